What follows belongs to an exercise in optimizing a design on an open flow for small area; a production flow would make more cautious choices. RTL that was checked went through simulation tests only; none was proved equivalent to the original. The runs stand in the order in which they began. Some may have run side by side, so a run need not build on the results above it, and the first need not be the original design. Some runs may be left out. An edit can pass the tests and still lose a function that they never use. Function not checked in runs 1, 2 and 5: the RTL went through the layout flow alone.

==> design/flow/design.v <==
package motion_pkg;
    typedef logic [32-1:0] word_t;
    typedef logic [4-1:0] reg_adr_t;
    typedef logic signed [32-1:0] velocity_t;
    typedef logic [32-1:0] phase_t;
    typedef logic signed [32-1:0] position_t;
    typedef enum logic [1:0] {
        IDLE,
        RUN,
        FINISH
    } tick_state_t;
endpackage
`timescale 1ns/1ns
module motion_regs (
    input  logic                     clk,
    input  logic                     rst,
    input  logic                     wb_cyc,
    input  logic                     wb_stb,
    input  logic                     wb_we,
    input  motion_pkg::reg_adr_t     wb_adr,
    input  motion_pkg::word_t        wb_wdata,
    input  logic                     busy,
    input  logic                     done,
    input  logic                     abort,
    input  logic                     es_level,
    input  motion_pkg::position_t    pos0,
    input  motion_pkg::position_t    pos1,
    output motion_pkg::word_t        wb_rdata,
    output logic                     wb_ack,
    output motion_pkg::word_t        dt,
    output motion_pkg::word_t        steps,
    output motion_pkg::velocity_t    vel0,
    output motion_pkg::velocity_t    vel1,
    output motion_pkg::word_t        pulse_n,
    output logic                     start,
    output logic                     abort_en,
    output logic                     es_pol,
    output logic                     irq,
    output logic [2-1:0]  ctrl_inv,
    output logic [2-1:0]  axis_en
);
    motion_pkg::word_t ctrl;
    motion_pkg::word_t status;
    motion_pkg::word_t rd_mux;
    logic              done_st;
    logic              aborted_st;
    logic              req;
    logic              wr_en;
    assign req   = wb_cyc & wb_stb & ~wb_ack;
    assign wr_en = wb_cyc & wb_stb & wb_we & wb_ack;  
    always_comb begin
        status                = '0;
        status[0]      = busy;
        status[1]      = done_st;
        status[2]   = aborted_st;
        status[3]   = es_level;
    end
    always_comb begin
        case (wb_adr)
            4'd0:   rd_mux = ctrl;
            4'd1:     rd_mux = dt;
            4'd2:  rd_mux = steps;
            4'd3:   rd_mux = vel0;
            4'd4:   rd_mux = vel1;
            4'd5:  rd_mux = pulse_n;
            4'd6: rd_mux = status;
            4'd7:   rd_mux = pos0;
            4'd8:   rd_mux = pos1;
            default:     rd_mux = '0;
        endcase
    end
    always_ff @(posedge clk) begin
        if (rst) begin
            wb_ack   <= 1'b0;
            wb_rdata <= '0;
        end else begin
            wb_ack <= req;
            if (req) begin
                wb_rdata <= rd_mux;
            end
        end
    end
    always_ff @(posedge clk) begin
        if (rst) begin
            ctrl    <= '0;
            dt      <= '0;
            steps   <= '0;
            vel0    <= '0;
            vel1    <= '0;
            pulse_n <= '0;
            start   <= 1'b0;
        end else begin
            start <= wr_en && (wb_adr == 4'd9);
            if (wr_en) begin
                case (wb_adr)
                    4'd0:  ctrl    <= wb_wdata;
                    4'd1:    dt      <= wb_wdata;
                    4'd2: steps   <= wb_wdata;
                    4'd3:  vel0    <= wb_wdata;
                    4'd4:  vel1    <= wb_wdata;
                    4'd5: pulse_n <= wb_wdata;
                    default: ;           
                endcase
            end
        end
    end
    always_ff @(posedge clk) begin
        if (rst) begin
            done_st    <= 1'b0;
            aborted_st <= 1'b0;
        end else begin
            if (wr_en && (wb_adr == 4'd6)) begin
                done_st    <= 1'b0;
                aborted_st <= 1'b0;
            end
            if (done) done_st <= 1'b1;
            if (abort && busy) aborted_st <= 1'b1;
        end
    end
    assign irq      = done_st | aborted_st;
    assign axis_en  = {ctrl[1], ctrl[0]};
    assign ctrl_inv = {ctrl[3], ctrl[2]};
    assign abort_en = ctrl[4];
    assign es_pol   = ctrl[5];
endmodule
`timescale 1ns/1ns
module step_tick_gen (
    input  logic               clk,
    input  logic               rst,
    input  logic               start,
    input  logic               abort,
    input  motion_pkg::word_t  dt,
    input  motion_pkg::word_t  steps,
    output logic               tick,
    output logic               busy,
    output logic               done
);
    motion_pkg::tick_state_t state;
    motion_pkg::word_t       dt_q;       
    motion_pkg::word_t       per_cnt;
    motion_pkg::word_t       remain;     
    always_ff @(posedge clk) begin
        if (rst) begin
            state   <= motion_pkg::IDLE;
            tick    <= 1'b0;
            dt_q    <= '0;
            per_cnt <= '0;
            remain  <= '0;
        end else begin
            tick <= 1'b0;
            case (state)
                motion_pkg::IDLE: begin
                    if (start) begin
                        state   <= motion_pkg::RUN;
                        dt_q    <= dt;
                        remain  <= steps;
                        per_cnt <= motion_pkg::word_t'(1);
                    end
                end
                motion_pkg::RUN: begin
                    if (abort) begin
                        state <= motion_pkg::IDLE;       
                    end else if (remain == '0) begin
                        state <= motion_pkg::FINISH;
                    end else if (per_cnt >= dt_q) begin
                        tick    <= 1'b1;
                        remain  <= remain - 1'b1;
                        per_cnt <= motion_pkg::word_t'(1);
                    end else begin
                        per_cnt <= per_cnt + 1'b1;
                    end
                end
                motion_pkg::FINISH: state <= motion_pkg::IDLE;
                default:            state <= motion_pkg::IDLE;
            endcase
        end
    end
    assign busy = (state == motion_pkg::RUN);
    assign done = (state == motion_pkg::FINISH);
endmodule
`timescale 1ns/1ns
module axis_rate_gen (
    input  logic                   clk,
    input  logic                   rst,
    input  logic                   start,
    input  logic                   tick,
    input  logic                   enable,
    input  logic                   invert,
    input  motion_pkg::velocity_t  vel,
    output logic                   step_req,
    output logic                   step_dir,
    output motion_pkg::position_t  pos
);
    motion_pkg::phase_t phase;
    motion_pkg::phase_t mag;
    logic [32:0]        sum;         
    logic               neg;
    assign neg = vel[31];
    always_comb begin
        mag = neg ? motion_pkg::phase_t'(-vel) : motion_pkg::phase_t'(vel);
        sum = {1'b0, phase} + {1'b0, mag};
    end
    always_ff @(posedge clk) begin
        if (rst) begin
            phase    <= '0;
            step_req <= 1'b0;
            step_dir <= 1'b0;
            pos      <= '0;
        end else begin
            step_req <= 1'b0;
            if (start) begin
                phase <= '0;
            end else if (tick && enable) begin
                phase    <= sum[31:0];
                step_req <= sum[32];
                step_dir <= ~neg ^ invert;   
                if (sum[32]) begin
                    pos <= neg ? pos - motion_pkg::position_t'(1)
                               : pos + motion_pkg::position_t'(1);
                end
            end
        end
    end
endmodule
`timescale 1ns/1ns
module step_pulse_gen (
    input  logic               clk,
    input  logic               rst,
    input  logic               step_req,
    input  logic               step_dir,
    input  motion_pkg::word_t  pulse_n,
    output logic               step,
    output logic               dir
);
    logic              setup;    
    motion_pkg::word_t cnt;
    always_ff @(posedge clk) begin
        if (rst) begin
            setup <= 1'b0;
            step  <= 1'b0;
            dir   <= 1'b0;
            cnt   <= '0;
        end else if (step_req) begin
            dir   <= step_dir;
            setup <= 1'b1;
            cnt   <= motion_pkg::word_t'(2 - 1);
        end else if (setup) begin
            if (cnt == '0) begin
                setup <= 1'b0;
                step  <= 1'b1;
                cnt   <= (pulse_n == '0) ? '0 : pulse_n - 1'b1;
            end else begin
                cnt <= cnt - 1'b1;
            end
        end else if (step) begin
            if (cnt == '0) begin
                step <= 1'b0;
            end else begin
                cnt <= cnt - 1'b1;
            end
        end
    end
endmodule
`timescale 1ns/1ns
module endstop_guard (
    input  logic  clk,
    input  logic  rst,
    input  logic  endstop,
    input  logic  es_pol,
    input  logic  abort_en,
    output logic  es_level,
    output logic  abort
);
    localparam int DB_W = $clog2(4 + 1);
    logic            sync_a;
    logic            sync_b;
    logic [DB_W-1:0] db_cnt;
    always_ff @(posedge clk) begin
        if (rst) begin
            sync_a <= 1'b0;
            sync_b <= 1'b0;
        end else begin
            sync_a <= endstop;
            sync_b <= sync_a;
        end
    end
    always_ff @(posedge clk) begin
        if (rst) begin
            es_level <= 1'b0;
            db_cnt   <= '0;
        end else if (sync_b == es_level) begin
            db_cnt <= '0;                        
        end else if (db_cnt == DB_W'(4 - 1)) begin
            es_level <= sync_b;
            db_cnt   <= '0;
        end else begin
            db_cnt <= db_cnt + 1'b1;
        end
    end
    assign abort = abort_en & (es_level == es_pol);
endmodule
`timescale 1ns/1ns
module motion_top (
    input  logic                     clk,
    input  logic                     rst,
    input  logic                     wb_cyc,
    input  logic                     wb_stb,
    input  logic                     wb_we,
    input  motion_pkg::reg_adr_t     wb_adr,
    input  motion_pkg::word_t        wb_wdata,
    output motion_pkg::word_t        wb_rdata,
    output logic                     wb_ack,
    input  logic                     endstop,
    output logic [2-1:0]  mot_step,
    output logic [2-1:0]  mot_dir,
    output logic [2-1:0]  mot_enable,
    output logic                     irq
);
    motion_pkg::word_t      dt;
    motion_pkg::word_t      steps;
    motion_pkg::word_t      pulse_n;
    motion_pkg::velocity_t  vel0;
    motion_pkg::velocity_t  vel1;
    motion_pkg::position_t  pos0;
    motion_pkg::position_t  pos1;
    logic                   start;
    logic                   tick;
    logic                   busy;
    logic                   done;
    logic                   abort;
    logic                   abort_en;
    logic                   es_pol;
    logic                   es_level;
    logic [2-1:0] ctrl_inv;
    logic [2-1:0] axis_en;
    logic [2-1:0] step_req;
    logic [2-1:0] step_dir;
    assign mot_enable = ~axis_en;    
    motion_regs i_motion_regs (
        .clk(clk), .rst(rst),
        .wb_cyc(wb_cyc), .wb_stb(wb_stb), .wb_we(wb_we),
        .wb_adr(wb_adr), .wb_wdata(wb_wdata),
        .busy(busy), .done(done), .abort(abort), .es_level(es_level),
        .pos0(pos0), .pos1(pos1),
        .wb_rdata(wb_rdata), .wb_ack(wb_ack),
        .dt(dt), .steps(steps), .vel0(vel0), .vel1(vel1), .pulse_n(pulse_n),
        .start(start), .abort_en(abort_en), .es_pol(es_pol), .irq(irq),
        .ctrl_inv(ctrl_inv), .axis_en(axis_en)
    );
    step_tick_gen i_step_tick_gen (
        .clk(clk), .rst(rst), .start(start), .abort(abort),
        .dt(dt), .steps(steps),
        .tick(tick), .busy(busy), .done(done)
    );
    endstop_guard i_endstop_guard (
        .clk(clk), .rst(rst), .endstop(endstop), .es_pol(es_pol),
        .abort_en(abort_en), .es_level(es_level), .abort(abort)
    );
    axis_rate_gen i_axis_rate_gen_0 (
        .clk(clk), .rst(rst), .start(start), .tick(tick),
        .enable(axis_en[0]), .invert(ctrl_inv[0]), .vel(vel0),
        .step_req(step_req[0]), .step_dir(step_dir[0]), .pos(pos0)
    );
    axis_rate_gen i_axis_rate_gen_1 (
        .clk(clk), .rst(rst), .start(start), .tick(tick),
        .enable(axis_en[1]), .invert(ctrl_inv[1]), .vel(vel1),
        .step_req(step_req[1]), .step_dir(step_dir[1]), .pos(pos1)
    );
    step_pulse_gen i_step_pulse_gen_0 (
        .clk(clk), .rst(rst), .step_req(step_req[0]), .step_dir(step_dir[0]),
        .pulse_n(pulse_n), .step(mot_step[0]), .dir(mot_dir[0])
    );
    step_pulse_gen i_step_pulse_gen_1 (
        .clk(clk), .rst(rst), .step_req(step_req[1]), .step_dir(step_dir[1]),
        .pulse_n(pulse_n), .step(mot_step[1]), .dir(mot_dir[1])
    );
endmodule
==> design/flow/run.sh <==
#!/bin/bash
# synth_recipe.tcl (not shown) runs the flow's synth.tcl, then flattens the netlist and writes it again
# the make line also repeats each setting of config.mk as NAME=value (left out here)
make -C /OpenROAD-flow-scripts/flow DESIGN_CONFIG=/design/flow/config.mk WORK_HOME=/design/flow/orfs CLKGATE_MAP_FILE= SYNTH_SCRIPT=/design/flow/synth_recipe.tcl finish
==> design/flow/config.mk <==
export PLATFORM = sky130hd
export DESIGN_NAME = motion_top
export DESIGN_NICKNAME = motion_top
export VERILOG_FILES = /design/flow/design.v
export SDC_FILE = /design/flow/constraint.sdc
export NUM_CORES = 4
export LEC_CHECK = 0
export CAP_MARGIN = 20
export CORE_MARGIN = 2
export CORE_UTILIZATION = 40
export SLEW_MARGIN = 20
==> design/flow/constraint.sdc <==
create_clock -name core_clock -period 10.0 [get_ports {clk}]
set_input_delay 2.0000 -clock core_clock [delete_from_list [all_inputs] [get_ports {clk}]]
set_output_delay 2.0000 -clock core_clock [all_outputs]
set_load 0.01 [all_outputs]
==> results of run 1 <==
[logic make-up after synthesis]
logic type	synth area share, %
xor gates and xnor gates	5.772
and+or+nand+nor	22.81
buffers and inverters	4.115
DFF	33.93
muxes	1.681
AOI/OAI and AO/OA	24.82
adders and majority gates	6.874
[per-stage QoR]
step / hold WS [ps] / instances
floorplan: 399.0 / 4169
global placement: 413.2 / 5109
detailed placement: 420.4 / 5111
CTS: 431.7 / 5230
global route: 457.4 / 5230
finish: 423.7 / 5231
[state kept, by name, indices dropped and copies added (netlist names), 2 cells and up]
signal and count:
i_step_tick_gen.state 2, i_motion_regs.wb_rdata 32, i_axis_rate_gen_1.phase 32, i_step_pulse_gen_0.cnt 32
i_motion_regs.pulse_n 32, i_step_pulse_gen_1.cnt 32, i_motion_regs.ctrl 32, i_motion_regs.vel0 32
i_step_tick_gen.dt_q 32, i_step_tick_gen.remain 32, i_axis_rate_gen_1.pos 32, i_axis_rate_gen_0.pos 32
i_motion_regs.dt 32, i_step_tick_gen.per_cnt 32, i_endstop_guard.db_cnt 3, i_axis_rate_gen_0.phase 32
i_motion_regs.steps 32, i_motion_regs.vel1 32
[cell usage in the layout, fill, tap and decap left out, drive strengths merged, types with 25 or more instances in the layout]
master / n
or3: 36
buf: 55
a22oi: 162
o21a: 28
and3: 25
nand4: 59
nor3: 97
clkbuf: 95
mux2i: 53
o31ai: 45
inv: 100
a21oi: 505
a211oi: 44
clkdlybuf4s50: 80
xnor2: 134
nand2b: 32
nor2: 354
dfxtp: 535
nor2b: 28
a21o: 70
nand2: 756
xor2: 74
ha: 167
o21ai: 208
nor4: 42
nand3: 67
[critical path, cell delays in order, from the launching register on]
cell and delay, ps:
dfxtp_1 370, or4_4 570, or3_1 340, or3_4 390, or3_4 360, or3_4 350, or3_4 370, nand2_1 90
xnor2_1 80, ha_1 390, nand2_1 60, o21ai_0 250, nor4_1 80, o41a_1 430, o21ai_0 90, o211ai_1 120
buf_4 330, or4_1 610, a21oi_1 130
[routing by layer]
| layer | wire length (um) | GRT usage (%) | up-vias |
|---|---|---|---|
| li1 | - | - | 14880 |
| met4 | 5360 | 11.57 | 2 |
| met3 | 9507 | 5.040 | 233 |
| met5 | 13 | 0 | - |
| met1 | 49450 | 37.34 | 14530 |
| met2 | 49430 | 41.86 | 1148 |
[layout make-up]
class	instances	area [um^2]
fill	8010	43070
timing repair buffer	135	1236
tap	1050	1314
multi-input combinational	3294	19670
antenna	1	2.502
clock buffer	95	1953
sequential	535	10710
inverter	97	364.1
clock inverter	24	292.8
[worst min-delay path by stage]
stage	cells after the start	slack, ps	endpoint	start
after floorplan	1	400	i_endstop_guard.db_cnt[0]$_SDFF_PP0_	i_endstop_guard.db_cnt[0]$_SDFF_PP0_
after global placement	1	410	i_endstop_guard.db_cnt[0]$_SDFF_PP0_	i_endstop_guard.db_cnt[0]$_SDFF_PP0_
after detailed placement	1	420	i_endstop_guard.sync_b$_SDFF_PP0_	i_endstop_guard.sync_a$_SDFF_PP0_
after CTS	1	430	i_endstop_guard.db_cnt[0]$_SDFF_PP0_	i_endstop_guard.db_cnt[0]$_SDFF_PP0_
after global routing	1	460	i_endstop_guard.db_cnt[0]$_SDFF_PP0_	i_endstop_guard.db_cnt[0]$_SDFF_PP0_
final	1	420	i_endstop_guard.db_cnt[0]$_SDFF_PP0_	i_endstop_guard.db_cnt[0]$_SDFF_PP0_
==> results.yml, run 1 <==
timing:
  worst_pin_slew_ps: 1106
  maxSlewHeadroom_pct: 26.11
  finalHoldViolCount: 0
  finalSetupTns_ps: 0
  setup_viol: 0
  post-route-period-util_pct: 55.58
  maxSlewViolCount: 0
  finalCriticalPeriod_ps: 5558
  fin_ws_ps: 4442
  finalClockSkew_ps: 30.94
  fmax_mhz: 179.9
  rsz0062_at_grt: "no"
floorplanning:
  die_x_um: 284.9
  initial_utilization_pct: 40.15
  ios: 82
  num_rows: 103
  die-area_um2: 81170
  core_area_um2: 78610
  die-height_um: 284.9
drt:
  wl_per_cell_um: 21.75
  dr.pass1.iters: 6
  first_iter_violations: 3311
  route.detailed.drc: 0
  ant_nets: 0
  viasPerCell: 5.888
  drt-total-wl_um: 113800
  vias: 30800
setup_path:
  crit_start: "i_motion_regs.vel1[6]$_SDFFE_PP0P_"
  rrSetupSlack_ps: 4440
  cp-end-kind: "register"
  reg2reg_from: "i_motion_regs.vel1[6]$_SDFFE_PP0P_"
  r2r_cells: 18
  r2r-end: "i_axis_rate_gen_1.pos[28]$_SDFFE_PP0P_"
  cp_data_arrival_time_ps: 6100
  critPathCapture: "i_axis_rate_gen_1.pos[28]$_SDFFE_PP0P_"
  critPathRequiredTime_ps: 10540
  critPathMaxFanout: 55
  cp-start-kind: "register"
  crit_type: "register to register"
hold_path:
  hp-class: "register to register"
global_route:
  overflow: 0
  grt_pass1_vias: 27810
  grt_pass1_wl_um: 171700
  grt_max_degree: 92
  track_usage_pct: 27.23
  antenna_found_initial: 3
flow_run:
  maxCapViolCount: 0
logic_synthesis:
  synth.area.top_cells: "dfxtp_1 34%, nand2_1 9.0%, a21oi_1 8.0%, ha_1 6.6%, nor2_1 4.2%"
  async_reset_ff_share_pct: 0
  synthesis.nets: 4382
  syn_area_um2: 31560
  synth_area_per_cell_um2: 7.571
  synth.top_cell.area_share_pct: 33.93
  synth.distinct_cells: 76
  synthFlopType: "dfxtp_1"
  yosys_warnings: 5
  post-synth-top-count-cell: "nand2_1"
  ys_ff_latch: 535
  synth_commonest_cells: "756 x nand2_1, 535 x dfxtp_1, 505 x a21oi_1, 354 x nor2_1, 216 x clkbuf_1"
  syn_inst: 4169
  synth_edf_count: 0
  yosysSeqAreaShare_pct: 33.93
  synth_top_area_cell: "dfxtp_1"
final_layout:
  nets: 4343
  drive_gt1_share_pct: 5.455
  area_growth_pct: 12.61
  fin_util_pct: 45.21
  design_area_um2: 35540
clock_tree:
  cts_root_buffer: "clkbuf_16"
  clk-insertion-delay-late_ps: 620
  cts_setup_buffers: 0
  htreeDepth: 3
  cts_sinks: 535
  ctsResizeCount: 0
  cts_buffer_depth: 3
  cts_buffers: 67
  clk_pin_slew_ps: 60
  cts_tree: "built"
  holdBufCountCts: 0
run_status:
  status: "timing/DRC/antenna clean"
placement:
  dp_worst_setup_slack_ps: 4514
  place_area_um2: 33290
  place_hpwl_um: 81530
  gp_congestion: 0.9429
  port_buffers: 81
Power of run 1 is not shown: the default activity estimate is doubtful for this run.
==> run 2: changes to the inputs <==
--- a/design/flow/design.v
+++ b/design/flow/design.v
@@ -4,11 +4,40 @@
     typedef logic signed [32-1:0] velocity_t;
     typedef logic [32-1:0] phase_t;
     typedef logic signed [32-1:0] position_t;
-    typedef enum logic [1:0] {
-        IDLE,
-        RUN,
-        FINISH
-    } tick_state_t;
+    function automatic word_t dec(input word_t a);
+        logic b;
+        b = 1'b1;
+        for (int i = 0; i < 32; i++) begin
+            dec[i] = a[i] ^ b;
+            b      = b & ~a[i];
+        end
+    endfunction
+    function automatic word_t inc(input word_t a);
+        logic c;
+        c = 1'b1;
+        for (int i = 0; i < 32; i++) begin
+            inc[i] = a[i] ^ c;
+            c      = c & a[i];
+        end
+    endfunction
+    function automatic word_t incdec(input word_t a, input logic dn);
+        logic c;
+        c = 1'b1;
+        for (int i = 0; i < 32; i++) begin
+            incdec[i] = a[i] ^ c;
+            c         = c & (a[i] ^ dn);
+        end
+    endfunction
+    function automatic logic [32:0] add(input word_t a, input word_t b,
+                                                    input logic ci);
+        logic c;
+        c = ci;
+        for (int i = 0; i < 32; i++) begin
+            add[i] = a[i] ^ b[i] ^ c;
+            c      = (a[i] & b[i]) | (c & (a[i] ^ b[i]));
+        end
+        add[32] = c;
+    endfunction
 endpackage
 `timescale 1ns/1ns
 module motion_regs (
@@ -40,69 +69,43 @@
     output logic [2-1:0]  axis_en
 );
     motion_pkg::word_t ctrl;
-    motion_pkg::word_t status;
-    motion_pkg::word_t rd_mux;
+    motion_pkg::word_t wdata;
+    logic [3:0]        st_q;         
     logic              done_st;
     logic              aborted_st;
     logic              req;
     logic              wr_en;
     assign req   = wb_cyc & wb_stb & ~wb_ack;
     assign wr_en = wb_cyc & wb_stb & wb_we & wb_ack;  
-    always_comb begin
-        status                = '0;
-        status[0]      = busy;
-        status[1]      = done_st;
-        status[2]   = aborted_st;
-        status[3]   = es_level;
-    end
+    assign wdata = wb_wdata & {32{~rst}};
     always_comb begin
         case (wb_adr)
-            4'd0:   rd_mux = ctrl;
-            4'd1:     rd_mux = dt;
-            4'd2:  rd_mux = steps;
-            4'd3:   rd_mux = vel0;
-            4'd4:   rd_mux = vel1;
-            4'd5:  rd_mux = pulse_n;
-            4'd6: rd_mux = status;
-            4'd7:   rd_mux = pos0;
-            4'd8:   rd_mux = pos1;
-            default:     rd_mux = '0;
+            4'd0:   wb_rdata = ctrl;
+            4'd1:     wb_rdata = dt;
+            4'd2:  wb_rdata = steps;
+            4'd3:   wb_rdata = vel0;
+            4'd4:   wb_rdata = vel1;
+            4'd5:  wb_rdata = pulse_n;
+            4'd6: wb_rdata = {28'd0, st_q};
+            4'd7:   wb_rdata = pos0;
+            4'd8:   wb_rdata = pos1;
+            default:     wb_rdata = '0;
         endcase
     end
     always_ff @(posedge clk) begin
-        if (rst) begin
-            wb_ack   <= 1'b0;
-            wb_rdata <= '0;
-        end else begin
-            wb_ack <= req;
-            if (req) begin
-                wb_rdata <= rd_mux;
-            end
-        end
+        st_q <= {es_level, aborted_st, done_st, busy};
     end
     always_ff @(posedge clk) begin
-        if (rst) begin
-            ctrl    <= '0;
-            dt      <= '0;
-            steps   <= '0;
-            vel0    <= '0;
-            vel1    <= '0;
-            pulse_n <= '0;
-            start   <= 1'b0;
-        end else begin
-            start <= wr_en && (wb_adr == 4'd9);
-            if (wr_en) begin
-                case (wb_adr)
-                    4'd0:  ctrl    <= wb_wdata;
-                    4'd1:    dt      <= wb_wdata;
-                    4'd2: steps   <= wb_wdata;
-                    4'd3:  vel0    <= wb_wdata;
-                    4'd4:  vel1    <= wb_wdata;
-                    4'd5: pulse_n <= wb_wdata;
-                    default: ;           
-                endcase
-            end
-        end
+        wb_ack <= req & ~rst;
+        start  <= wr_en & (wb_adr == 4'd9) & ~rst;
+    end
+    always_ff @(posedge clk) begin
+        if (rst | (wr_en & (wb_adr == 4'd0)))  ctrl    <= wdata;
+        if (rst | (wr_en & (wb_adr == 4'd1)))    dt      <= wdata;
+        if (rst | (wr_en & (wb_adr == 4'd2))) steps   <= wdata;
+        if (rst | (wr_en & (wb_adr == 4'd3)))  vel0    <= wdata;
+        if (rst | (wr_en & (wb_adr == 4'd4)))  vel1    <= wdata;
+        if (rst | (wr_en & (wb_adr == 4'd5))) pulse_n <= wdata;
     end
     always_ff @(posedge clk) begin
         if (rst) begin
@@ -135,48 +138,37 @@
     output logic               busy,
     output logic               done
 );
-    motion_pkg::tick_state_t state;
-    motion_pkg::word_t       dt_q;       
-    motion_pkg::word_t       per_cnt;
-    motion_pkg::word_t       remain;     
+    motion_pkg::word_t dt_q;       
+    motion_pkg::word_t cnt_n;      
+    motion_pkg::word_t remain_n;   
+    logic              launch;
+    logic              more;
+    logic              fire;
+    assign launch = start & ~busy & ~done;
+    assign more   = ~&remain_n;
+    assign fire   = busy & ~abort & more & (&cnt_n[31:1]);
     always_ff @(posedge clk) begin
         if (rst) begin
-            state   <= motion_pkg::IDLE;
-            tick    <= 1'b0;
-            dt_q    <= '0;
-            per_cnt <= '0;
-            remain  <= '0;
-        end else begin
+            busy <= 1'b0;
+            done <= 1'b0;
             tick <= 1'b0;
-            case (state)
-                motion_pkg::IDLE: begin
-                    if (start) begin
-                        state   <= motion_pkg::RUN;
-                        dt_q    <= dt;
-                        remain  <= steps;
-                        per_cnt <= motion_pkg::word_t'(1);
-                    end
-                end
-                motion_pkg::RUN: begin
-                    if (abort) begin
-                        state <= motion_pkg::IDLE;       
-                    end else if (remain == '0) begin
-                        state <= motion_pkg::FINISH;
-                    end else if (per_cnt >= dt_q) begin
-                        tick    <= 1'b1;
-                        remain  <= remain - 1'b1;
-                        per_cnt <= motion_pkg::word_t'(1);
-                    end else begin
-                        per_cnt <= per_cnt + 1'b1;
-                    end
-                end
-                motion_pkg::FINISH: state <= motion_pkg::IDLE;
-                default:            state <= motion_pkg::IDLE;
-            endcase
+        end else begin
+            busy <= launch | (busy & ~abort & more);
+            done <= busy & ~abort & ~more;
+            tick <= fire;
         end
     end
-    assign busy = (state == motion_pkg::RUN);
-    assign done = (state == motion_pkg::FINISH);
+    always_ff @(posedge clk) begin
+        if (launch) begin
+            dt_q     <= dt;
+            remain_n <= ~steps;
+        end else if (fire) begin
+            remain_n <= motion_pkg::inc(remain_n);
+        end
+        if (launch)    cnt_n <= ~dt;
+        else if (fire) cnt_n <= ~dt_q;
+        else           cnt_n <= motion_pkg::inc(cnt_n);
+    end
 endmodule
 `timescale 1ns/1ns
 module axis_rate_gen (
@@ -192,34 +184,21 @@
     output motion_pkg::position_t  pos
 );
     motion_pkg::phase_t phase;
-    motion_pkg::phase_t mag;
     logic [32:0]        sum;         
     logic               neg;
+    logic               neg_q;
     assign neg = vel[31];
-    always_comb begin
-        mag = neg ? motion_pkg::phase_t'(-vel) : motion_pkg::phase_t'(vel);
-        sum = {1'b0, phase} + {1'b0, mag};
+    assign sum = motion_pkg::add(phase, vel ^ {32{neg}}, neg);
+    always_ff @(posedge clk) begin
+        if (start)               phase <= '0;
+        else if (tick && enable) phase <= sum[31:0];
+        step_req <= tick & enable & ~start & sum[32] & ~rst;
+        step_dir <= ~neg ^ invert;   
+        neg_q    <= neg;
     end
     always_ff @(posedge clk) begin
-        if (rst) begin
-            phase    <= '0;
-            step_req <= 1'b0;
-            step_dir <= 1'b0;
-            pos      <= '0;
-        end else begin
-            step_req <= 1'b0;
-            if (start) begin
-                phase <= '0;
-            end else if (tick && enable) begin
-                phase    <= sum[31:0];
-                step_req <= sum[32];
-                step_dir <= ~neg ^ invert;   
-                if (sum[32]) begin
-                    pos <= neg ? pos - motion_pkg::position_t'(1)
-                               : pos + motion_pkg::position_t'(1);
-                end
-            end
-        end
+        if (rst)           pos <= '0;
+        else if (step_req) pos <= motion_pkg::incdec(pos, neg_q);
     end
 endmodule
 `timescale 1ns/1ns
@@ -232,34 +211,29 @@
     output logic               step,
     output logic               dir
 );
-    logic              setup;    
-    motion_pkg::word_t cnt;
+    logic              setup1;   
+    logic              setup2;   
+    motion_pkg::word_t cnt_n;    
     always_ff @(posedge clk) begin
         if (rst) begin
-            setup <= 1'b0;
-            step  <= 1'b0;
-            dir   <= 1'b0;
-            cnt   <= '0;
-        end else if (step_req) begin
-            dir   <= step_dir;
-            setup <= 1'b1;
-            cnt   <= motion_pkg::word_t'(2 - 1);
-        end else if (setup) begin
-            if (cnt == '0) begin
-                setup <= 1'b0;
-                step  <= 1'b1;
-                cnt   <= (pulse_n == '0) ? '0 : pulse_n - 1'b1;
-            end else begin
-                cnt <= cnt - 1'b1;
-            end
-        end else if (step) begin
-            if (cnt == '0) begin
-                step <= 1'b0;
-            end else begin
-                cnt <= cnt - 1'b1;
+            setup1 <= 1'b0;
+            setup2 <= 1'b0;
+            step   <= 1'b0;
+            dir    <= 1'b0;
+        end else begin
+            setup1 <= step_req;
+            setup2 <= setup1 & ~step_req;
+            if (step_req) dir <= step_dir;
+            if (!step_req) begin
+                if (setup2)                                 step <= 1'b1;
+                else if (!setup1 && (&cnt_n[31:1]))      step <= 1'b0;
             end
         end
     end
+    always_ff @(posedge clk) begin
+        if (setup2) cnt_n <= ~pulse_n;
+        else        cnt_n <= motion_pkg::inc(cnt_n);
+    end
 endmodule
 `timescale 1ns/1ns
 module endstop_guard (
@@ -271,10 +245,9 @@
     output logic  es_level,
     output logic  abort
 );
-    localparam int DB_W = $clog2(4 + 1);
-    logic            sync_a;
-    logic            sync_b;
-    logic [DB_W-1:0] db_cnt;
+    logic       sync_a;
+    logic       sync_b;
+    logic [1:0] db_cnt;    
     always_ff @(posedge clk) begin
         if (rst) begin
             sync_a <= 1'b0;
@@ -287,16 +260,14 @@
     always_ff @(posedge clk) begin
         if (rst) begin
             es_level <= 1'b0;
-            db_cnt   <= '0;
-        end else if (sync_b == es_level) begin
-            db_cnt <= '0;                        
-        end else if (db_cnt == DB_W'(4 - 1)) begin
+        end else if (sync_b != es_level && db_cnt == 2'(4 - 1)) begin
             es_level <= sync_b;
-            db_cnt   <= '0;
-        end else begin
-            db_cnt <= db_cnt + 1'b1;
         end
     end
+    always_ff @(posedge clk) begin
+        if (rst || sync_b == es_level) db_cnt <= '0;
+        else                           db_cnt <= db_cnt + 1'b1;
+    end
     assign abort = abort_en & (es_level == es_pol);
 endmodule
 `timescale 1ns/1ns
==> results.yml, run 2 <==
drt:
  route.detailed.drc: 0
  first_iter_violations: 1651
  ant_nets: 0
  drt-total-wl_um: 67260
  wl_per_cell_um: 23.28
  dr.pass1.iters: 5
  vias: 16460
  viasPerCell: 5.696
floorplanning:
  initial_utilization_pct: 40.38
  die-area_um2: 61430
  ios: 82
  die-height_um: 247.9
  core_area_um2: 58910
  num_rows: 89
  die_x_um: 247.9
setup_path:
  cpPeakStageDelay_ps: 450
  critPathCapture: "i_axis_rate_gen_1.phase[31]$_SDFFE_PP0P_"
  r2r-end: "i_axis_rate_gen_1.phase[31]$_SDFFE_PP0P_"
  critical_path_buf_inv_count: 3
  cp-start-kind: "register"
  crit_start: "i_motion_regs.vel1[31]$_DFFE_PP_"
  rrSetupSlack_ps: -1760
  crit_slowest_cell: "edfxtp_1"
  cp_top_family: "adder cells"
  critPathMaxFanout: 3
  r2r_cells: 37
  cp_data_arrival_time_ps: 12210
  critPathRequiredTime_ps: 10460
  crit_top_cell: "fa_2"
  critical_path_cell_count: 37
  crit_type: "register to register"
  cp-end-kind: "register"
  reg2reg_from: "i_motion_regs.vel1[31]$_DFFE_PP_"
clock_tree:
  clk-insertion-delay-late_ps: 610
  cts_tree: "built"
  holdBufCountCts: 0
  htreeDepth: 2
  clk_pin_slew_ps: 60
  cts_buffers: 53
  cts_buffer_depth: 3
  cts_sinks: 510
  cts_root_buffer: "clkbuf_16"
logic_synthesis:
  synthFlopType: "edfxtp_1"
  syn_inst: 2031
  synth_commonest_cells: "256 x edfxtp_1, 254 x dfxtp_1, 150 x a22oi_1, 134 x nor2_1, 123 x ha_1"
  synthesis.nets: 2256
  ys_ff_latch: 510
  syn_area_um2: 23790
  yosys_warnings: 5
  synth.area.top_cells: "edfxtp_1 32%, dfxtp_1 21%, ha_1 6.5%, fa_1 5.0%, a22oi_1 4.7%"
  synth.top_cell.area_share_pct: 32.32
  post-synth-top-count-cell: "edfxtp_1"
  synth_area_per_cell_um2: 11.71
  synth_top_area_cell: "edfxtp_1"
  synth.distinct_cells: 61
  async_reset_ff_share_pct: 0
  yosysSeqAreaShare_pct: 53.70
  synth_edf_count: 256
final_layout:
  seq_area_um2: 12780
  layout_common_cells: "256 x edfxtp_1, 251 x dfxtp_1, 150 x a22oi_1, 132 x nor2_1, 121 x ha_1"
  drive_gt1_share_pct: 11.30
  nets: 2295
  final_cells: 2889
  area_growth_pct: 15.37
  final_common_cell: "edfxtp_1"
  multiInputGateArea_um2: 10290
  fillCellCount: 5229
timing:
  maxSlewHeadroom_pct: 27.51
  setup_viol: 14
  maxSlewViolCount: 0
  finalClockSkew_ps: 18.51
  finalCriticalPeriod_ps: 11760
  fmax_mhz: 85.04
  post-route-period-util_pct: 117.6
  rsz0062_at_grt: "yes"
  worst_pin_slew_ps: 1087
  finalHoldViolCount: 0
  fin_ws_ps: -1759
  finalSetupTns_ps: -15500
placement:
  gp_congestion: 0.8548
  port_buffers: 81
  dp.cells: 2787
  place_hpwl_um: 47500
global_route:
  grt_pass1_wl_um: 101000
  track_usage_pct: 22.00
  grt_use_met1_pct: 31.09
  grt_pass1_vias: 15960
  overflow: 0
  met3_usage_pct: 2.876
  antenna_found_initial: 1
  grt_use_met2_pct: 35.26
  grt_max_degree: 67
  grt_busiest_layer: "met2"
flow_run:
  maxCapViolCount: 0
hold_path:
  hp-class: "register to register"
  hold_depth: 0
run_status:
  status: "finished with violations"
  checkFailReasons: "setup timing"
[run 2: final cells by class]
cell class	instances	area share, %
Antenna cell	1	0.009119
Clock inverter	19	0.8982
Tap cell	773	3.525
Multi-Input combinational cell	1267	37.51
Sequential cell	510	46.56
Clock buffer	81	5.709
Timing Repair Buffer	127	4.277
Inverter	111	1.518
[run 2: worst min-delay path by stage]
| stage | from | endpoint |
|---|---|---|
| finish | i_motion_regs.aborted_st$_SDFFE_PP0P_ | i_motion_regs.st_q[2]$_DFF_P_ |
| CTS | i_motion_regs.done_st$_SDFFE_PP0P_ | i_motion_regs.st_q[1]$_DFF_P_ |
| global route | i_motion_regs.aborted_st$_SDFFE_PP0P_ | i_motion_regs.st_q[2]$_DFF_P_ |
| floorplan | i_motion_regs.done_st$_SDFFE_PP0P_ | i_motion_regs.st_q[1]$_DFF_P_ |
| detailed placement | i_motion_regs.aborted_st$_SDFFE_PP0P_ | i_motion_regs.st_q[2]$_DFF_P_ |
| global placement | i_motion_regs.aborted_st$_SDFFE_PP0P_ | i_motion_regs.st_q[2]$_DFF_P_ |
[run 2: kinds of logic (layout without fill, tap and decap cells)]
kind of cell,after synthesis,in the layout,synth area share (%)
other,0,1,0
and+or+nand+nor,450,450,10.55
adders and majority gates,183,183,11.52
buffers and inverters,254,338,4.182
muxes,73,73,3.119
DFF,510,510,53.70
xor gates and xnor gates,111,111,4.087
AOI/OAI and AO/OA,450,450,12.84
[run 2: metrics by stage]
step           setup WS, ps  util [%]  cell area (um^2)  hold WS [ps]
2_1_floorplan         -1430         -             24000         343.7
3_3_place_gp          -1670     43.38             25550         360.5
3_5_place_dp          -1776     43.42             25580         360.5
4_1_cts               -1774     46.53             27410         367.9
5_1_grt               -2005     46.58             27440         385.0
6_report              -1759     46.58             27440         373.6
[run 2: timing repair]
item | CTS | global route
setup endpoints to repair | 14 | 15
resized for setup | 3 | 2
setup buffers | 1 | 0
endpoints found under the hold margin | 0 | 0
[run 2: worst register-to-register path, delay by kind of cell (launching register included)]
| kind | cells | cell delay [ps] |
|---|---|---|
| multiplexers | 1 | 120 |
| XOR/XNOR | 1 | 180 |
| adder cells (fa/ha/maj) | 31 | 10620 |
| flip-flops | 1 | 450 |
| buffers and inverters | 3 | 180 |
| AND/OR/NAND/NOR | 1 | 60 |
[run 2: metal layers]
layer	wire length (um)	share of wire, %
met5	0	0
met4	1775	2.6
met3	4362	6.5
met2	31190	46
met1	29930	45
Power of run 2 is not shown: the default activity estimate is doubtful for this run.
==> run 3: changes to the inputs <==
--- a/design/flow/design.v
+++ b/design/flow/design.v
@@ -38,6 +38,31 @@
         end
         add[32] = c;
     endfunction
+    function automatic logic [32:0] add_cs(input word_t a, input word_t b,
+                                                       input logic ci);
+        localparam int L = 18;
+        logic  c, c0, c1;
+        word_t s0, s1;
+        c = ci;
+        for (int i = 0; i < L; i++) begin
+            add_cs[i] = a[i] ^ b[i] ^ c;
+            c         = (a[i] & b[i]) | (c & (a[i] ^ b[i]));
+        end
+        c0 = 1'b0;
+        c1 = 1'b1;
+        s0 = '0;
+        s1 = '0;
+        for (int i = L; i < 32; i++) begin
+            s0[i] = a[i] ^ b[i] ^ c0;
+            c0    = (a[i] & b[i]) | (c0 & (a[i] ^ b[i]));
+            s1[i] = a[i] ^ b[i] ^ c1;
+            c1    = (a[i] & b[i]) | (c1 & (a[i] ^ b[i]));
+        end
+        for (int i = L; i < 32; i++) begin
+            add_cs[i] = c ? s1[i] : s0[i];
+        end
+        add_cs[32] = c ? c1 : c0;
+    endfunction
 endpackage
 `timescale 1ns/1ns
 module motion_regs (
@@ -78,20 +103,20 @@
     assign req   = wb_cyc & wb_stb & ~wb_ack;
     assign wr_en = wb_cyc & wb_stb & wb_we & wb_ack;  
     assign wdata = wb_wdata & {32{~rst}};
+    logic [15:0] sel;
     always_comb begin
-        case (wb_adr)
-            4'd0:   wb_rdata = ctrl;
-            4'd1:     wb_rdata = dt;
-            4'd2:  wb_rdata = steps;
-            4'd3:   wb_rdata = vel0;
-            4'd4:   wb_rdata = vel1;
-            4'd5:  wb_rdata = pulse_n;
-            4'd6: wb_rdata = {28'd0, st_q};
-            4'd7:   wb_rdata = pos0;
-            4'd8:   wb_rdata = pos1;
-            default:     wb_rdata = '0;
-        endcase
+        sel = '0;
+        sel[wb_adr] = 1'b1;
     end
+    assign wb_rdata = ({32{sel[4'd0]}}   & ctrl)
+                    | ({32{sel[4'd1]}}     & dt)
+                    | ({32{sel[4'd2]}}  & steps)
+                    | ({32{sel[4'd3]}}   & vel0)
+                    | ({32{sel[4'd4]}}   & vel1)
+                    | ({32{sel[4'd5]}}  & pulse_n)
+                    | ({32{sel[4'd6]}} & {28'd0, st_q})
+                    | ({32{sel[4'd7]}}   & pos0)
+                    | ({32{sel[4'd8]}}   & pos1);
     always_ff @(posedge clk) begin
         st_q <= {es_level, aborted_st, done_st, busy};
     end
@@ -183,16 +208,48 @@
     output logic                   step_dir,
     output motion_pkg::position_t  pos
 );
-    motion_pkg::phase_t phase;
-    logic [32:0]        sum;         
+    localparam int LO = 16;
+    localparam int HI = 32 - LO;
+    logic [LO-1:0]      ph_lo;
+    logic [HI-1:0]      ph_hi;
+    logic               ph_k;
+    motion_pkg::phase_t mag;         
+    logic [LO-1:0]      s_lo;
+    logic [HI-1:0]      s_hi;
+    logic               c_lo;
+    logic               c_hi;
+    logic               c;
+    logic               wrap;        
     logic               neg;
     logic               neg_q;
     assign neg = vel[31];
-    assign sum = motion_pkg::add(phase, vel ^ {32{neg}}, neg);
+    assign mag = vel ^ {32{neg}};
+    always_comb begin
+        c = neg;
+        for (int i = 0; i < LO; i++) begin
+            s_lo[i] = ph_lo[i] ^ mag[i] ^ c;
+            c       = (ph_lo[i] & mag[i]) | (c & (ph_lo[i] ^ mag[i]));
+        end
+        c_lo = c;
+        c = ph_k;
+        for (int i = 0; i < HI; i++) begin
+            s_hi[i] = ph_hi[i] ^ mag[LO+i] ^ c;
+            c       = (ph_hi[i] & mag[LO+i]) | (c & (ph_hi[i] ^ mag[LO+i]));
+        end
+        c_hi = c;
+        wrap = c_lo & (&s_hi);
+    end
     always_ff @(posedge clk) begin
-        if (start)               phase <= '0;
-        else if (tick && enable) phase <= sum[31:0];
-        step_req <= tick & enable & ~start & sum[32] & ~rst;
+        if (start) begin
+            ph_lo <= '0;
+            ph_hi <= '0;
+            ph_k  <= 1'b0;
+        end else if (tick && enable) begin
+            ph_lo <= s_lo;
+            ph_hi <= wrap ? '0 : s_hi;
+            ph_k  <= c_lo & ~wrap;
+        end
+        step_req <= tick & enable & ~start & (c_hi | wrap) & ~rst;
         step_dir <= ~neg ^ invert;   
         neg_q    <= neg;
     end
==> design/flow/flow/run.sh (new file) <==
#!/bin/bash
# Layout flow: the standard synthesis and ORFS steps, with smaller port
# buffers and a clock tree built from fewer, larger buffers without dummy loads.
set -euo pipefail

bash standard.sh synth > synth.log 2>&1

CTS="-sink_clustering_enable -repair_clock_nets -dont_use_dummy_load"
CTS="$CTS -buf_list {sky130_fd_sc_hd__clkbuf_8 sky130_fd_sc_hd__clkbuf_16}"
CTS="$CTS -sink_clustering_size 24 -sink_clustering_max_diameter 60"

bash standard.sh \
    "BUFFER_PORTS_ARGS=-buffer_cell sky130_fd_sc_hd__buf_1" \
    "CTS_ARGS=$CTS" \
    finish > layout.log 2>&1
==> design/flow/standard.sh (new file) <==
#!/bin/bash
# synth_recipe.tcl (not shown) runs the flow's synth.tcl, then flattens the netlist and writes it again
# the make line also repeats each setting of config.mk as NAME=value (left out here)
make -C /OpenROAD-flow-scripts/flow DESIGN_CONFIG=/design/flow/config.mk WORK_HOME=/design/flow/orfs CLKGATE_MAP_FILE= SYNTH_SCRIPT=/design/flow/synth_recipe.tcl "${@:-finish}"
removed: design/flow/run.sh
==> results.yml, run 3 <==
run_status:
  status: "timing/DRC/antenna clean"
logic_synthesis:
  async_reset_ff_share_pct: 0
  synthFlopType: "edfxtp_1"
  synth.top_cell.area_share_pct: 30.72
  syn_inst: 2249
  synth_compound_area_share_pct: 14.55
  synth_top_area_cell: "edfxtp_1"
  synth_comb_area_leader: "compound AO/OA/AOI/OAI gates"
  ys_ff_latch: 512
  synthSimpleGateAreaFrac_pct: 12.75
  synth.distinct_cells: 70
  syn_area_um2: 25020
  synth_commonest_cells: "256 x dfxtp_1, 256 x edfxtp_1, 140 x a21oi_1, 137 x clkbuf_1, 135 x nand2_1"
  synth_area_per_cell_um2: 11.13
  yosysSeqAreaShare_pct: 51.20
  synthesis.nets: 2479
  synth_xor_xnor_area_share_pct: 4.130
  synth_fa_ha_area_share_pct: 11.20
  synth.area.top_cells: "edfxtp_1 31%, dfxtp_1 20%, ha_1 6.4%, fa_1 4.8%, a21oi_1 2.8%"
  synthMuxAreaShare_pct: 2.595
  synth_edf_count: 256
  yosys_warnings: 5
timing:
  finalSetupTns_ps: 0
  setup_viol: 0
  fmax_mhz: 113.2
  finalCriticalPeriod_ps: 8834
  worst_pin_slew_ps: 1146
  rsz0062_at_grt: "no"
  maxSlewHeadroom_pct: 22.92
  finalHoldViolCount: 0
  finalClockSkew_ps: 52.65
  maxSlewViolCount: 0
  timing.hold.ws_ps: 364.9
  post-route-period-util_pct: 88.34
setup_path:
  reg2reg_from: "i_motion_regs.vel0[16]$_DFFE_PP_"
  crit_type: "register to register"
  critPathRequiredTime_ps: 10420
  crit_slowest_cell: "nor4_1"
  cp-start-kind: "register"
  cp-end-kind: "register"
  r2r-end: "i_axis_rate_gen_0.ph_hi[13]$_SDFFE_PP0P_"
  rrSetupSlack_ps: 1170
  cpPeakStageDelay_ps: 500
  critPathMaxFanout: 16
  cp_data_arrival_time_ps: 9250
  cp_top_family: "adder cells"
  critical_path_buf_inv_count: 2
  crit_top_cell: "fa_1"
  r2r_cells: 24
  path_cells: "xor2_1 -> fa_1 -> fa_1 -> fa_1 -> fa_1 -> fa_1 -> fa_1 -> fa_1 -> fa_1 -> fa_1 -> fa_1 -> fa_1 -> fa_1 -> fa_1 -> inv_1 -> fa_1 -> inv_1 -> fa_1 -> ha_1 -> nand4_1 -> nor4_1 -> nand2_1 -> a22oi_1 -> nor2_1"
floorplanning:
  num_rows: 91
  ios: 82
  core_area_um2: 61830
  die-area_um2: 64570
  die-height_um: 254.1
  die_x_um: 254.1
  initial_utilization_pct: 40.47
global_route:
  grt_pass1_wl_um: 112900
  antenna_found_initial: 1
  grt_pass1_vias: 17730
  track_usage_pct: 23.51
  overflow: 0
  grt_max_degree: 96
drt:
  dr.pass1.iters: 9
  wl_per_cell_um: 24.52
  viasPerCell: 5.952
  ant_nets: 0
  vias: 18310
  drt-total-wl_um: 75440
  route.detailed.drc: 0
  first_iter_violations: 1942
flow_run:
  maxCapViolCount: 0
final_layout:
  area_growth_pct: 8.265
  nets: 2471
  layout_common_cells: "256 x edfxtp_1, 253 x dfxtp_1, 140 x a21oi_1, 133 x nor2_1, 133 x nand2_1"
  antenna_cells: 0
  final_common_cell: "edfxtp_1"
  design_area_um2: 27090
  drive_gt1_share_pct: 5.583
  final_cells: 3076
clock_tree:
  htreeDepth: 2
  cts_sinks: 512
  cts_buffers: 38
  cts_buffer_depth: 3
  cts_tree: "built"
  clk_pin_slew_ps: 100
  clk-insertion-delay-late_ps: 600
  ctsResizeCount: 0
  holdBufCountCts: 0
  cts_setup_buffers: 0
  cts_root_buffer: "clkbuf_16"
hold_path:
  hold_depth: 0
  hp-start: "i_motion_regs.aborted_st$_SDFFE_PP0P_"
  hp-class: "register to register"
  min_to: "i_motion_regs.st_q[2]$_DFF_P_"
placement:
  port_buffers: 81
  dp.cells: 3037
  gp_congestion: 0.9204
  place_hpwl_um: 55230
  place_area_um2: 26090
run 3: per-stage QoR:
| stage | worst slack (ps) | util (%) |
|---|---|---|
| 3_3_place_gp | 1352 | 42.20 |
| 6_report | 1166 | 43.82 |
| 4_1_cts | 1150 | 43.74 |
| 3_5_place_dp | 1240 | 42.20 |
| 2_1_floorplan | 1242 | - |
| 5_1_grt | 664.1 | 43.82 |
run 3: cells by family (layout without fill, tap and decap cells):
family          Yosys count  count (layout)
xor+xnor                118             118
mux                      63              63
flops                   512             512
compound gates          538             538
fa+ha+maj               188             188
buf+inv                 229             219
simple gates            601             601
run 3: area by class of cell:
| class | count | area [um^2] |
|---|---|---|
| Clock buffer | 38 | 950.9 |
| Timing Repair Buffer | 120 | 620.6 |
| Tap cell | 837 | 1047 |
| Fill cell | 5760 | 34730 |
| Sequential cell | 512 | 12820 |
| Multi-Input combinational cell | 1508 | 11420 |
| Inverter | 61 | 229.0 |
run 3: worst max path at each step:
stage	from	end	slack [ps]	cells after the start
CTS	i_motion_regs.vel0[16]$_DFFE_PP_	i_axis_rate_gen_0.ph_hi[13]$_SDFFE_PP0P_	1150	24
global route	i_motion_regs.vel0[31]$_DFFE_PP_	i_axis_rate_gen_0.ph_hi[7]$_SDFFE_PP0P_	660	24
detailed placement	i_motion_regs.vel0[16]$_DFFE_PP_	i_axis_rate_gen_0.ph_hi[13]$_SDFFE_PP0P_	1240	24
global placement	i_motion_regs.vel0[16]$_DFFE_PP_	i_axis_rate_gen_0.ph_hi[13]$_SDFFE_PP0P_	1350	24
floorplan	i_motion_regs.vel0[31]$_DFFE_PP_	i_axis_rate_gen_0.ph_hi[13]$_SDFFE_PP0P_	1240	27
finish	i_motion_regs.vel0[16]$_DFFE_PP_	i_axis_rate_gen_0.ph_hi[13]$_SDFFE_PP0P_	1170	24
run 3: routing by layer:
layer / up-vias / track usage, % / share of wire [%]
met5: - / 0 / 0.0093
met4: 2 / 9.176 / 3.8
met3: 147 / 2.796 / 6.6
met2: 745 / 38.85 / 47
met1: 9072 / 31.57 / 42
li1: 8343 / - / -
Power of run 3 is not shown: the default activity estimate is doubtful for this run.
==> run 4: changes to the inputs <==
==> design/flow/run.sh (new file) <==
#!/bin/bash
# synth_recipe.tcl (not shown) runs the flow's synth.tcl, then flattens the netlist and writes it again
# the make line also repeats each setting of config.mk as NAME=value (left out here)
make -C /OpenROAD-flow-scripts/flow DESIGN_CONFIG=/design/flow/config.mk WORK_HOME=/design/flow/orfs CLKGATE_MAP_FILE= SYNTH_SCRIPT=/design/flow/synth_recipe.tcl finish
removed: design/flow/flow/run.sh
removed: design/flow/standard.sh
==> results.yml, run 4 <==
timing:
  setup_viol: 0
  maxSlewViolCount: 0
  finalClockSkew_ps: 32.53
  finalSetupTns_ps: 0
  fmax_mhz: 113.2
  finalHoldViolCount: 0
  finalCriticalPeriod_ps: 8836
  maxSlewHeadroom_pct: 22.04
  worst_pin_slew_ps: 1159
  rsz0062_at_grt: "no"
  post-route-period-util_pct: 88.36
clock_tree:
  holdBufCountCts: 0
  cts_buffers: 55
  cts_sinks: 512
  cts_tree: "built"
  ctsResizeCount: 0
  cts_root_buffer: "clkbuf_16"
  cts_buffer_depth: 3
  clk-insertion-delay-late_ps: 640
  cts_setup_buffers: 0
  clk_pin_slew_ps: 60
  htreeDepth: 2
flow_run:
  maxCapViolCount: 0
drt:
  first_iter_violations: 1923
  vias: 18550
  wl_per_cell_um: 24.18
  dr.pass1.iters: 6
  drt-total-wl_um: 76020
  ant_nets: 0
  route.detailed.drc: 0
  viasPerCell: 5.900
floorplanning:
  die-height_um: 254.1
  core_area_um2: 61830
  die_x_um: 254.1
  ios: 82
  num_rows: 91
  initial_utilization_pct: 40.47
  die-area_um2: 64570
logic_synthesis:
  ys_ff_latch: 512
  yosys_warnings: 5
  yosysSeqAreaShare_pct: 51.20
  synth_commonest_cells: "256 x dfxtp_1, 256 x edfxtp_1, 140 x a21oi_1, 137 x clkbuf_1, 135 x nand2_1"
  synth_top_area_cell: "edfxtp_1"
  synthFlopType: "edfxtp_1"
  syn_area_um2: 25020
  synth.top_cell.area_share_pct: 30.72
  async_reset_ff_share_pct: 0
  synth.distinct_cells: 70
  syn_inst: 2249
  synthesis.nets: 2479
  synth_edf_count: 256
  synth.area.top_cells: "edfxtp_1 31%, dfxtp_1 20%, ha_1 6.4%, fa_1 4.8%, a21oi_1 2.8%"
  synth_area_per_cell_um2: 11.13
final_layout:
  area_growth_pct: 13.99
  design_area_um2: 28520
  layout_common_cells: "256 x edfxtp_1, 253 x dfxtp_1, 140 x a21oi_1, 133 x nor2_1, 133 x nand2_1"
  antenna_cells: 0
  drive_gt1_share_pct: 7.586
  final_common_cell: "edfxtp_1"
  nets: 2490
placement:
  place_hpwl_um: 54710
  port_buffers: 81
  place_area_um2: 26590
  gp_congestion: 0.9184
setup_path:
  crit_slowest_cell: "nor4_1"
  critPathMaxFanout: 33
  cp_data_arrival_time_ps: 9320
  crit_type: "register to register"
  path_cells: "buf_4 -> xor2_1 -> fa_1 -> fa_1 -> fa_1 -> fa_1 -> fa_1 -> fa_1 -> fa_1 -> fa_1 -> fa_1 -> fa_1 -> fa_1 -> fa_1 -> inv_1 -> fa_1 -> inv_1 -> fa_1 -> ha_1 -> nand4_1 -> nor4_1 -> nand2_1 -> a22oi_1 -> nor2_1"
  cp-end-kind: "register"
  cp-start-kind: "register"
  cp_top_family: "adder cells"
  critPathRequiredTime_ps: 10480
  crit_top_cell: "fa_1"
  cpPeakStageDelay_ps: 530
  critical_path_buf_inv_count: 3
global_route:
  overflow: 0
  antenna_found_initial: 0
  grt_pass1_vias: 18270
  grt_pass1_wl_um: 115000
  grt_max_degree: 93
  track_usage_pct: 23.72
hold_path:
  hp-class: "register to register"
run_status:
  status: "timing/DRC/antenna clean"
==> run 4: cell counts after synthesis <==
No cell type changed its count.
==> run 4: worst paths after layout <==
check	from	end	slack, ps	cells past startpoint
max reg2reg	i_motion_regs.vel0[31]$_DFFE_PP_	i_axis_rate_gen_0.ph_hi[13]$_SDFFE_PP0P_	1160	24
min	i_motion_regs.aborted_st$_SDFFE_PP0P_	i_motion_regs.st_q[2]$_DFF_P_	380	0
max	i_motion_regs.vel0[31]$_DFFE_PP_	i_axis_rate_gen_0.ph_hi[13]$_SDFFE_PP0P_	1160	24
min reg2reg	i_motion_regs.aborted_st$_SDFFE_PP0P_	i_motion_regs.st_q[2]$_DFF_P_	380	0
==> run 4: area by class of cell <==
cell class / instances / area, um^2
fillers: 5628 / 33300
flip-flops and latches: 512 / 12820
multi-input cells: 1508 / 11410
clock buffers: 77 / 1519
repair buffers: 122 / 1156
well taps: 837 / 1047
clock inverters: 27 / 339.1
inverters: 61 / 229.0
==> run 4: kinds of logic after synthesis <==
kind of cell	Yosys count	share of synthesized area, %
AOI/OAI and AO/OA	538	14.55
xor gates and xnor gates	118	4.130
adders and majority gates	188	11.20
buffers and inverters	229	3.575
DFF	512	51.20
muxes	63	2.595
and+or+nand+nor	601	12.75
==> run 4: worst reg2reg max path, delay by kind of cell, from the launching register on <==
| family | cells | cell delay, ps |
|---|---|---|
| xor+xnor | 1 | 200 |
| flops | 1 | 360 |
| fa+ha+maj | 15 | 6040 |
| buf+inv | 3 | 630 |
| simple gates | 4 | 1180 |
| compound gates | 1 | 270 |
==> run 4: per-layer routing <==
metal	routed length [um]	GRT usage [%]	part of all wire (%)	up-vias
li1	-	-	-	8450
met1	31970	31.77	42	9156
met2	35620	38.63	47	790
met3	5507	3.503	7.2	154
met4	2925	9.580	3.8	0
met5	0	0	0	-
==> run 4: per-stage QoR <==
stage | hold WS (ps) | utilization, % | cells | setup WS, ps
floorplan | 343.7 | - | 2249 | 1242
global placement | 365.7 | 43.02 | 3038 | 1376
detailed placement | 367.6 | 43.02 | 3038 | 1230
CTS | 374.4 | 46.02 | 3142 | 1186
global route | 376.8 | 46.13 | 3144 | 637.9
finish | 378.2 | 46.13 | 3144 | 1164
Power of run 4 is not shown: the default activity estimate is doubtful for this run.
==> run 5: changes to the inputs <==
--- a/design/flow/design.v
+++ b/design/flow/design.v
@@ -95,42 +95,54 @@
 );
     motion_pkg::word_t ctrl;
     motion_pkg::word_t wdata;
+    logic [7:0]        sel_q;        
     logic [3:0]        st_q;         
     logic              done_st;
     logic              aborted_st;
     logic              req;
     logic              wr_en;
+    localparam int S_CTRL  = 0;
+    localparam int S_DT    = 1;
+    localparam int S_STEPS = 2;
+    localparam int S_VEL0  = 3;
+    localparam int S_VEL1  = 4;
+    localparam int S_PULSE = 5;
+    localparam int S_POS0  = 6;
+    localparam int S_POS1  = 7;
     assign req   = wb_cyc & wb_stb & ~wb_ack;
     assign wr_en = wb_cyc & wb_stb & wb_we & wb_ack;  
     assign wdata = wb_wdata & {32{~rst}};
-    logic [15:0] sel;
-    always_comb begin
-        sel = '0;
-        sel[wb_adr] = 1'b1;
-    end
-    assign wb_rdata = ({32{sel[4'd0]}}   & ctrl)
-                    | ({32{sel[4'd1]}}     & dt)
-                    | ({32{sel[4'd2]}}  & steps)
-                    | ({32{sel[4'd3]}}   & vel0)
-                    | ({32{sel[4'd4]}}   & vel1)
-                    | ({32{sel[4'd5]}}  & pulse_n)
-                    | ({32{sel[4'd6]}} & {28'd0, st_q})
-                    | ({32{sel[4'd7]}}   & pos0)
-                    | ({32{sel[4'd8]}}   & pos1);
     always_ff @(posedge clk) begin
-        st_q <= {es_level, aborted_st, done_st, busy};
+        sel_q[S_CTRL]  <= (wb_adr == 4'd0);
+        sel_q[S_DT]    <= (wb_adr == 4'd1);
+        sel_q[S_STEPS] <= (wb_adr == 4'd2);
+        sel_q[S_VEL0]  <= (wb_adr == 4'd3);
+        sel_q[S_VEL1]  <= (wb_adr == 4'd4);
+        sel_q[S_PULSE] <= (wb_adr == 4'd5);
+        sel_q[S_POS0]  <= (wb_adr == 4'd7);
+        sel_q[S_POS1]  <= (wb_adr == 4'd8);
+        st_q <= {es_level, aborted_st, done_st, busy} & {4{wb_adr == 4'd6}};
     end
+    assign wb_rdata = ({32{sel_q[S_CTRL]}}  & ctrl)
+                    | ({32{sel_q[S_DT]}}    & dt)
+                    | ({32{sel_q[S_STEPS]}} & steps)
+                    | ({32{sel_q[S_VEL0]}}  & vel0)
+                    | ({32{sel_q[S_VEL1]}}  & vel1)
+                    | ({32{sel_q[S_PULSE]}} & pulse_n)
+                    | ({32{sel_q[S_POS0]}}  & pos0)
+                    | ({32{sel_q[S_POS1]}}  & pos1)
+                    | {28'd0, st_q};
     always_ff @(posedge clk) begin
         wb_ack <= req & ~rst;
         start  <= wr_en & (wb_adr == 4'd9) & ~rst;
     end
     always_ff @(posedge clk) begin
-        if (rst | (wr_en & (wb_adr == 4'd0)))  ctrl    <= wdata;
-        if (rst | (wr_en & (wb_adr == 4'd1)))    dt      <= wdata;
-        if (rst | (wr_en & (wb_adr == 4'd2))) steps   <= wdata;
-        if (rst | (wr_en & (wb_adr == 4'd3)))  vel0    <= wdata;
-        if (rst | (wr_en & (wb_adr == 4'd4)))  vel1    <= wdata;
-        if (rst | (wr_en & (wb_adr == 4'd5))) pulse_n <= wdata;
+        if (rst | (wr_en & sel_q[S_CTRL]))  ctrl    <= wdata;
+        if (rst | (wr_en & sel_q[S_DT]))    dt      <= wdata;
+        if (rst | (wr_en & sel_q[S_STEPS])) steps   <= wdata;
+        if (rst | (wr_en & sel_q[S_VEL0]))  vel0    <= wdata;
+        if (rst | (wr_en & sel_q[S_VEL1]))  vel1    <= wdata;
+        if (rst | (wr_en & sel_q[S_PULSE])) pulse_n <= wdata;
     end
     always_ff @(posedge clk) begin
         if (rst) begin
==> design/flow/flow/run.sh (new file) <==
#!/bin/bash
# Layout flow: the standard synthesis, then the standard ORFS steps with
# one-cell port buffers, a clock tree of fewer, larger buffers without dummy
# loads, and no extra margin on slew and capacitance repair.
set -euo pipefail

bash standard.sh synth > synth.log 2>&1

CTS="-sink_clustering_enable -repair_clock_nets -dont_use_dummy_load"
CTS="$CTS -buf_list {sky130_fd_sc_hd__clkbuf_8}"
CTS="$CTS -sink_clustering_size 20 -sink_clustering_max_diameter 60"

bash standard.sh \
    "BUFFER_PORTS_ARGS=-buffer_cell sky130_fd_sc_hd__buf_1" \
    "CTS_ARGS=$CTS" \
    SLEW_MARGIN=0 CAP_MARGIN=0 \
    finish > layout.log 2>&1
==> design/flow/standard.sh (new file) <==
#!/bin/bash
# synth_recipe.tcl (not shown) runs the flow's synth.tcl, then flattens the netlist and writes it again
# the make line also repeats each setting of config.mk as NAME=value (left out here)
make -C /OpenROAD-flow-scripts/flow DESIGN_CONFIG=/design/flow/config.mk WORK_HOME=/design/flow/orfs CLKGATE_MAP_FILE= SYNTH_SCRIPT=/design/flow/synth_recipe.tcl "${@:-finish}"
removed: design/flow/run.sh
==> results.yml, run 5 <==
logic_synthesis:
  async_reset_ff_share_pct: 0
  synth_edf_count: 256
  yosysSeqAreaShare_pct: 53.91
  syn_inst: 2092
  yosys_warnings: 5
  synth_top_area_cell: "edfxtp_1"
  ys_ff_latch: 520
  synth.distinct_cells: 63
  syn_area_um2: 24060
  synthesis.nets: 2317
  synth_commonest_cells: "264 x dfxtp_1, 256 x edfxtp_1, 145 x a22oi_1, 126 x a21oi_1, 126 x nor2_1"
  synthFlopType: "dfxtp_1"
  synth.top_cell.area_share_pct: 31.95
  post-synth-top-count-cell: "dfxtp_1"
  synth.area.top_cells: "edfxtp_1 32%, dfxtp_1 22%, ha_1 6.4%, fa_1 5.0%, a22oi_1 4.5%"
  synth_area_per_cell_um2: 11.50
setup_path:
  cp_top_family: "adder cells"
  critPathRequiredTime_ps: 10480
  cpPeakStageDelay_ps: 480
  path_cells: "buf_4 -> xor2_1 -> fa_1 -> fa_1 -> fa_1 -> fa_1 -> fa_1 -> fa_1 -> fa_1 -> fa_1 -> fa_1 -> fa_1 -> fa_1 -> fa_1 -> inv_1 -> fa_1 -> inv_1 -> fa_1 -> ha_1 -> nand4_1 -> nor4_1 -> nand2_1 -> a22oi_1 -> nor2_1"
  critPathMaxFanout: 33
  cp_data_arrival_time_ps: 9360
  r2r_cells: 24
  cp-end-kind: "register"
  crit_top_cell: "fa_1"
  crit_slowest_cell: "nor4_1"
  critical_path_buf_inv_count: 3
  critical_path_cell_count: 24
  crit_type: "register to register"
  crit_start: "i_motion_regs.vel1[31]$_DFFE_PP_"
  cp-start-kind: "register"
  reg2reg_from: "i_motion_regs.vel1[31]$_DFFE_PP_"
final_layout:
  area_growth_pct: 6.282
  final_common_cell: "dfxtp_1"
  fillCellCount: 5592
  design_area_um2: 25570
  layout_common_cells: "261 x dfxtp_1, 256 x edfxtp_1, 145 x a22oi_1, 126 x nor2_1, 126 x a21oi_1"
  drive_gt1_share_pct: 5.155
  nets: 2322
  fin_util_pct: 43.17
drt:
  wl_met2_um: 31910
  top_layer_used: "met4"
  dr.pass1.iters: 6
  first_iter_violations: 1677
  drt-total-wl_um: 67900
  route.detailed.drc: 0
  wl_per_cell_um: 23.66
  ant_nets: 0
  wl_met3_um: 4311
  vias: 16570
  wl_met1_um: 29360
  viasPerCell: 5.775
floorplanning:
  die-area_um2: 62130
  core_area_um2: 59240
  die-height_um: 249.3
  num_rows: 89
  ios: 82
  initial_utilization_pct: 40.62
  die_x_um: 249.3
clock_tree:
  htreeDepth: 2
  holdBufCountCts: 0
  clk_pin_slew_ps: 110
  cts_setup_buffers: 0
  ctsResizeCount: 0
  cts_buffer_depth: 3
  cts_buffers: 41
  clk-insertion-delay-late_ps: 680
  cts_root_buffer: "clkbuf_8"
  cts_sinks: 520
  cts_tree: "built"
hold_path:
  hp-start: "i_motion_regs.pulse_n[22]$_DFFE_PP_"
  hp-class: "register to register"
  hold_depth: 1
run_status:
  status: "timing/DRC/antenna clean"
global_route:
  overflow: 0
  antenna_found_initial: 1
  grt_max_degree: 70
  track_usage_pct: 21.44
  grt_pass1_vias: 15830
  grt_pass1_wl_um: 101200
placement:
  place_area_um2: 25000
  dp_worst_setup_slack_ps: 1165
  port_buffers: 81
  place_hpwl_um: 47670
  gp_congestion: 0.8434
timing:
  finalClockSkew_ps: 72.40
  post-route-period-util_pct: 88.85
  rsz0062_at_grt: "no"
  setup_viol: 0
  finalHoldViolCount: 0
  maxSlewHeadroom_pct: 22.38
  fmax_mhz: 112.5
  finalCriticalPeriod_ps: 8885
  worst_pin_slew_ps: 1160
  finalSetupTns_ps: 0
  fin_ws_ps: 1115
  maxSlewViolCount: 0
flow_run:
  maxCapViolCount: 0
==> run 5: final timing paths <==
kind | end | slack (ps)
worst max register to register | i_axis_rate_gen_1.ph_hi[13]$_SDFFE_PP0P_ | 1110
worst max-delay path | i_axis_rate_gen_1.ph_hi[13]$_SDFFE_PP0P_ | 1110
worst min-delay path | i_step_pulse_gen_0.cnt_n[22]$_DFF_P_ | 430
worst min register to register | i_step_pulse_gen_0.cnt_n[22]$_DFF_P_ | 430
==> run 5: cells by family (layout without fill, tap and decap cells) <==
group	Yosys count	count (layout)	share of synthesized area, %
simple gates	531	531	11.83
xor+xnor	111	111	4.040
other cells	0	2	0
fa+ha+maj	183	183	11.39
buf+inv	217	220	3.489
flops	520	520	53.91
mux	54	54	2.319
compound gates	476	476	13.02
==> run 5: through the flow <==
stage          instances  hold WS [ps]
2_1_floorplan       2092         346.2
3_3_place_gp        2827         414.4
3_5_place_dp        2827         425.1
4_1_cts             2868         435.9
5_1_grt             2870         455.3
6_report            2870         432.7
==> run 5: metal layers <==
metal	track usage, %	vias to the layer above
li1	-	7673
met1	29.37	8224
met2	34.82	577
met3	3.114	100
met4	7.315	0
met5	0	-
==> run 5: cell type report <==
| type | instances | area [um^2] | share of cell area (%) |
|---|---|---|---|
| flip-flops and latches | 520 | 12980 | 50.74 |
| multi-input cells | 1355 | 10270 | 40.17 |
| well taps | 773 | 967.2 | 3.782 |
| clock buffers | 41 | 564.3 | 2.207 |
| repair buffers | 111 | 533.0 | 2.084 |
| inverters | 68 | 255.2 | 0.9981 |
| diodes | 2 | 5.005 | 0.01957 |
Power of run 5 is not shown: the default activity estimate is doubtful for this run.
==> run 6: changes to the inputs <==
--- a/design/flow/design.v
+++ b/design/flow/design.v
@@ -12,17 +12,17 @@
             b      = b & ~a[i];
         end
     endfunction
-    function automatic word_t inc(input word_t a);
+    function automatic word_t inc(input word_t a, input logic ci);
         logic c;
-        c = 1'b1;
+        c = ci;
         for (int i = 0; i < 32; i++) begin
             inc[i] = a[i] ^ c;
             c      = c & a[i];
         end
     endfunction
-    function automatic word_t incdec(input word_t a, input logic dn);
+    function automatic word_t incdec(input word_t a, input logic dn, input logic ci);
         logic c;
-        c = 1'b1;
+        c = ci;
         for (int i = 0; i < 32; i++) begin
             incdec[i] = a[i] ^ c;
             c         = c & (a[i] ^ dn);
@@ -181,30 +181,30 @@
     logic              launch;
     logic              more;
     logic              fire;
+    logic              hold;
     assign launch = start & ~busy & ~done;
     assign more   = ~&remain_n;
     assign fire   = busy & ~abort & more & (&cnt_n[31:1]);
+    assign hold   = busy & ~abort & more;    
     always_ff @(posedge clk) begin
         if (rst) begin
             busy <= 1'b0;
             done <= 1'b0;
             tick <= 1'b0;
         end else begin
-            busy <= launch | (busy & ~abort & more);
+            busy <= launch | hold;
             done <= busy & ~abort & ~more;
             tick <= fire;
         end
     end
     always_ff @(posedge clk) begin
-        if (launch) begin
-            dt_q     <= dt;
-            remain_n <= ~steps;
-        end else if (fire) begin
-            remain_n <= motion_pkg::inc(remain_n);
-        end
-        if (launch)    cnt_n <= ~dt;
-        else if (fire) cnt_n <= ~dt_q;
-        else           cnt_n <= motion_pkg::inc(cnt_n);
+        if (!hold) dt_q <= dt;
+    end
+    always_ff @(posedge clk) begin
+        if (launch) remain_n <= ~steps;
+        else        remain_n <= motion_pkg::inc(remain_n, fire);
+        if (launch | fire) cnt_n <= ~dt_q;
+        else               cnt_n <= motion_pkg::inc(cnt_n, 1'b1);
     end
 endmodule
 `timescale 1ns/1ns
@@ -266,8 +266,8 @@
         neg_q    <= neg;
     end
     always_ff @(posedge clk) begin
-        if (rst)           pos <= '0;
-        else if (step_req) pos <= motion_pkg::incdec(pos, neg_q);
+        if (rst) pos <= '0;
+        else     pos <= motion_pkg::incdec(pos, neg_q, step_req);
     end
 endmodule
 `timescale 1ns/1ns
@@ -301,7 +301,7 @@
     end
     always_ff @(posedge clk) begin
         if (setup2) cnt_n <= ~pulse_n;
-        else        cnt_n <= motion_pkg::inc(cnt_n);
+        else        cnt_n <= motion_pkg::inc(cnt_n, 1'b1);
     end
 endmodule
 `timescale 1ns/1ns
==> design/flow/flow/run.sh (replaced) <==
#!/bin/bash
# Layout flow: the standard synthesis, then the standard ORFS steps with
# one-cell (buf_1) port buffers and a clock tree of clkbuf_8 leaves without
# dummy loads. Each step's full output goes to a log file in this folder
# (and ORFS's own per-stage logs under orfs/logs).
set -euo pipefail

bash standard.sh synth > synth.log 2>&1

CTS="-sink_clustering_enable -repair_clock_nets -dont_use_dummy_load"
CTS="$CTS -buf_list {sky130_fd_sc_hd__clkbuf_8}"
CTS="$CTS -sink_clustering_size 16 -sink_clustering_max_diameter 50"

bash standard.sh \
    "BUFFER_PORTS_ARGS=-buffer_cell sky130_fd_sc_hd__buf_1" \
    "CTS_ARGS=$CTS" \
    finish > layout.log 2>&1
==> design/flow/config.mk (replaced) <==
export PLATFORM = sky130hd
export DESIGN_NAME = motion_top
export DESIGN_NICKNAME = motion_top
export VERILOG_FILES = /design/flow/design.v
export SDC_FILE = /design/flow/constraint.sdc
export NUM_CORES = 4
export LEC_CHECK = 0
export CAP_MARGIN = 0
export CORE_MARGIN = 2
export CORE_UTILIZATION = 60
export PLACE_DENSITY = 0.7
export SLEW_MARGIN = 0
==> results.yml, run 6 <==
setup_path:
  reg2reg_from: "i_motion_regs.vel1[31]$_DFFE_PP_"
  cp-end-kind: "register"
  r2r_cells: 23
  critPathRequiredTime_ps: 10510
  r2r-end: "i_axis_rate_gen_1.step_req$_DFF_P_"
  crit_type: "register to register"
  cp_data_arrival_time_ps: 9330
  rrSetupSlack_ps: 1180
  cp-start-kind: "register"
  critPathMaxFanout: 33
floorplanning:
  die-height_um: 201.3
  core_area_um2: 38560
  die_x_um: 201.3
  initial_utilization_pct: 60.56
  num_rows: 72
  ios: 82
  die-area_um2: 40510
hold_path:
  min_to: "i_step_tick_gen.cnt_n[7]$_DFF_P_"
  hold_depth: 1
  hp-class: "register to register"
  hp-start: "i_step_tick_gen.dt_q[7]$_DFFE_PN_"
global_route:
  overflow: 0
  grt_max_degree: 70
  track_usage_pct: 29.95
  grt_pass1_wl_um: 91800
  antenna_found_initial: 1
  grt_pass1_vias: 15620
logic_synthesis:
  synth.area.top_cells: "edfxtp_1 29%, dfxtp_1 25%, ha_1 6.6%, fa_1 5.1%, a22oi_1 3.8%"
  yosys_warnings: 5
  syn_area_um2: 23350
  async_reset_ff_share_pct: 0
  synthFlopType: "dfxtp_1"
  synth_edf_count: 224
  synth_commonest_cells: "296 x dfxtp_1, 224 x edfxtp_1, 131 x a21oi_1, 128 x nor2_1, 124 x ha_1"
  syn_inst: 2023
  yosysSeqAreaShare_pct: 54.18
  synth.top_cell.area_share_pct: 28.81
  ys_ff_latch: 520
  post-synth-top-count-cell: "dfxtp_1"
  synth_area_per_cell_um2: 11.54
  synth_top_area_cell: "edfxtp_1"
  synth.distinct_cells: 56
  synthesis.nets: 2249
final_layout:
  fillCellCount: 3098
  area_growth_pct: 5.535
  nets: 2277
  layout_common_cells: "293 x dfxtp_1, 224 x edfxtp_1, 131 x a21oi_1, 128 x nor2_1, 124 x ha_1"
  final_cells: 2568
  seq_area_um2: 12660
  final_common_cell: "dfxtp_1"
  multiInputGateArea_um2: 9769
  drive_gt1_share_pct: 5.222
drt:
  drt-total-wl_um: 59580
  first_iter_violations: 1604
  wl_per_cell_um: 23.20
  route.detailed.drc: 0
  dr.pass1.iters: 6
  vias: 15820
  viasPerCell: 6.159
  ant_nets: 0
timing:
  fin_ws_ps: 1176
  maxSlewViolCount: 0
  rsz0062_at_grt: "no"
  maxSlewHeadroom_pct: 13.18
  finalHoldViolCount: 0
  post-route-period-util_pct: 88.24
  timing.hold.ws_ps: 405.3
  setup_viol: 0
  finalSetupTns_ps: 0
  worst_pin_slew_ps: 1300
  finalCriticalPeriod_ps: 8824
  finalClockSkew_ps: 57.98
  fmax_mhz: 113.3
clock_tree:
  htreeDepth: 2
  cts_tree: "built"
  ctsResizeCount: 0
  cts_buffers: 47
  cts_sinks: 520
  clk-insertion-delay-late_ps: 640
  cts_root_buffer: "clkbuf_8"
  cts_buffer_depth: 3
  holdBufCountCts: 0
  clk_pin_slew_ps: 100
  cts_setup_buffers: 0
run_status:
  status: "timing/DRC/antenna clean"
placement:
  port_buffers: 81
  dp_worst_setup_slack_ps: 1236
  gp_congestion: 0.8660
  place_hpwl_um: 41390
  dp.cells: 2520
flow_run:
  maxCapViolCount: 0
run 6: cell count changes after synthesis, sizes merged, moves of 7 or more:
cell / change
a22oi: -28
buf: +8
clkbuf: -23
dfxtp: +32
edfxtp: -32
inv: +31
mux2: -8
mux2i: +30
nand3: -9
o21ai: -24
o31a: -33
or3: +7
xnor2: +10
run 6: cells by family after synthesis:
logic type,Yosys count,synth area share (%)
XOR/XNOR,115,4.314
multiplexers,76,3.322
adder cells (fa/ha/maj),184,11.79
AND/OR/NAND/NOR,517,12.13
flip-flops,520,54.18
buffers and inverters,233,4.019
AO/OA/AOI/OAI,378,10.24
run 6: worst max-delay path by stage:
stage / start / to / slack [ps] / depth (start not counted)
after floorplan: i_motion_regs.vel1[31]$_DFFE_PP_ / i_axis_rate_gen_1.ph_hi[13]$_SDFFE_PP0P_ / 1360 / 27
after global placement: i_motion_regs.vel1[31]$_DFFE_PP_ / i_axis_rate_gen_1.step_req$_DFF_P_ / 1430 / 23
after detailed placement: i_motion_regs.vel1[31]$_DFFE_PP_ / i_axis_rate_gen_1.step_req$_DFF_P_ / 1240 / 23
after CTS: i_motion_regs.vel1[31]$_DFFE_PP_ / i_axis_rate_gen_1.step_req$_DFF_P_ / 1170 / 23
after global routing: i_motion_regs.vel1[31]$_DFFE_PP_ / i_axis_rate_gen_1.step_req$_DFF_P_ / 690 / 23
final: i_motion_regs.vel1[31]$_DFFE_PP_ / i_axis_rate_gen_1.step_req$_DFF_P_ / 1180 / 23
run 6: area by class of cell:
type	instances	area share (%)
Inverter	99	1.508
Sequential cell	520	51.36
Clock buffer	47	2.625
Tap cell	518	2.630
Multi-Input combinational cell	1270	39.64
Antenna cell	1	0.01015
Timing Repair Buffer	113	2.224
run 6: critical path, stage by stage (launching register included):
cell,delay [ps]
edfxtp_1,380
buf_4,510
xor2_1,190
fa_1,470
fa_1,420
fa_1,430
fa_1,430
fa_1,430
fa_1,430
fa_1,430
fa_1,460
fa_1,430
fa_1,430
fa_1,450
fa_1,410
inv_1,90
fa_1,170
inv_1,50
fa_1,380
ha_1,310
nand4_1,120
nor4_1,350
nand2_1,430
a2111oi_0,470
run 6: per-layer routing:
| layer | share of wire (%) | vias up | global-route usage (%) |
|---|---|---|---|
| li1 | - | 7294 | - |
| met1 | 42 | 7717 | 41.18 |
| met2 | 44 | 706 | 45.88 |
| met3 | 11 | 99 | 8.358 |
| met4 | 3.2 | 0 | 10.56 |
| met5 | 0 | - | 0 |
run 6: through the flow:
stage	utilization, %	area, um^2
after floorplan	-	23350
after global placement	62.23	23990
after detailed placement	62.23	23990
after CTS	63.91	24640
after global routing	63.91	24640
final	63.91	24640
Power of run 6 is not shown: the default activity estimate is doubtful for this run.
==> run 7: changes to the inputs <==
--- a/design/flow/config.mk
+++ b/design/flow/config.mk
@@ -5,8 +5,9 @@
 export SDC_FILE = /design/flow/constraint.sdc
 export NUM_CORES = 4
 export LEC_CHECK = 0
+export ABC_AREA = 1
 export CAP_MARGIN = 0
 export CORE_MARGIN = 2
-export CORE_UTILIZATION = 60
-export PLACE_DENSITY = 0.7
+export CORE_UTILIZATION = 85
+export PLACE_DENSITY = 0.92
 export SLEW_MARGIN = 0
==> results.yml, run 7 <==
setup_path:
  cp_top_family: "adder cells"
  reg2reg_from: "i_step_tick_gen.remain_n[6]$_DFF_P_"
  critPathMaxFanout: 34
  r2r-end: "i_step_tick_gen.remain_n[31]$_DFF_P_"
  cpPeakStageDelay_ps: 550
  crit_slowest_cell: "nor4_1"
  cp_data_arrival_time_ps: 9440
  cp-end-kind: "register"
  cp-start-kind: "register"
  critical_path_buf_inv_count: 1
  crit_top_cell: "ha_1"
  crit_type: "register to register"
  critPathRequiredTime_ps: 10430
  r2r_cells: 40
  rrSetupSlack_ps: 980
timing:
  maxSlewViolCount: 0
  finalCriticalPeriod_ps: 9015
  finalClockSkew_ps: 45.64
  rsz0062_at_grt: "no"
  finalSetupTns_ps: 0
  fmax_mhz: 110.9
  worst_pin_slew_ps: 1218
  setup_viol: 0
  maxSlewHeadroom_pct: 18.48
  post-route-period-util_pct: 90.15
  finalHoldViolCount: 0
drt:
  wl_per_cell_um: 24.69
  route.detailed.drc: 0
  drt-total-wl_um: 65790
  ant_nets: 0
  vias: 18240
  viasPerCell: 6.842
  first_iter_violations: 2661
  dr.pass1.iters: 6
placement:
  gp_congestion: 0.9198
  place_hpwl_um: 46040
  port_buffers: 81
clock_tree:
  cts_root_buffer: "clkbuf_8"
  clk_pin_slew_ps: 90
  cts_sinks: 520
  htreeDepth: 2
  cts_buffers: 42
  cts_tree: "built"
  cts_setup_buffers: 0
  holdBufCountCts: 0
  ctsResizeCount: 0
  clk-insertion-delay-late_ps: 580
  cts_buffer_depth: 3
logic_synthesis:
  syn_area_um2: 23100
  ys_ff_latch: 520
  synth.top_cell.area_share_pct: 29.12
  yosysSeqAreaShare_pct: 54.77
  synth.distinct_cells: 44
  synth_area_per_cell_um2: 10.13
  synth_commonest_cells: "380 x nand2_1, 296 x dfxtp_1, 247 x o21ai_0, 224 x edfxtp_1, 194 x inv_1"
  synth.area.top_cells: "edfxtp_1 29%, dfxtp_1 26%, ha_1 6.7%, nand2_1 6.2%, o21ai_0 5.4%"
  synth_top_area_cell: "edfxtp_1"
  post-synth-top-count-cell: "nand2_1"
  syn_inst: 2281
  yosys_warnings: 5
  async_reset_ff_share_pct: 0
  synth_edf_count: 224
  synthesis.nets: 2507
  synthFlopType: "dfxtp_1"
final_layout:
  fillCellCount: 1115
  layout_common_cells: "379 x nand2_1, 296 x dfxtp_1, 246 x o21ai_0, 224 x edfxtp_1, 193 x inv_1"
  nets: 2551
  area_growth_pct: 4.669
  drive_gt1_share_pct: 4.821
  final_common_cell: "nand2_1"
global_route:
  antenna_found_initial: 1
  met3_usage_pct: 9.399
  grt_max_degree: 67
  grt_use_met2_pct: 76.14
  grt_pass1_wl_um: 99480
  overflow: 0
  grt_busiest_layer: "met2"
  grt_use_met1_pct: 56.29
  grt_pass1_vias: 17960
  track_usage_pct: 46.67
floorplanning:
  ios: 82
  initial_utilization_pct: 86.20
  die-height_um: 168.9
  num_rows: 60
  die-area_um2: 28510
  die_x_um: 168.9
  core_area_um2: 26800
hold_path:
  hp-start: "i_step_tick_gen.dt_q[31]$_DFFE_PN_"
  hp-class: "register to register"
  hold_depth: 1
  min_to: "i_step_tick_gen.cnt_n[31]$_DFF_P_"
run_status:
  status: "timing/DRC/antenna clean"
flow_run:
  maxCapViolCount: 0
run 7: layout make-up:
| type | count | area (um^2) | area share (%) |
|---|---|---|---|
| inverters | 202 | 758.2 | 3.136 |
| repair buffers | 107 | 500.5 | 2.070 |
| well taps | 341 | 426.7 | 1.764 |
| multi-input cells | 1452 | 9263 | 38.31 |
| clock buffers | 42 | 578.1 | 2.391 |
| flip-flops and latches | 520 | 12650 | 52.32 |
| diodes | 1 | 2.502 | 0.01035 |
run 7: worst reg2reg max path, delay by kind of cell (launching register included):
| kind | cells | cell delay (ps) |
|---|---|---|
| AO/OA/AOI/OAI | 1 | 120 |
| AND/OR/NAND/NOR | 6 | 1180 |
| adder cells (fa/ha/maj) | 31 | 6620 |
| flip-flops | 1 | 380 |
| XOR/XNOR | 1 | 140 |
| buffers and inverters | 1 | 440 |
run 7: how the worst max path moves through the flow:
stage / startpoint / to / slack, ps / depth (start not counted)
detailed placement: i_step_tick_gen.remain_n[6]$_DFF_P_ / i_step_tick_gen.remain_n[31]$_DFF_P_ / 1220 / 40
finish: i_step_tick_gen.remain_n[6]$_DFF_P_ / i_step_tick_gen.remain_n[31]$_DFF_P_ / 980 / 40
CTS: i_step_tick_gen.remain_n[6]$_DFF_P_ / i_step_tick_gen.remain_n[31]$_DFF_P_ / 1160 / 40
global route: i_step_tick_gen.remain_n[6]$_DFF_P_ / i_step_tick_gen.remain_n[31]$_DFF_P_ / 730 / 40
global placement: i_motion_regs.vel1[31]$_DFFE_PP_ / i_axis_rate_gen_1.ph_hi[13]$_SDFFE_PP0P_ / 1560 / 24
floorplan: i_motion_regs.vel0[31]$_DFFE_PP_ / i_axis_rate_gen_0.ph_hi[10]$_SDFFE_PP0P_ / 1220 / 28
run 7: kinds of logic after synthesis:
logic type | count (synthesis) | share of synthesized area (%)
simple gates | 701 | 13.59
flops | 520 | 54.77
compound gates | 499 | 11.94
buf+inv | 309 | 5.210
fa+ha+maj | 184 | 11.92
xor+xnor | 67 | 2.540
mux | 1 | 0.04333
run 7: per-layer routing:
metal / part of all wire, % / vias to the layer above / wire length [um]
met5: 0 / - / 0
met4: 8.8 / 0 / 5764
met3: 12 / 397 / 7902
met2: 47 / 1516 / 30660
met1: 33 / 8449 / 21470
li1: - / 7873 / -
run 7: per-stage QoR:
step	cell area (um^2)	setup WS [ps]	hold slack, ps	util, %	instances
after floorplan	23100	1225	346.2	-	2281
after global placement	23600	1558	399.5	88.06	2622
after detailed placement	23600	1219	407.9	88.06	2622
after CTS	24180	1162	422.6	90.21	2664
after global routing	24180	729.1	434.6	90.21	2664
final	24180	984.6	424.8	90.22	2665
Power of run 7 is not shown: the default activity estimate is doubtful for this run.
==> run 8: changes to the inputs <==
--- a/design/flow/config.mk
+++ b/design/flow/config.mk
@@ -8,6 +8,6 @@
 export ABC_AREA = 1
 export CAP_MARGIN = 0
 export CORE_MARGIN = 2
-export CORE_UTILIZATION = 85
-export PLACE_DENSITY = 0.92
+export CORE_UTILIZATION = 60
+export PLACE_DENSITY = 0.7
 export SLEW_MARGIN = 0
==> results.yml, run 8 <==
timing:
  post-route-period-util_pct: 86.79
  fmax_mhz: 115.2
  finalClockSkew_ps: 46.17
  worst_pin_slew_ps: 1050
  maxSlewHeadroom_pct: 29.72
  setup_viol: 0
  maxSlewViolCount: 0
  rsz0062_at_grt: "no"
  finalCriticalPeriod_ps: 8679
  finalSetupTns_ps: 0
  finalHoldViolCount: 0
hold_path:
  hold_depth: 1
  min_to: "i_step_tick_gen.cnt_n[28]$_DFF_P_"
  hp-class: "register to register"
  hp-start: "i_step_tick_gen.dt_q[28]$_DFFE_PN_"
global_route:
  grt_max_degree: 67
  grt_pass1_vias: 16160
  grt_pass1_wl_um: 91110
  antenna_found_initial: 3
  overflow: 0
  track_usage_pct: 29.83
floorplanning:
  ios: 82
  die_x_um: 200.2
  core_area_um2: 37760
  num_rows: 71
  die-height_um: 200.2
  die-area_um2: 40090
  initial_utilization_pct: 61.19
drt:
  wl_per_cell_um: 20.88
  route.detailed.drc: 0
  first_iter_violations: 1377
  viasPerCell: 5.795
  ant_nets: 0
  drt-total-wl_um: 59290
  vias: 16460
  dr.pass1.iters: 5
logic_synthesis:
  syn_area_um2: 23100
  synth_area_per_cell_um2: 10.13
  post-synth-top-count-cell: "nand2_1"
  synth_edf_count: 224
  ys_ff_latch: 520
  yosys_warnings: 5
  synth_commonest_cells: "380 x nand2_1, 296 x dfxtp_1, 247 x o21ai_0, 224 x edfxtp_1, 194 x inv_1"
  synth.distinct_cells: 44
  synth_top_area_cell: "edfxtp_1"
  synth.area.top_cells: "edfxtp_1 29%, dfxtp_1 26%, ha_1 6.7%, nand2_1 6.2%, o21ai_0 5.4%"
  syn_inst: 2281
  async_reset_ff_share_pct: 0
  synthFlopType: "dfxtp_1"
  synthesis.nets: 2507
  synth.top_cell.area_share_pct: 29.12
  yosysSeqAreaShare_pct: 54.77
flow_run:
  maxCapViolCount: 0
clock_tree:
  cts_setup_buffers: 0
  cts_tree: "built"
  cts_buffer_depth: 3
  ctsResizeCount: 0
  htreeDepth: 2
  cts_buffers: 46
  cts_root_buffer: "clkbuf_8"
  clk_pin_slew_ps: 100
  cts_sinks: 520
  clk-insertion-delay-late_ps: 650
  holdBufCountCts: 0
setup_path:
  cp-start-kind: "register"
  critPathRequiredTime_ps: 10520
  critPathMaxFanout: 33
  reg2reg_from: "i_motion_regs.vel1[31]$_DFFE_PP_"
  cp-end-kind: "register"
  crit_type: "register to register"
  cp_data_arrival_time_ps: 9200
  r2r-end: "i_axis_rate_gen_1.ph_hi[13]$_SDFFE_PP0P_"
  rrSetupSlack_ps: 1320
  r2r_cells: 24
final_layout:
  nets: 2557
  layout_common_cells: "379 x nand2_1, 296 x dfxtp_1, 246 x o21ai_0, 224 x edfxtp_1, 193 x inv_1"
  final_common_cell: "nand2_1"
  fillCellCount: 3015
  seq_area_um2: 12650
  multiInputGateArea_um2: 9270
  area_growth_pct: 5.914
  antenna_cells: 0
  drive_gt1_share_pct: 5.067
placement:
  port_buffers: 81
  gp_congestion: 0.8848
  place_hpwl_um: 43070
run_status:
  status: "timing/DRC/antenna clean"
-- run 8: cells by family after synthesis --
group,after synthesis,share of synthesized area (%)
buf+inv,309,5.210
compound gates,499,11.94
fa+ha+maj,184,11.92
flops,520,54.77
simple gates,701,13.59
xor+xnor,67,2.540
mux,1,0.04333
-- run 8: critical path: stages (launching register included) --
cell	delay, ps
edfxtp_1	380
buf_4	490
xor2_1	180
fa_1	470
fa_1	420
fa_1	430
fa_1	430
fa_1	430
fa_1	420
fa_1	430
fa_1	440
fa_1	440
fa_1	430
fa_1	420
fa_1	400
inv_1	110
fa_1	170
inv_1	50
fa_1	390
ha_1	310
nand4_1	120
nor4_1	420
nand2_1	450
a21oi_1	250
a211oi_1	60
-- run 8: routing by layer --
layer	global-route usage, %	up-vias	wire length, um
met5	0	-	51
met3	5.678	132	4748
met2	47.81	602	27190
met4	14.79	6	2939
met1	39.06	7831	24360
li1	-	7888	-
-- run 8: worst max path at each step --
stage,slack (ps),startpoint,endpoint
final,1320,i_motion_regs.vel1[31]$_DFFE_PP_,i_axis_rate_gen_1.ph_hi[13]$_SDFFE_PP0P_
after floorplan,1220,i_motion_regs.vel0[31]$_DFFE_PP_,i_axis_rate_gen_0.ph_hi[10]$_SDFFE_PP0P_
after CTS,1320,i_motion_regs.vel1[31]$_DFFE_PP_,i_axis_rate_gen_1.ph_hi[13]$_SDFFE_PP0P_
after global placement,1550,i_motion_regs.vel0[31]$_DFFE_PP_,i_axis_rate_gen_0.ph_hi[13]$_SDFFE_PP0P_
after global routing,900,i_motion_regs.vel0[31]$_DFFE_PP_,i_axis_rate_gen_0.ph_hi[13]$_SDFFE_PP0P_
after detailed placement,1340,i_motion_regs.vel1[31]$_DFFE_PP_,i_axis_rate_gen_1.ph_hi[13]$_SDFFE_PP0P_
-- run 8: per-stage QoR --
stage / cell area, um^2 / cells / setup WS (ps) / util, % / hold WS, ps
2_1_floorplan: 23100 / 2281 / 1225 / - / 346.2
3_3_place_gp: 23840 / 2794 / 1548 / 63.13 / 399.0
3_5_place_dp: 23840 / 2794 / 1341 / 63.13 / 408.0
4_1_cts: 24470 / 2840 / 1322 / 64.81 / 416.4
5_1_grt: 24470 / 2840 / 899.7 / 64.81 / 431.4
6_report: 24470 / 2840 / 1321 / 64.81 / 409.6
-- run 8: final cells by class --
type                            count  area share, %
Sequential cell                   520          51.71
Tap cell                          511          2.613
Timing Repair Buffer              109          2.107
Inverter                          202          3.099
Multi-Input combinational cell   1452          37.89
Clock buffer                       46          2.587
Power of run 8 is not shown: the default activity estimate is doubtful for this run.
==> run 9: changes to the inputs <==
--- a/design/flow/config.mk
+++ b/design/flow/config.mk
@@ -8,6 +8,6 @@
 export ABC_AREA = 1
 export CAP_MARGIN = 0
 export CORE_MARGIN = 2
-export CORE_UTILIZATION = 60
-export PLACE_DENSITY = 0.7
+export CORE_UTILIZATION = 75
+export PLACE_DENSITY = 0.85
 export SLEW_MARGIN = 0
==> results.yml, run 9 <==
logic_synthesis:
  synth.distinct_cells: 44
  syn_inst: 2281
  syn_area_um2: 23100
  synth_top_area_cell: "edfxtp_1"
  yosys_warnings: 5
  synthFlopType: "dfxtp_1"
  async_reset_ff_share_pct: 0
  post-synth-top-count-cell: "nand2_1"
  ys_ff_latch: 520
  synth_area_per_cell_um2: 10.13
  synth_edf_count: 224
  synth.top_cell.area_share_pct: 29.12
  synthesis.nets: 2507
  yosysSeqAreaShare_pct: 54.77
  synth.area.top_cells: "edfxtp_1 29%, dfxtp_1 26%, ha_1 6.7%, nand2_1 6.2%, o21ai_0 5.4%"
  synth_commonest_cells: "380 x nand2_1, 296 x dfxtp_1, 247 x o21ai_0, 224 x edfxtp_1, 194 x inv_1"
setup_path:
  r2r_cells: 24
  cp-start-kind: "register"
  critPathRequiredTime_ps: 10460
  reg2reg_from: "i_motion_regs.vel1[31]$_DFFE_PP_"
  crit_start: "i_motion_regs.vel1[31]$_DFFE_PP_"
  critical_path_cell_count: 24
  crit_top_cell: "fa_1"
  cp-end-kind: "register"
  critPathMaxFanout: 33
  cpPeakStageDelay_ps: 500
  crit_slowest_cell: "buf_4"
  cp_data_arrival_time_ps: 9210
  cp_top_family: "adder cells"
  path_cells: "buf_4 -> xor2_1 -> fa_1 -> fa_1 -> fa_1 -> fa_1 -> fa_1 -> fa_1 -> fa_1 -> fa_1 -> fa_1 -> fa_1 -> fa_1 -> fa_1 -> inv_1 -> fa_1 -> inv_1 -> fa_1 -> ha_1 -> nand4_1 -> nor4_1 -> nand2_1 -> a21oi_1 -> a211oi_1"
  crit_type: "register to register"
  critical_path_buf_inv_count: 3
floorplanning:
  ios: 82
  die-area_um2: 32220
  die_x_um: 179.5
  core_area_um2: 30430
  initial_utilization_pct: 75.92
  num_rows: 64
  die-height_um: 179.5
placement:
  place_hpwl_um: 42090
  port_buffers: 81
  dp.cells: 2676
  gp_congestion: 0.9318
final_layout:
  nets: 2553
  antenna_cells: 0
  drive_gt1_share_pct: 4.946
  final_cells: 2721
  area_growth_pct: 5.140
  final_common_cell: "nand2_1"
  fillCellCount: 1912
  layout_common_cells: "379 x nand2_1, 295 x dfxtp_1, 246 x o21ai_0, 224 x edfxtp_1, 193 x inv_1"
timing:
  worst_pin_slew_ps: 1165
  finalSetupTns_ps: 0
  rsz0062_at_grt: "no"
  finalHoldViolCount: 0
  maxSlewHeadroom_pct: 22.06
  maxSlewViolCount: 0
  finalCriticalPeriod_ps: 8752
  post-route-period-util_pct: 87.52
  finalClockSkew_ps: 71.05
  setup_viol: 0
  fmax_mhz: 114.3
clock_tree:
  clk_pin_slew_ps: 100
  cts_sinks: 520
  cts_root_buffer: "clkbuf_8"
  holdBufCountCts: 0
  cts_buffers: 45
  htreeDepth: 2
  cts_buffer_depth: 3
  cts_setup_buffers: 0
  clk-insertion-delay-late_ps: 610
  ctsResizeCount: 0
  cts_tree: "built"
drt:
  wl_per_cell_um: 21.41
  route.detailed.drc: 0
  dr.pass1.iters: 8
  viasPerCell: 6.304
  drt-total-wl_um: 58260
  ant_nets: 0
  first_iter_violations: 1851
  vias: 17150
global_route:
  grt_max_degree: 67
  grt_pass1_wl_um: 90910
  track_usage_pct: 36.27
  overflow: 0
  grt_pass1_vias: 17050
  antenna_found_initial: 0
hold_path:
  hp-class: "register to register"
  hold_depth: 1
  hp-start: "i_step_tick_gen.dt_q[27]$_DFFE_PN_"
run_status:
  status: "timing/DRC/antenna clean"
flow_run:
  maxCapViolCount: 0
run 9: changes by cell type in the layout (fill, tap and decap cells not counted), sizes merged:
cell / previous run / this run
buf: 108 / 105
clkbuf: 47 / 46
run 9: path summary, 6_finish.rpt:
check	endpoint	slack, ps
setup / recovery	i_axis_rate_gen_1.ph_hi[13]$_SDFFE_PP0P_	1250
hold / removal	i_step_tick_gen.cnt_n[27]$_DFF_P_	370
setup reg to reg	i_axis_rate_gen_1.ph_hi[13]$_SDFFE_PP0P_	1250
hold reg to reg	i_step_tick_gen.cnt_n[27]$_DFF_P_	370
run 9: cell families (layout without fill, tap and decap cells):
logic type	count (synthesis)	after routing	share of synthesized area [%]
AND/OR/NAND/NOR	701	701	13.59
AO/OA/AOI/OAI	499	499	11.94
adder cells (fa/ha/maj)	184	184	11.92
buffers and inverters	309	353	5.210
XOR/XNOR	67	67	2.540
multiplexers	1	1	0.04333
flip-flops	520	520	54.77
run 9: final cells by class:
type	instances	area (um^2)	area share [%]
clock buffers	45	619.3	2.550
inverters	202	758.2	3.122
multi-input cells	1452	9270	38.17
flip-flops and latches	520	12650	52.09
well taps	396	495.5	2.040
repair buffers	106	493.0	2.030
run 9: stage by stage:
stage	setup slack [ps]	hold WS, ps	util [%]	cell area (um^2)
floorplan	1225	346.2	-	23100
global placement	1570	401.4	77.79	23670
detailed placement	1372	408.3	77.79	23670
CTS	1309	373.9	79.82	24290
global route	682.9	379.9	79.82	24290
finish	1248	365.7	79.82	24290
run 9: per-layer routing:
layer	track usage (%)	up-vias	part of all wire (%)
li1	-	7862	-
met1	46.57	8161	37
met2	60.64	939	48
met3	4.477	190	8.7
met4	19.71	0	6.0
met5	0	-	0
run 9: worst reg2reg max path, stage by stage, from the launching register on:
cell	delay [ps]
edfxtp_1	380
buf_4	500
xor2_1	180
fa_1	480
fa_1	440
fa_1	440
fa_1	440
fa_1	430
fa_1	430
fa_1	430
fa_1	420
fa_1	430
fa_1	420
fa_1	420
fa_1	410
inv_1	90
fa_1	170
inv_1	50
fa_1	390
ha_1	310
nand4_1	110
nor4_1	420
nand2_1	480
a21oi_1	260
a211oi_1	60
Power of run 9 is not shown: the default activity estimate is doubtful for this run.
==> run 10: changes to the inputs <==
--- a/design/flow/design.v
+++ b/design/flow/design.v
@@ -235,9 +235,9 @@
     logic               neg;
     logic               neg_q;
     assign neg = vel[31];
-    assign mag = vel ^ {32{neg}};
+    assign mag = (vel ^ {32{neg}}) & {32{tick & enable}};
     always_comb begin
-        c = neg;
+        c = neg & tick & enable;
         for (int i = 0; i < LO; i++) begin
             s_lo[i] = ph_lo[i] ^ mag[i] ^ c;
             c       = (ph_lo[i] & mag[i]) | (c & (ph_lo[i] ^ mag[i]));
@@ -256,7 +256,7 @@
             ph_lo <= '0;
             ph_hi <= '0;
             ph_k  <= 1'b0;
-        end else if (tick && enable) begin
+        end else begin
             ph_lo <= s_lo;
             ph_hi <= wrap ? '0 : s_hi;
             ph_k  <= c_lo & ~wrap;
@@ -282,7 +282,7 @@
 );
     logic              setup1;   
     logic              setup2;   
-    motion_pkg::word_t cnt_n;    
+    motion_pkg::word_t cnt;      
     always_ff @(posedge clk) begin
         if (rst) begin
             setup1 <= 1'b0;
@@ -295,13 +295,13 @@
             if (step_req) dir <= step_dir;
             if (!step_req) begin
                 if (setup2)                                 step <= 1'b1;
-                else if (!setup1 && (&cnt_n[31:1]))      step <= 1'b0;
+                else if (!setup1 && (cnt[31:1] == '0)) step <= 1'b0;
             end
         end
     end
     always_ff @(posedge clk) begin
-        if (setup2) cnt_n <= ~pulse_n;
-        else        cnt_n <= motion_pkg::inc(cnt_n, 1'b1);
+        if (setup2) cnt <= pulse_n;
+        else        cnt <= motion_pkg::dec(cnt);
     end
 endmodule
 `timescale 1ns/1ns
--- a/design/flow/config.mk
+++ b/design/flow/config.mk
@@ -8,6 +8,6 @@
 export ABC_AREA = 1
 export CAP_MARGIN = 0
 export CORE_MARGIN = 2
-export CORE_UTILIZATION = 75
-export PLACE_DENSITY = 0.85
+export CORE_UTILIZATION = 60
+export PLACE_DENSITY = 0.7
 export SLEW_MARGIN = 0
==> results.yml, run 10 <==
run_status:
  status: "timing/DRC/antenna clean"
logic_synthesis:
  synth_top_area_cell: "edfxtp_1"
  syn_inst: 2322
  yosys_warnings: 5
  ys_ff_latch: 520
  async_reset_ff_share_pct: 0
  synth_area_per_cell_um2: 9.927
  synth_commonest_cells: "340 x nand2_1, 296 x dfxtp_1, 284 x inv_1, 224 x edfxtp_1, 222 x nor2_1"
  synth.area.top_cells: "edfxtp_1 29%, dfxtp_1 26%, ha_1 6.7%, nand2_1 5.5%, fa_1 5.4%"
  synth_edf_count: 224
  syn_area_um2: 23050
  yosysSeqAreaShare_pct: 54.89
  synth.top_cell.area_share_pct: 29.18
  synth.distinct_cells: 41
  synthesis.nets: 2550
  synthFlopType: "dfxtp_1"
  post-synth-top-count-cell: "nand2_1"
drt:
  drt-total-wl_um: 60500
  wl_met1_um: 24610
  vias: 16410
  wl_per_cell_um: 20.98
  first_iter_violations: 1353
  viasPerCell: 5.691
  ant_nets: 0
  route.detailed.drc: 0
  wl_met2_um: 28360
  top_layer_used: "met5"
  wl_met3_um: 4746
  dr.pass1.iters: 5
timing:
  maxSlewHeadroom_pct: 28.54
  finalCriticalPeriod_ps: 8914
  worst_pin_slew_ps: 1068
  finalSetupTns_ps: 0
  rsz0062_at_grt: "no"
  fmax_mhz: 112.2
  setup_viol: 0
  post-route-period-util_pct: 89.14
  maxSlewViolCount: 0
  finalHoldViolCount: 0
  finalClockSkew_ps: 59.18
floorplanning:
  num_rows: 71
  die_x_um: 200.0
  ios: 82
  core_area_um2: 37760
  die-height_um: 200.0
  die-area_um2: 40000
  initial_utilization_pct: 61.05
clock_tree:
  cts_root_buffer: "clkbuf_8"
  cts_setup_buffers: 0
  cts_tree: "built"
  holdBufCountCts: 0
  ctsResizeCount: 0
  clk_pin_slew_ps: 100
  cts_buffer_depth: 3
  clk-insertion-delay-late_ps: 640
  cts_buffers: 46
  cts_sinks: 520
  htreeDepth: 2
placement:
  gp_congestion: 0.9180
  port_buffers: 81
  place_hpwl_um: 45260
hold_path:
  hold_depth: 2
  hp-start: "i_endstop_guard.sync_a$_SDFF_PP0_"
  hp-class: "register to register"
global_route:
  grt_pass1_vias: 16040
  track_usage_pct: 31.38
  overflow: 0
  grt_max_degree: 66
  grt_pass1_wl_um: 91710
  antenna_found_initial: 1
setup_path:
  r2r_cells: 26
  crit_start: "i_motion_regs.vel1[31]$_DFFE_PP_"
  reg2reg_from: "i_motion_regs.vel1[31]$_DFFE_PP_"
  critPathRequiredTime_ps: 10530
  cp-end-kind: "register"
  critPathMaxFanout: 37
  cp-start-kind: "register"
  crit_type: "register to register"
  cp_data_arrival_time_ps: 9450
final_layout:
  area_growth_pct: 5.960
  drive_gt1_share_pct: 5.099
  fillCellCount: 3127
  layout_common_cells: "339 x nand2_1, 292 x dfxtp_1, 283 x inv_1, 224 x edfxtp_1, 222 x nor2_1"
  final_common_cell: "nand2_1"
  antenna_cells: 0
  nets: 2603
flow_run:
  maxCapViolCount: 0
## run 10: area by class of cell
cell class,instances,area [um^2],area share [%]
Clock buffer,46,633.1,2.592
Sequential cell,520,12660,51.82
Inverter,290,1089,4.457
Tap cell,511,639.4,2.618
Multi-Input combinational cell,1408,8891,36.40
Timing Repair Buffer,109,515.5,2.111
## run 10: final timing paths
| path | endpoint | slack (ps) |
|---|---|---|
| max | i_axis_rate_gen_1.ph_hi[9]$_SDFF_PP0_ | 1090 |
| min | i_endstop_guard.sync_b$_SDFF_PP0_ | 400 |
| max reg2reg | i_axis_rate_gen_1.ph_hi[9]$_SDFF_PP0_ | 1090 |
| min reg2reg | i_endstop_guard.sync_b$_SDFF_PP0_ | 400 |
## run 10: kinds of logic after synthesis
group	after synthesis	share of synthesized area (%)
AOI/OAI and AO/OA	453	10.96
xor gates and xnor gates	33	1.254
adders and majority gates	186	12.12
buffers and inverters	394	6.622
DFF	520	54.89
muxes	1	0.04343
and+or+nand+nor	735	14.12
## run 10: critical path, stage by stage (launching register included)
cell and delay (ps):
edfxtp_1 1030, buf_4 400, xnor2_1 150, nor2_1 80, fa_1 440, fa_1 420
fa_1 420, fa_1 430, fa_1 430, fa_1 430, fa_1 430, fa_1 420
fa_1 430, fa_1 430, fa_1 440, fa_1 440, fa_1 400, inv_1 80
fa_1 170, inv_1 40, ha_1 260, inv_1 50, nor4_1 260, nand4_1 220
o21ai_1 170, buf_4 230, nor2_1 70
## run 10: metal layers
| layer | up-vias | global-route usage [%] |
|---|---|---|
| met5 | - | 0 |
| met4 | 2 | 14.02 |
| met3 | 138 | 6.166 |
| met2 | 556 | 51.36 |
| met1 | 7858 | 40.74 |
| li1 | 7859 | - |
## run 10: through the flow
stage	instances	cell area [um^2]	hold slack [ps]	util, %	setup slack (ps)
after floorplan	2322	23050	346.2	-	1438
after global placement	2838	23790	394.0	63.02	1307
after detailed placement	2838	23790	393.4	63.02	1155
after CTS	2884	24420	404.0	64.69	1051
after global routing	2884	24420	425.1	64.69	550.0
final	2884	24420	401.9	64.69	1086
Power of run 10 is not shown: the default activity estimate is doubtful for this run.
==> run 11: changes to the inputs <==
--- a/design/flow/config.mk
+++ b/design/flow/config.mk
@@ -8,6 +8,6 @@
 export ABC_AREA = 1
 export CAP_MARGIN = 0
 export CORE_MARGIN = 2
-export CORE_UTILIZATION = 60
-export PLACE_DENSITY = 0.7
+export CORE_UTILIZATION = 75
+export PLACE_DENSITY = 0.85
 export SLEW_MARGIN = 0
==> results.yml, run 11 <==
run_status:
  status: "timing/DRC/antenna clean"
logic_synthesis:
  synthMuxAreaShare_pct: 0.04342
  async_reset_ff_share_pct: 0
  synth_edf_count: 224
  synth.area.top_cells: "edfxtp_1 29%, dfxtp_1 26%, ha_1 6.7%, nand2_1 5.5%, fa_1 5.4%"
  synth_xor_xnor_area_share_pct: 1.254
  synth.distinct_cells: 41
  synth_area_per_cell_um2: 9.927
  yosysSeqAreaShare_pct: 54.89
  ys_ff_latch: 520
  synth_compound_area_share_pct: 10.96
  synthFlopType: "dfxtp_1"
  synthSimpleGateAreaFrac_pct: 14.12
  synth_top_area_cell: "edfxtp_1"
  synth.top_cell.area_share_pct: 29.18
  synthesis.nets: 2550
  synth_commonest_cells: "340 x nand2_1, 296 x dfxtp_1, 284 x inv_1, 224 x edfxtp_1, 222 x nor2_1"
  syn_area_um2: 23050
  post-synth-top-count-cell: "nand2_1"
  synth_comb_area_leader: "simple AND/OR/NAND/NOR gates"
  synth_fa_ha_area_share_pct: 12.12
  yosys_warnings: 5
  syn_inst: 2322
final_layout:
  seq_area_um2: 12660
  area_growth_pct: 5.075
  nets: 2597
  fillCellCount: 2018
  multiInputGateArea_um2: 8891
  final_common_cell: "nand2_1"
  design_area_um2: 24220
  layout_common_cells: "339 x nand2_1, 291 x dfxtp_1, 283 x inv_1, 224 x edfxtp_1, 222 x nor2_1"
  drive_gt1_share_pct: 4.901
placement:
  place_area_um2: 23630
  port_buffers: 81
  dp_worst_setup_slack_ps: 1001
  gp_congestion: 0.9251
  place_hpwl_um: 43400
timing:
  fmax_mhz: 109.7
  finalClockSkew_ps: 46.53
  fin_ws_ps: 881.2
  timing.hold.ws_ps: 410.4
  maxSlewViolCount: 0
  finalHoldViolCount: 0
  setup_viol: 0
  finalCriticalPeriod_ps: 9119
  maxSlewHeadroom_pct: 26.78
  finalSetupTns_ps: 0
  post-route-period-util_pct: 91.19
  rsz0062_at_grt: "no"
  worst_pin_slew_ps: 1096
clock_tree:
  cts_setup_buffers: 0
  cts_tree: "built"
  ctsResizeCount: 0
  htreeDepth: 2
  cts_buffer_depth: 3
  holdBufCountCts: 0
  cts_sinks: 520
  clk-insertion-delay-late_ps: 600
  cts_root_buffer: "clkbuf_8"
  clk_pin_slew_ps: 90
  cts_buffers: 43
drt:
  route.detailed.drc: 0
  vias: 17140
  drt-total-wl_um: 59460
  viasPerCell: 6.201
  wl_per_cell_um: 21.51
  ant_nets: 0
  first_iter_violations: 1888
  dr.pass1.iters: 6
global_route:
  overflow: 0
  grt_pass1_wl_um: 90470
  grt_max_degree: 67
  track_usage_pct: 37.85
  antenna_found_initial: 1
  grt_pass1_vias: 16630
floorplanning:
  num_rows: 64
  die_x_um: 179.3
  die-area_um2: 32150
  ios: 82
  die-height_um: 179.3
  initial_utilization_pct: 75.75
  core_area_um2: 30430
setup_path:
  critPathRequiredTime_ps: 10490
  cp-start-kind: "register"
  rrSetupSlack_ps: 880
  crit_slowest_cell: "nand2_1"
  cp-end-kind: "register"
  crit_top_cell: "fa_1"
  critPathMaxFanout: 32
  cpPeakStageDelay_ps: 810
  crit_type: "register to register"
  cp_data_arrival_time_ps: 9610
hold_path:
  hp-class: "register to register"
flow_run:
  maxCapViolCount: 0
==> run 11: final timing paths <==
path	cells past startpoint	start	to
worst max-delay path	25	i_motion_regs.ctrl[0]$_DFFE_PP_	i_axis_rate_gen_0.ph_hi[0]$_SDFF_PP0_
worst min-delay path	2	i_endstop_guard.sync_a$_SDFF_PP0_	i_endstop_guard.sync_b$_SDFF_PP0_
worst max register to register	25	i_motion_regs.ctrl[0]$_DFFE_PP_	i_axis_rate_gen_0.ph_hi[0]$_SDFF_PP0_
worst min register to register	2	i_endstop_guard.sync_a$_SDFF_PP0_	i_endstop_guard.sync_b$_SDFF_PP0_
==> run 11: kinds of logic after synthesis <==
group / count (synthesis)
buffers and inverters: 394
flip-flops: 520
XOR/XNOR: 33
adder cells (fa/ha/maj): 186
multiplexers: 1
AND/OR/NAND/NOR: 735
AO/OA/AOI/OAI: 453
==> run 11: cell type report <==
cell class / count / area share (%)
Tap cell: 396 / 2.046
Clock buffer: 43 / 2.443
Multi-Input combinational cell: 1408 / 36.71
Sequential cell: 520 / 52.26
Inverter: 290 / 4.494
Antenna cell: 1 / 0.01033
Timing Repair Buffer: 106 / 2.035
==> run 11: metrics by stage <==
stage,util (%),instances
after floorplan,-,2322
final,79.60,2764
after CTS,79.59,2763
after global placement,77.64,2720
after detailed placement,77.64,2720
after global routing,79.59,2763
==> run 11: critical path: cells and delay by family (launching register included) <==
| kind | cells | cell delay, ps |
|---|---|---|
| AOI/OAI and AO/OA | 3 | 460 |
| adders and majority gates | 15 | 6280 |
| buffers and inverters | 3 | 400 |
| DFF | 1 | 390 |
| and+or+nand+nor | 4 | 1490 |
==> run 11: routing by layer <==
layer	vias to the layer above	GRT usage, %	wire length (um)
met5	-	0	13
met4	2	23.59	4035
met3	224	6.976	5870
met2	906	61.24	27900
met1	8146	47.40	21640
li1	7862	-	-
Power of run 11 is not shown: the default activity estimate is doubtful for this run.

## re-timing with driven ports
How much do the figures lean on ideal ports? The routed layouts below were timed once more, with nothing changed but the port constraints. Step 1, drivers: a clkbuf_16 drives clk and a buf_2 each remaining input, both assumed. Step 2 times the ports against the registers' clock, not the clock port: input delays grow and output delays shrink by t, the midpoint of the rising clock arrivals with the driver on. Slacks: no drivers / after step 1 / after step 2; pairs: no drivers / after step 1.
| run | shift t [ns] | slack for setup (ns) | hold slack, ns | latest minus earliest clock arrival (ns) | worst data-port slew with drivers (ns) |
|---|---|---|---|---|---|
| run 1 | 0.677 | 4.442 / 4.442 / 4.442 | 0.424 / 0.424 / 0.424 | 0.032 / 0.032 | 0.12 |
| run 2 | 0.657 | -1.759 / -1.759 / -1.759 | 0.374 / 0.374 / 0.374 | 0.019 / 0.019 | 0.07 |
| run 3 | 0.633 | 1.166 / 1.166 / 1.166 | 0.365 / 0.365 / 0.365 | 0.053 / 0.053 | 0.04 |
| run 4 | 0.682 | 1.164 / 1.164 / 1.164 | 0.378 / 0.378 / 0.378 | 0.034 / 0.033 | 0.04 |
| run 5 | 0.696 | 1.115 / 1.115 / 1.115 | 0.433 / 0.433 / 0.433 | 0.083 / 0.083 | 0.04 |
| run 6 | 0.669 | 1.176 / 1.176 / 1.176 | 0.405 / 0.405 / 0.405 | 0.059 / 0.059 | 0.04 |
| run 7 | 0.612 | 0.985 / 0.985 / 0.985 | 0.425 / 0.425 / 0.425 | 0.051 / 0.050 | 0.05 |
| run 8 | 0.684 | 1.321 / 1.321 / 1.321 | 0.410 / 0.410 / 0.410 | 0.050 / 0.050 | 0.04 |
| run 9 | 0.623 | 1.248 / 1.248 / 1.248 | 0.366 / 0.366 / 0.366 | 0.071 / 0.072 | 0.03 |
| run 10 | 0.666 | 1.086 / 1.086 / 1.086 | 0.402 / 0.402 / 0.402 | 0.069 / 0.069 | 0.10 |
| run 11 | 0.629 | 0.881 / 0.881 / 0.881 | 0.410 / 0.410 / 0.410 | 0.052 / 0.052 | 0.05 |
